Context: an optimization exercise on an open-source flow, tuned for small area. The choices shown serve that exercise and are no tape-out recipe. At most, simulation tests tie the RTL to the original design; equivalence was not proved. Order is by start time. A run may have started before the one above it ended, and the first run may already hold edits. Some runs may be left out. An edit can pass the tests and still lose a function that they never use. Function not checked in runs 2 to 6: the RTL went through the layout flow alone. Power and IR drop assume default switching activity.

$ cat flow/run.sh
#!/bin/bash
# synth_recipe.tcl (not shown) runs the flow's synth.tcl, then flattens the netlist and writes it again
# the make line also repeats each setting of config.mk as NAME=value (left out here)
make -C /OpenROAD-flow-scripts/flow DESIGN_CONFIG=/design/flow/config.mk WORK_HOME=/design/flow/orfs CLKGATE_MAP_FILE= SYNTH_SCRIPT=/design/flow/synth_recipe.tcl finish
$ cat flow/config.mk
export PLATFORM = sky130hd
export DESIGN_NAME = rv_core
export DESIGN_NICKNAME = rv_core
export VERILOG_FILES = /design/flow/design.v
export SDC_FILE = /design/flow/constraint.sdc
export NUM_CORES = 4
export LEC_CHECK = 0
export ABC_AREA = 0
export CAP_MARGIN = 20
export CORE_MARGIN = 2
export CORE_UTILIZATION = 40
export SLEW_MARGIN = 20
$ cat flow/constraint.sdc
create_clock -name core_clock -period 6.0 [get_ports {clk}]
set_input_delay 1.2000 -clock core_clock [delete_from_list [all_inputs] [get_ports {clk}]]
set_output_delay 1.2000 -clock core_clock [all_outputs]
set_load 0.01 [all_outputs]
$ cat flow/design.v
package rv_pkg;
  localparam int XLEN       = 32;
  localparam int REG_ADDR_W = 5;
  typedef logic [XLEN-1:0]       word_t;
  typedef logic [REG_ADDR_W-1:0] reg_idx_t;
  localparam logic [6:0] OPC_LUI    = 7'b0110111;
  localparam logic [6:0] OPC_OP_IMM = 7'b0010011;
  localparam logic [2:0] F3_ADD  = 3'b000;
  localparam logic [2:0] F3_SLL  = 3'b001;
  localparam logic [2:0] F3_SLT  = 3'b010;
  localparam logic [2:0] F3_SLTU = 3'b011;
  localparam logic [2:0] F3_XOR  = 3'b100;
  localparam logic [2:0] F3_SR   = 3'b101;
  localparam logic [2:0] F3_OR   = 3'b110;
  localparam logic [2:0] F3_AND  = 3'b111;
  localparam logic [6:0] F7_SRL = 7'b0000000;
  localparam logic [6:0] F7_SRA = 7'b0100000;
  localparam word_t NOP_INSN = 32'h0000_0013;  
  typedef struct packed {
    logic [19:0] imm20;
    reg_idx_t    rd;
    logic [6:0]  opcode;
  } u_view_t;
  typedef struct packed {
    logic [11:0] imm12;
    reg_idx_t    rs1;
    logic [2:0]  funct3;
    reg_idx_t    rd;
    logic [6:0]  opcode;
  } i_view_t;
  typedef union packed {
    u_view_t u;
    i_view_t i;
  } insn_u_t;
  typedef enum logic [1:0] {
    RET_RESET   = 2'd0,
    RET_OK      = 2'd1,
    RET_ILLEGAL = 2'd2
  } retire_e;
  typedef struct packed {
    word_t pc;
    word_t insn;
    logic  valid;  
  } fetch_t;
  typedef struct packed {
    word_t      pc;
    word_t      insn;
    retire_e    status;
    reg_idx_t   rd;
    reg_idx_t   rs1;
    logic       we;
    word_t      rs1_data;
    word_t      imm;      
    logic [2:0] funct3;
    logic       sra;
  } exec_t;
  typedef struct packed {
    word_t    pc;
    word_t    insn;
    retire_e  status;
    reg_idx_t rd;
    logic     we;
    word_t    data;
  } result_t;
endpackage
module rv_fetch #(
  parameter rv_pkg::word_t BOOT_PC = '0
) (
  input  logic           clk,
  input  logic           rst,
  input  rv_pkg::word_t  insn_i,
  output rv_pkg::word_t  pc_o,
  output rv_pkg::fetch_t fetch_o
);
  rv_pkg::word_t pc;
  assign pc_o = pc;
  always_ff @(posedge clk) begin
    if (rst) begin
      pc <= BOOT_PC;
    end else begin
      pc <= pc + 32'd4;
    end
  end
  always_ff @(posedge clk) begin
    if (rst) begin
      fetch_o.pc    <= BOOT_PC;
      fetch_o.insn  <= rv_pkg::NOP_INSN;
      fetch_o.valid <= 1'b0;  
    end else begin
      fetch_o.pc    <= pc;
      fetch_o.insn  <= insn_i;  
      fetch_o.valid <= 1'b1;
    end
  end
endmodule
module rv_decode (
  input  logic             clk,
  input  logic             rst,
  input  rv_pkg::fetch_t   fetch_i,
  output rv_pkg::reg_idx_t rs1_o,
  input  rv_pkg::word_t    rs1_data_i,
  output rv_pkg::exec_t    exec_o
);
  rv_pkg::insn_u_t  insn;
  rv_pkg::word_t    imm;
  rv_pkg::reg_idx_t rd;
  rv_pkg::retire_e  status;
  logic             is_lui;
  logic             is_op_imm;
  logic             bad_shift;
  logic             illegal;
  assign insn      = fetch_i.insn;
  assign is_lui    = (insn.u.opcode == rv_pkg::OPC_LUI);
  assign is_op_imm = (insn.i.opcode == rv_pkg::OPC_OP_IMM);
  assign bad_shift = is_op_imm && (insn.i.funct3 == rv_pkg::F3_SR) &&
                     (insn.i.imm12[11:5] != rv_pkg::F7_SRL) &&
                     (insn.i.imm12[11:5] != rv_pkg::F7_SRA);
  assign illegal   = !(is_lui || is_op_imm) || bad_shift;
  always_comb begin
    if (is_lui) begin
      imm   = {insn.u.imm20, 12'b0};
      rd    = insn.u.rd;
      rs1_o = '0;  
    end else begin
      imm   = {{(rv_pkg::XLEN-12){insn.i.imm12[11]}}, insn.i.imm12};
      rd    = insn.i.rd;
      rs1_o = is_op_imm ? insn.i.rs1 : '0;
    end
  end
  always_comb begin
    if (!fetch_i.valid) status = rv_pkg::RET_RESET;
    else if (illegal)   status = rv_pkg::RET_ILLEGAL;
    else                status = rv_pkg::RET_OK;
  end
  always_ff @(posedge clk) begin
    if (rst) begin
      exec_o        <= '0;
      exec_o.status <= rv_pkg::RET_RESET;
    end else begin
      exec_o.pc       <= fetch_i.pc;
      exec_o.insn     <= fetch_i.insn;
      exec_o.status   <= status;
      exec_o.rd       <= rd;
      exec_o.rs1      <= rs1_o;
      exec_o.we       <= (status == rv_pkg::RET_OK);
      exec_o.rs1_data <= rs1_data_i;
      exec_o.imm      <= imm;
      exec_o.funct3   <= insn.i.funct3;
      exec_o.sra      <= insn.i.imm12[10];   
    end
  end
endmodule
module rv_regfile (
  input  logic             clk,
  input  logic             rst,
  input  logic             we_i,
  input  rv_pkg::reg_idx_t rd_i,
  input  rv_pkg::word_t    rd_data_i,
  input  rv_pkg::reg_idx_t rs1_i,
  output rv_pkg::word_t    rs1_data_o
);
  localparam int NUM_REGS = 2 ** rv_pkg::REG_ADDR_W;
  rv_pkg::word_t regs [NUM_REGS];
  always_ff @(posedge clk) begin
    if (rst) begin
      for (int i = 0; i < NUM_REGS; i++) begin
        regs[i] <= '0;
      end
    end else if (we_i && (rd_i != '0)) begin  
      regs[rd_i] <= rd_data_i;
    end
  end
  always_comb begin
    if (rs1_i == '0) begin
      rs1_data_o = '0;
    end else if (we_i && (rd_i == rs1_i)) begin
      rs1_data_o = rd_data_i;
    end else begin
      rs1_data_o = regs[rs1_i];
    end
  end
endmodule
module rv_execute (
  input  logic            clk,
  input  logic            rst,
  input  rv_pkg::exec_t   exec_i,
  input  rv_pkg::result_t wb_i,
  output rv_pkg::result_t mem_o
);
  rv_pkg::insn_u_t insn;
  rv_pkg::word_t   op_a;
  rv_pkg::word_t   imm;
  rv_pkg::word_t   result;
  logic [4:0]      shamt;
  logic            mem_hit;
  logic            wb_hit;
  logic            is_lui;
  assign insn   = exec_i.insn;
  assign is_lui = (insn.u.opcode == rv_pkg::OPC_LUI);
  assign imm    = exec_i.imm;
  assign shamt  = exec_i.imm[4:0];
  assign mem_hit = mem_o.we && (mem_o.rd != '0) && (mem_o.rd == exec_i.rs1);
  assign wb_hit  = wb_i.we && (wb_i.rd != '0) && (wb_i.rd == exec_i.rs1);
  always_comb begin
    if (mem_hit) begin
      op_a = mem_o.data;
    end else if (wb_hit) begin
      op_a = wb_i.data;
    end else begin
      op_a = exec_i.rs1_data;  
    end
  end
  always_comb begin
    result = '0;
    if (is_lui) begin
      result = imm;
    end else begin
      case (exec_i.funct3)
        rv_pkg::F3_ADD:  result = op_a + imm;
        rv_pkg::F3_SLT: begin
          result = {{(rv_pkg::XLEN-1){1'b0}}, ($signed(op_a) < $signed(imm))};
        end
        rv_pkg::F3_SLTU: begin
          result = {{(rv_pkg::XLEN-1){1'b0}}, (op_a < imm)};
        end
        rv_pkg::F3_XOR:  result = op_a ^ imm;
        rv_pkg::F3_OR:   result = op_a | imm;
        rv_pkg::F3_AND:  result = op_a & imm;
        rv_pkg::F3_SLL:  result = op_a << shamt;
        rv_pkg::F3_SR: begin
          if (exec_i.sra) begin
            result = $signed(op_a) >>> shamt;
          end else begin
            result = op_a >> shamt;
          end
        end
        default: result = '0;
      endcase
    end
  end
  always_ff @(posedge clk) begin
    if (rst) begin
      mem_o        <= '0;
      mem_o.status <= rv_pkg::RET_RESET;
    end else begin
      mem_o.pc     <= exec_i.pc;
      mem_o.insn   <= exec_i.insn;
      mem_o.status <= exec_i.status;
      mem_o.rd     <= exec_i.rd;
      mem_o.we     <= exec_i.we;
      mem_o.data   <= result;
    end
  end
endmodule
module rv_retire (
  input  logic             clk,
  input  logic             rst,
  input  rv_pkg::result_t  mem_i,
  output rv_pkg::result_t  wb_o,
  output rv_pkg::word_t    trace_pc_o,
  output rv_pkg::word_t    trace_insn_o,
  output rv_pkg::retire_e  trace_status_o,
  output logic             wb_we_o,
  output rv_pkg::reg_idx_t wb_rd_o,
  output rv_pkg::word_t    wb_data_o
);
  logic bubble;
  always_ff @(posedge clk) begin
    if (rst) begin
      wb_o        <= '0;
      wb_o.status <= rv_pkg::RET_RESET;
    end else begin
      wb_o <= mem_i;
    end
  end
  assign bubble = (wb_o.status == rv_pkg::RET_RESET);
  assign trace_pc_o     = bubble ? '0 : wb_o.pc;
  assign trace_insn_o   = bubble ? '0 : wb_o.insn;
  assign trace_status_o = wb_o.status;
  assign wb_we_o   = wb_o.we;
  assign wb_rd_o   = wb_o.rd;
  assign wb_data_o = wb_o.data;
endmodule
module rv_core #(
  parameter rv_pkg::word_t BOOT_PC = '0
) (
  input  logic             clk,
  input  logic             rst,
  output rv_pkg::word_t    imem_addr_o,
  input  rv_pkg::word_t    imem_data_i,
  output rv_pkg::word_t    trace_pc_o,
  output rv_pkg::word_t    trace_insn_o,
  output rv_pkg::retire_e  trace_status_o,
  output logic             wb_we_o,
  output rv_pkg::reg_idx_t wb_rd_o,
  output rv_pkg::word_t    wb_data_o
);
  rv_pkg::fetch_t   fetch;
  rv_pkg::exec_t    exec;
  rv_pkg::result_t  mem;
  rv_pkg::result_t  wb;
  rv_pkg::reg_idx_t rs1;
  rv_pkg::word_t    rs1_data;
  rv_fetch #(
    .BOOT_PC (BOOT_PC)
  ) u_fetch (
    .clk     (clk),
    .rst     (rst),
    .insn_i  (imem_data_i),
    .pc_o    (imem_addr_o),
    .fetch_o (fetch)
  );
  rv_decode u_decode (
    .clk        (clk),
    .rst        (rst),
    .fetch_i    (fetch),
    .rs1_o      (rs1),
    .rs1_data_i (rs1_data),
    .exec_o     (exec)
  );
  rv_regfile u_regfile (
    .clk        (clk),
    .rst        (rst),
    .we_i       (wb.we),
    .rd_i       (wb.rd),
    .rd_data_i  (wb.data),
    .rs1_i      (rs1),
    .rs1_data_o (rs1_data)
  );
  rv_execute u_execute (
    .clk    (clk),
    .rst    (rst),
    .exec_i (exec),
    .wb_i   (wb),     
    .mem_o  (mem)
  );
  rv_retire u_retire (
    .clk            (clk),
    .rst            (rst),
    .mem_i          (mem),
    .wb_o           (wb),
    .trace_pc_o     (trace_pc_o),
    .trace_insn_o   (trace_insn_o),
    .trace_status_o (trace_status_o),
    .wb_we_o        (wb_we_o),
    .wb_rd_o        (wb_rd_o),
    .wb_data_o      (wb_data_o)
  );
endmodule
==> summary.md, run 1 <==
| Metric | Value |
|---|---|
| Cell depth of the worst hold path | 1 |
| Fill count | 15,240 |
| Crit path depth | 18 |
| Number of global-route vias before repair | 46,540 |
| Outcome | finished clean |
| Die height | 413.3 um |
| Crit path buf inv count | 3 |
| WL final | 235,000 um |
| Fraction of layout cells with a size suffix above 1 | 9.516% |
| Critical path's largest stage delay | 0.75 ns |
| Hold path start | u_execute.mem_o[68] |
| Share of the synthesized area in the top cell type | 45.90% |
| Critical Path RT | 6.74 ns |
| FMAX | 0.1803 GHz |
| Worst slew pin tran | 1.214 ns |
| Util after Layout | 45.81% |
| Setup Viol. Count Final | 0 |
| CP arrival | 6.28 ns |
| Die width | 413.3 um |
| Register area | 39,100 um2 |
| Max Slew Vio Count | 0 |
| Synth Cell Area | 67,000 um2 |
| Vias | 48,770 |
| Number of routed nets with antenna violations | 0 |
| R2R Setup Slk | 0.45 ns |
| Yosys cell types | 84 |
| Max VDD drop | 0.3364 mV |
| RSZ-0062 raised after global routing | no |
| Clk Latency, worst-skew pair | 0.83 ns |
| Die area | 170,800 um2 |
| # port buffers | 165 |
| # IOs | 170 |
| Worst Hold Path EP | u_retire.wb_o[68] |
| Cell area power density | 289.7 nW/um2 |
| End of the worst register-to-register path | u_execute.mem_o[31] |
| Clock Sinks | 1,441 |
| HP Class | reg2reg |
| Ys flop type | edfxtp_1 |
| Yosys warnings | 5 |
| # nets final | 6,231 |
| First-pass GRT wire length | 335,500 um |
| Reg2Reg Depth | 18 |
| Syn Inst Count | 6,112 |
| GRT Total Usage | 27.03% |
| Top cells by count, synth | edfxtp_1 (1,024), and2_1 (1,007), nand2_1 (577), clkbuf_1 (486), dfxtp_1 (417) |
| Critical Path End Type | flop |
| Largest net degree at the start of global routing | 249 |
| Top cell by count, worst path | a221oi_1 |
| Max H-tree Level | 4 |
| CTS Buf Count | 157 |
| Post-CTS Hold Fix Bufs | 0 |
| CP Class | reg2reg |
| Register bit total from synthesis | 1,441 |
| Clock-pin transition on the worst setup and hold timing paths | 0.06 ns |
| Initial Util | 40.16% |
| Max_cap viols | 0 |
| Core area | 166,800 um2 |
| Pleak | 27.61 nW |
| Synth Area per Inst | 10.96 um2 |
| Post-synth EDFFs | 1,024 |
| Synth-to-layout area growth | 14.07% |
| Slew headroom | 18.35% |
| RePlAce Congestion | 0.9746 |
| Area contributors post-synth | edfxtp_1 (46%), dfxtp_1 (12%), and2_1 (9.4%), nand2_1 (3.2%), nor2b_1 (3.1%) |
| Area of the multi-input gates | 25,740 um2 |
| Tcrit/Tclk final | 92.42% |
| Sequential area share after synthesis | 58.36% |
| Clock Skews | 0.04503 ns |
| Vias per cell | 5.785 |
| Root buf cell | clkbuf_16 |
| CTS tree | built |
| Clk buf depth | 3 |
| Gr ovfl total | 0 |
| Worst r2r src | u_retire.wb_o[51] |
| CP max FO | 20 |
| Critical-path top delay cell | nand4_1 |
| TritonRoute pass-1 iters | 6 |
| Ys async rst share | 0% |
| Detailed placement HPWL | 149,600 um |
| Delay-heaviest family, CP | compound AO/OA/AOI/OAI gates |
| CP cell instances | xnor2_1 > nand4_1 > buf_4 > o21ai_0 > a31oi_2 > buf_4 > ha_1 > a21oi_1 > o21ai_0 > a221oi_1 > o41ai_1 > buf_4 > a221oi_1 > a221oi_1 > a221oi_1 > xor2_1 > a21oi_1 > a221oi_1 |
| DR DRC count | 0 |
| Antenna violations before repair | 20 |
| Rows | 150 |
| Period minus WS final | 5.545 ns |
| DR iter-0 viols | 6,262 |
| Most frequent cell after synthesis | edfxtp_1 |
| Worst setup SP type | flop |
| Yosys top cell by area | edfxtp_1 |
| Average routed wire per standard cell | 27.88 um |
| Final number of hold-violating endpoints | 0 |
| Final TNS setup | 0 ns |
## per-layer routing
layer,global-route usage (%),share of wire [%],vias to the layer above
met5,0,0.023,-
met4,10.45,3.9,6
met3,8.169,11,460
met2,39.87,44,2464
met1,37.19,42,24190
li1,-,-,21660
## cell usage in the layout (no fill, tap or decap), types with 191 or more instances in the layout
master    instances
edfxtp_1       1024
o22ai_1         239
dfxtp_1         415
a311oi_1        191
and2_1         1005
nand2_1         572
a21oi_1         217
nor2b_1         336
nor2_1          244
buf_4           197
## worst max-delay path by stage
| stage | slack (ns) | end | from |
|---|---|---|---|
| 2_1_floorplan | 1.37 | u_regfile.regs[30][0] | rst |
| 3_3_place_gp | 0.62 | u_execute.mem_o[9] | u_retire.wb_o[49] |
| 3_5_place_dp | 0.54 | u_execute.mem_o[9] | u_retire.wb_o[49] |
| 4_1_cts | 0.51 | u_execute.mem_o[9] | u_retire.wb_o[49] |
| 5_1_grt | 0.05 | u_execute.mem_o[9] | u_retire.wb_o[51] |
| 6_report | 0.45 | u_execute.mem_o[31] | u_retire.wb_o[51] |
## logic make-up after synthesis
logic type / after synthesis / synth area share, %
AO/OA/AOI/OAI: 1130 / 11.45
XOR/XNOR: 66 / 0.8740
adder cells (fa/ha/maj): 106 / 1.991
buffers and inverters: 692 / 4.198
flip-flops: 1441 / 58.36
multiplexers: 175 / 3.132
other: 1 / 0.005597
AND/OR/NAND/NOR: 2501 / 19.99
## stage by stage
step / total power [mW] / area, um2 / hold slack [ns] / instances / worst slack [ns]
2_1_floorplan: 12.09 / 67130 / 0.4138 / 6147 / 1.372
3_3_place_gp: 12.81 / 71330 / 0.4168 / 8134 / 0.6199
3_5_place_dp: 12.82 / 71390 / 0.4204 / 8136 / 0.5356
4_1_cts: 22.21 / 76400 / 0.4266 / 8425 / 0.5146
5_1_grt: 22.75 / 76410 / 0.4415 / 8426 / 0.04804
6_report: 22.14 / 76430 / 0.4164 / 8431 / 0.4548
## timing repair
item | 4_1_cts | 5_1_grt
endpoints found under the setup margin | 0 | 1
gates resized for setup | 0 | 2
setup buffers | 0 | 0
## cell type report
class                           instances  area share [%]
Sequential cell                      1441           51.16
Multi-Input combinational cell       4014           33.67
Clock buffer                          212           5.612
Timing Repair Buffer                  376           4.489
Tap cell                             2204           3.608
Clock inverter                         77          0.9381
Inverter                              101          0.4977
Antenna cell                            6         0.01965
## flip-flops by register name, indices dropped and copies added, names as in the netlist
signal / count
u_fetch.pc: 30
u_decode.exec_o: 132
u_regfile.regs: 1024
u_retire.wb_o: 96
u_execute.mem_o: 96
u_fetch.fetch_o: 63
## power breakdown
group / switching, mW / total [mW] / internal, mW
combinational: 1.16 / 1.59 / 0.430
sequential: 0.135 / 11.1 / 10.9
clock: 4.15 / 9.47 / 5.32
total: 5.45 / 22.1 / 16.7
==> run 2, diff against run 1 <==
==> flow/design.v (replaced) <==
module rv_core #(
  parameter logic [31:0] BOOT_PC = '0
) (
  input  logic        clk,
  input  logic        rst,
  output logic [31:0] imem_addr_o,
  input  logic [31:0] imem_data_i,
  output logic [31:0] trace_pc_o,
  output logic [31:0] trace_insn_o,
  output logic [1:0]  trace_status_o,
  output logic        wb_we_o,
  output logic [4:0]  wb_rd_o,
  output logic [31:0] wb_data_o
);
  logic [31:2] pc;
  always_ff @(posedge clk) begin
    if (rst) pc <= BOOT_PC[31:2];
    else     pc <= pc + 30'd1;
  end
  assign imem_addr_o = {pc, 2'b00};
  logic [31:0] insn1, insn2, insn3, insn4;
  logic        v1, v2, v3, v4;
  always_ff @(posedge clk) begin
    insn1 <= imem_data_i;
    insn2 <= insn1;
    insn3 <= insn2;
    insn4 <= insn3;
  end
  always_ff @(posedge clk) begin
    v1 <= !rst;
    v2 <= !rst && v1;
    v3 <= !rst && v2;
    v4 <= !rst && v3;
  end
  logic [31:0] regs [1:31];
  logic [4:0]  rs1_2;
  logic [31:0] rdata;
  logic [31:0] op_q;
  assign rs1_2 = insn2[19:15];
  always_comb begin
    rdata = '0;
    for (int i = 1; i < 32; i++) rdata = rdata | ({32{rs1_2 == 5'(i)}} & regs[i]);
  end
  always_ff @(posedge clk) op_q <= rdata;
  logic [2:0]  f3;
  logic [4:0]  rd3, rs1_3, shamt;
  logic        legal3;
  assign rd3    = insn3[11:7];
  assign f3     = insn3[14:12];
  assign rs1_3  = insn3[19:15];
  assign shamt  = insn3[24:20];
  assign legal3 = (insn3[6:0] == 7'b0110111) ||
                  (insn3[6:0] == 7'b0010011 &&
                   !(f3 == 3'b101 && (insn3[31] || insn3[29:25] != 5'd0)));
  logic        ok4;
  logic [31:0] res_q;
  logic        fwd;
  logic [31:0] a;
  assign fwd = v4 && ok4 && (insn4[11:7] == rs1_3) && (rs1_3 != 5'd0);
  assign a   = fwd ? res_q : op_q;
  logic [31:0] imm;
  logic [31:0] result;
  assign imm = {{20{insn3[31]}}, insn3[31:20]};
  logic        left;
  logic [31:0] sh_in, sr, shl;
  assign left = !f3[2];
  always_comb begin
    for (int k = 0; k < 32; k++) sh_in[k] = left ? a[31-k] : a[k];
  end
  assign sr = 32'($signed({insn3[30] & !left & a[31], sh_in}) >>> shamt);
  always_comb begin
    for (int k = 0; k < 32; k++) shl[k] = sr[31-k];
  end
  logic        sub;
  logic [32:0] sum;
  logic        lt;
  assign sub = f3[1];
  assign sum = {1'b0, a} + {1'b0, sub ? ~imm : imm} + {32'd0, sub};
  assign lt  = f3[0] ? !sum[32] : ((a[31] ^ imm[31]) ? a[31] : sum[31]);
  always_comb begin
    if (insn3[2]) begin   
      result = {insn3[31:12], 12'b0};
    end else begin
      case (f3)
        3'b000: result = sum[31:0];
        3'b010, 3'b011: result = {31'd0, lt};
        3'b100: result = a ^ imm;
        3'b110: result = a | imm;
        3'b111: result = a & imm;
        3'b001: result = shl;
        default: result = sr;
      endcase
    end
  end
  always_ff @(posedge clk) begin
    res_q <= result;
    ok4   <= legal3;
  end
  logic        we3;
  logic [31:0] wdata;
  assign we3   = v3 && legal3;
  assign wdata = rst ? 32'd0 : result;
  always_ff @(posedge clk) begin
    for (int i = 1; i < 32; i++) begin
      if (rst || (we3 && rd3 == 5'(i))) regs[i] <= wdata;
    end
  end
  logic [31:2] ret_pc;
  assign ret_pc         = pc - 30'd4;
  assign trace_pc_o     = v4 ? {ret_pc, 2'b00} : 32'd0;
  assign trace_insn_o   = v4 ? insn4 : 32'd0;
  assign trace_status_o = !v4 ? 2'd0 : ok4 ? 2'd1 : 2'd2;
  assign wb_we_o        = v4 && ok4;
  assign wb_rd_o        = insn4[11:7];
  assign wb_data_o      = res_q;
endmodule
==> summary.md, run 2 <==
| Metric | Value |
|---|---|
| HP Class | reg2reg |
| CTS Buf Count | 121 |
| Number of global-route vias before repair | 35,520 |
| Postcts setup bufs | 0 |
| CTS tree | built |
| DR DRC count | 0 |
| Ys async rst share | 0% |
| Fill count | 10,910 |
| Top cells by count, synth | edfxtp_1 (992), a22oi_1 (306), dfxtp_1 (227), nor2_1 (206), nand2_1 (181) |
| Clock Skews | 0.06281 ns |
| Cell area power density | 345.6 nW/um2 |
| First-pass GRT wire length | 292,100 um |
| Largest register FFs | 992 |
| Clk Latency, worst-skew pair | 0.74 ns |
| Die height | 358.9 um |
| Area contributors post-synth | edfxtp_1 (59%), dfxtp_1 (9.0%), a22oi_1 (4.6%), ha_1 (2.4%), a221oi_1 (1.7%) |
| Sequential area share after synthesis | 68.15% |
| Yosys warnings | 2 |
| Routing usage on met2 | 51.97% |
| Met3 usage | 5.950% |
| GRT Total Usage | 32.24% |
| Number of diodes | 0 |
| Final number of hold-violating endpoints | 0 |
| CP max FO | 32 |
| Synth-to-layout area growth | 19.34% |
| Synth Area per Inst | 13.69 um2 |
| Largest net degree at the start of global routing | 64 |
| WL final | 213,300 um |
| Gr ovfl total | 0 |
| Post-synth EDFFs | 992 |
| Gr busiest metal | met2 |
| # nets final | 4,125 |
| Max H-tree Level | 3 |
| Most frequent cell after synthesis | edfxtp_1 |
| CP Class | reg2reg |
| Reg with most FFs | regs |
| Register bit total from synthesis | 1,219 |
| Initial Util | 40.22% |
| DR iter-0 viols | 5,618 |
| Commonest non-fill, non-tap cell in the layout | edfxtp_1 |
| # port buffers | 165 |
| Clk buf depth | 3 |
| Clock Sinks | 1,219 |
| Setup Viol. Count Final | 0 |
| Most frequent cells in the layout | edfxtp_1 (992), a22oi_1 (306), dfxtp_1 (223), buf_4 (209), nor2_1 (169) |
| Number of routed nets with antenna violations | 0 |
| Syn Inst Count | 3,680 |
| Util after Layout | 48.00% |
| Final TNS setup | 0 ns |
| Die width | 358.9 um |
| Yosys top cell by area | edfxtp_1 |
| Core area | 125,200 um2 |
| Yosys cell types | 89 |
| Fraction of layout cells with a size suffix above 1 | 14.47% |
| Antenna violations before repair | 14 |
| # IOs | 170 |
| Period minus WS final | 5.804 ns |
| Ys flop type | edfxtp_1 |
| Max VDD drop | 0.2687 mV |
| Average routed wire per standard cell | 37.15 um |
| Synth Cell Area | 50,380 um2 |
| Critical Path End Type | flop |
| Slew headroom | 21.48% |
| CP arrival | 6.18 ns |
| Share of the synthesized area in the top cell type | 59.13% |
| Vias | 37,720 |
| M1 GR Usage | 41.29% |
| Max Slew Vio Count | 0 |
| RSZ-0062 raised after global routing | no |
| Die area | 128,800 um2 |
| Detailed placement HPWL | 131,500 um |
| Tcrit/Tclk final | 96.73% |
| Vias per cell | 6.570 |
| Max_cap viols | 0 |
| Clock-pin transition on the worst setup and hold timing paths | 0.06 ns |
| Worst setup SP type | flop |
| Root buf cell | clkbuf_16 |
| Outcome | finished clean |
| Critical Path RT | 6.38 ns |
| Worst slew pin tran | 1.145 ns |
| FMAX | 0.1723 GHz |
| TritonRoute pass-1 iters | 8 |
| Rows | 130 |
| RePlAce Congestion | 1.044 |
| Pleak | 21.43 nW |
==> run 2: cell types whose count changed after synthesis, moves of 74 or more <==
| cell | before | now |
|---|---|---|
| clkbuf_1 | 486 | 170 |
| o21ai_0 | 199 | 93 |
| a22oi_1 | 7 | 306 |
| a21oi_1 | 217 | 143 |
| a22o_1 | 3 | 81 |
| nand4_1 | 12 | 98 |
| nand2_1 | 577 | 181 |
| dfxtp_1 | 417 | 227 |
| a311oi_1 | 191 | 4 |
| nor2b_1 | 336 | 17 |
| and2_1 | 1007 | 88 |
| o22ai_1 | 239 | 34 |
| mux2i_1 | 141 | 10 |
==> run 2: cell type report <==
class | count | area [um2] | share of cell area [%]
Clock buffer | 163 | 3369 | 5.605
Clock inverter | 59 | 650.6 | 1.082
Multi-Input combinational cell | 2164 | 15390 | 25.59
Sequential cell | 1219 | 34340 | 57.12
Inverter | 70 | 262.8 | 0.4370
Tap cell | 1650 | 2064 | 3.434
Timing Repair Buffer | 416 | 4048 | 6.733
==> run 2: kinds of logic (layout without fill, tap and decap cells) <==
logic type                 Yosys count  in the layout  share of synthesized area [%]
AOI/OAI and AO/OA                 1026           1026                          14.93
and+or+nand+nor                    916            916                          9.321
buffers and inverters              300            708                          2.449
xor gates and xnor gates            80             80                          1.391
muxes                               39             39                          1.272
DFF                               1219           1219                          68.15
adders and majority gates           99             99                          2.474
other                                1              4                       0.007444
==> run 2: routing by layer <==
| layer | up-vias | share of wire, % | routed length [um] |
|---|---|---|---|
| met4 | 10 | 6.6 | 14030 |
| met1 | 19250 | 37 | 79290 |
| li1 | 15320 | - | - |
| met3 | 625 | 9.9 | 21130 |
| met2 | 2514 | 46 | 98780 |
| met5 | - | 0.032 | 68 |
==> run 2: power breakdown <==
group	internal, mW	leakage [nW]	total [mW]	switching (mW)
Sequential	9.90	12.1	10.2	0.344
Clock	4.37	1.94	7.65	3.28
Combinational	0.875	7.40	2.89	2.02
Total	15.1	21.4	20.8	5.64
==> run 2: worst paths after layout <==
path | startpoint | end | slack, ns | cells past startpoint
hold / removal | insn2[14] | insn3[14] | 0.30 | 0
setup / recovery | insn4[11] | regs[21][26] | 0.20 | 19
hold reg to reg | insn2[14] | insn3[14] | 0.30 | 0
setup reg to reg | insn4[11] | regs[21][26] | 0.20 | 19
==> run 2: metrics by stage <==
| step | hold WS, ns | worst slack (ns) | cells | power [mW] | cell area (um2) |
|---|---|---|---|---|---|
| floorplan | 0.3096 | 0.01807 | 3683 | 11.61 | 50460 |
| global placement | 0.3097 | 0.2945 | 5517 | 13.16 | 56060 |
| detailed placement | 0.3121 | 0.2094 | 5519 | 13.16 | 56090 |
| CTS | 0.3013 | 0.2188 | 5741 | 20.71 | 60110 |
| global route | 0.3074 | 0.1127 | 5741 | 21.29 | 60120 |
| finish | 0.3024 | 0.1961 | 5741 | 20.78 | 60120 |
==> run 2: repair_timing <==
action / 4_1_cts / 5_1_grt
hold buffers: 0 / 0
hold endpoints to repair: 0 / 0
endpoints found under the setup margin: 0 / 31
resized for setup: 0 / 1
==> run 2: worst max-delay path: stages (launching register included) <==
cell	delay, ns
dfxtp_1	0.33
or2_1	0.26
o21a_2	0.24
buf_12	0.18
o31ai_1	0.50
and2_1	0.26
inv_1	0.10
ha_1	0.41
nand4_1	0.20
or2_2	0.33
a2bb2oi_1	0.17
o211ai_1	0.46
o21a_1	0.21
o21ai_0	0.09
buf_4	0.14
a31oi_1	0.68
buf_4	0.23
a211oi_1	0.06
a31o_2	0.25
and2_2	0.38
==> run 3, diff against run 2 <==
--- a/flow/config.mk
+++ b/flow/config.mk
@@ -10,3 +10,5 @@
 export CORE_MARGIN = 2
-export CORE_UTILIZATION = 40
+export CORE_UTILIZATION = 55
+export CTS_BUF_LIST = sky130_fd_sc_hd__clkbuf_8
+export CTS_CLUSTER_SIZE = 20
 export SLEW_MARGIN = 20
==> summary.md, run 3 <==
| Metric | Value |
|---|---|
| # IOs | 170 |
| Final TNS setup | 0 ns |
| DR iter-0 viols | 6,999 |
| Crit path depth | 10 |
| # nets final | 4,196 |
| Pre-CTS setup slack | 0.2633 ns |
| Clock-pin transition on the worst setup and hold timing paths | 0.08 ns |
| HP Class | reg2reg |
| CTS tree | built |
| Reg with most FFs | regs |
| Synth-to-layout area growth | 17.70% |
| GRT Total Usage | 43.63% |
| Worst setup path start | pc[6] |
| Area of the multi-input gates | 15,420 um2 |
| Number of routed nets with antenna violations | 0 |
| FMAX | 0.1731 GHz |
| Critical Path End Type | output pin |
| Share of the synthesized area in the top cell type | 59.13% |
| Slew headroom | 10.62% |
| Ys async rst share | 0% |
| Crit path buf inv count | 1 |
| CP arrival | 4.58 ns |
| Util after Layout | 64.98% |
| Fill count | 6,455 |
| Area contributors post-synth | edfxtp_1 (59%), dfxtp_1 (9.0%), a22oi_1 (4.6%), ha_1 (2.4%), a221oi_1 (1.7%) |
| Die height | 306.6 um |
| Worst r2r src | insn4[9] |
| Sequential area share after synthesis | 68.15% |
| R2R Setup Slk | 0.30 ns |
| Pwr Total | 20.04 mW |
| Critical-path top delay cell | clkdlybuf4s50_1 |
| First-pass GRT wire length | 284,500 um |
| Top cell by count, worst path | or3_4 |
| Register area | 34,340 um2 |
| Number of global-route vias before repair | 37,320 |
| Vias per cell | 7.208 |
| Int Pwr | 14.41 mW |
| Critical Path Sink | trace_pc_o[31] |
| WL final | 207,700 um |
| Max VDD drop | 0.2761 mV |
| Antenna violations before repair | 11 |
| Largest net degree at the start of global routing | 64 |
| CP max FO | 10 |
| Postcts setup bufs | 0 |
| Syn Inst Count | 3,680 |
| RSZ-0062 raised after global routing | no |
| Max_cap viols | 0 |
| Reg2Reg Depth | 19 |
| Pleak | 21.62 nW |
| Top cells by count, synth | edfxtp_1 (992), a22oi_1 (306), dfxtp_1 (227), nor2_1 (206), nand2_1 (181) |
| Die area | 94,030 um2 |
| Register bit total from synthesis | 1,219 |
| Most frequent cells in the layout | edfxtp_1 (992), a22oi_1 (306), buf_4 (225), dfxtp_1 (223), clkbuf_8 (205) |
| RePlAce Congestion | 1.055 |
| Fin area | 59,290 um2 |
| Max Slew Vio Count | 0 |
| Clk network pwr share | 34.6% |
| DR DRC count | 0 |
| Core area | 91,250 um2 |
| Worst setup SP type | flop |
| Clock Skews | 0.09869 ns |
| Clock Sinks | 1,219 |
| Die width | 306.6 um |
| Yosys cell types | 89 |
| # port buffers | 165 |
| Setup Viol. Count Final | 0 |
| Vias | 38,990 |
| Critical path's largest stage delay | 0.53 ns |
| Max H-tree Level | 4 |
| Critical Path RT | 4.80 ns |
| Detailed placement HPWL | 127,300 um |
| CP Class | reg2out |
| End of the worst register-to-register path | regs[15][28] |
| Final number of hold-violating endpoints | 0 |
| Gr ovfl total | 0 |
| Commonest non-fill, non-tap cell in the layout | edfxtp_1 |
| Sw frac | 28.08% |
| Gate power share | 14.1% |
| Largest register FFs | 992 |
| Worst setup margin | 0.2221 ns |
| Post-CTS Hold Fix Bufs | 0 |
| DP Area | 55,460 um2 |
| Clk Latency, worst-skew pair | 0.93 ns |
| CTS Buf Count | 184 |
| Yosys top cell by area | edfxtp_1 |
| Ys flop type | edfxtp_1 |
| Synth Area per Inst | 13.69 um2 |
| Fraction of layout cells with a size suffix above 1 | 16.13% |
| Cell area power density | 337.9 nW/um2 |
| Worst slew pin tran | 1.303 ns |
| Clk buf depth | 3 |
| Initial Util | 55.21% |
| Rows | 111 |
| Yosys warnings | 2 |
| Root buf cell | clkbuf_8 |
| Average routed wire per standard cell | 38.39 um |
| Most frequent cell after synthesis | edfxtp_1 |
| Outcome | finished clean |
| CP cell instances | or3_4 > or3_4 > or3_4 > or4_4 > or4_4 > or2_4 > nor3_2 > xor2_1 > and2_1 > clkdlybuf4s50_1 |
| Switch Pwr | 5.627 mW |
| Delay-heaviest family, CP | simple AND/OR/NAND/NOR gates |
| Period minus WS final | 5.778 ns |
| Synth Cell Area | 50,380 um2 |
| Tcrit/Tclk final | 96.30% |
| TritonRoute pass-1 iters | 6 |
| Post-synth EDFFs | 992 |
| Sequential power share | 51.2% |
[run 3: changes by cell type in the layout (fill, tap and decap cells not counted), moves of 7 or more]
cell and delta:
clkbuf_16 -124, clkinv_2 +14, buf_4 +16, diode_2 +7, buf_12 -9, inv_1 +55, clkinv_1 +10, clkbuf_8 +193
clkbuf_1 -27
[run 3: metal layers]
metal  share of wire, %  wire [um]  global-route usage [%]
met5              0.023         47                       0
met4                7.1      14780                   26.30
met3                 15      30500                   13.47
met2                 44      90610                   65.01
met1                 35      71720                   56.38
[run 3: logic make-up (layout without fill, tap and decap cells)]
kind of cell | count (synthesis) | after routing | synth area share (%)
and+or+nand+nor | 916 | 916 | 9.321
DFF | 1219 | 1219 | 68.15
AOI/OAI and AO/OA | 1026 | 1026 | 14.93
muxes | 39 | 39 | 1.272
buffers and inverters | 300 | 833 | 2.449
xor gates and xnor gates | 80 | 80 | 1.391
other | 1 | 11 | 0.007444
adders and majority gates | 99 | 99 | 2.474
[run 3: worst min-delay path by stage]
stage | slack, ns | to | cells after the start | from
4_1_cts | 0.29 | insn3[26] | 0 | insn2[26]
3_5_place_dp | 0.31 | insn2[4] | 0 | insn1[4]
5_1_grt | 0.31 | insn2[21] | 0 | insn1[21]
3_3_place_gp | 0.31 | insn2[30] | 0 | insn1[30]
2_1_floorplan | 0.31 | insn2[0] | 0 | insn1[0]
6_report | 0.29 | insn3[26] | 0 | insn2[26]
[run 3: metrics by stage]
step | std cells | hold slack, ns
after floorplan | 3683 | 0.3096
after global placement | 5061 | 0.3101
after detailed placement | 5062 | 0.3121
after CTS | 5401 | 0.2903
after global routing | 5404 | 0.3138
final | 5409 | 0.2871
[run 3: power groups by stage]
| stage | logic (mW) | clock network (mW) | registers [mW] |
|---|---|---|---|
| after global routing | 2.92 | 7.31 | 10.3 |
| after floorplan | 1.36 | 0 | 10.2 |
| after CTS | 2.71 | 6.97 | 10.2 |
| after global placement | 2.70 | 0 | 10.4 |
| after detailed placement | 2.70 | 0 | 10.4 |
| final | 2.83 | 6.94 | 10.3 |
[run 3: timing repair]
| item | in CTS | in global routing |
|---|---|---|
| resized for setup | 0 | 3 |
| endpoints found under the setup margin | 0 | 64 |
| hold endpoints to repair | 0 | 0 |
[run 3: layout make-up]
class                   instances  area share, %
flip-flops and latches       1219          57.91
multi-input cells            2164          26.01
repair buffers                424          6.744
clock buffers                 205          4.758
well taps                    1186          2.503
clock inverters               134          1.602
inverters                      70         0.4431
diodes                          7        0.02954
==> run 4, diff against run 3 <==
--- a/flow/design.v
+++ b/flow/design.v
@@ -79,17 +79,14 @@
   assign lt  = f3[0] ? !sum[32] : ((a[31] ^ imm[31]) ? a[31] : sum[31]);
-  always_comb begin
-    if (insn3[2]) begin   
-      result = {insn3[31:12], 12'b0};
-    end else begin
-      case (f3)
-        3'b000: result = sum[31:0];
-        3'b010, 3'b011: result = {31'd0, lt};
-        3'b100: result = a ^ imm;
-        3'b110: result = a | imm;
-        3'b111: result = a & imm;
-        3'b001: result = shl;
-        default: result = sr;
-      endcase
-    end
-  end
+  logic [31:0] lu;
+  assign lu = (a & imm & {32{f3[1]}}) | ((a ^ imm) & {32{!f3[0]}});
+  logic        s_lui, s_add, s_lt, s_lu, s_sh;
+  logic [31:0] sh_out;
+  assign sh_out = left ? shl : sr;
+  assign s_lui  = insn3[2];   
+  assign s_add  = !insn3[2] && f3 == 3'b000;
+  assign s_lt   = !insn3[2] && f3[2:1] == 2'b01;
+  assign s_lu   = !insn3[2] && f3[2] && f3[1:0] != 2'b01;
+  assign s_sh   = !insn3[2] && f3[1:0] == 2'b01;
+  assign result = ({32{s_lui}} & {insn3[31:12], 12'b0}) | ({32{s_add}} & sum[31:0]) |
+                  ({32{s_lu}} & lu) | ({32{s_sh}} & sh_out) | {31'd0, s_lt & lt};
   always_ff @(posedge clk) begin
--- a/flow/config.mk
+++ b/flow/config.mk
@@ -11,4 +11,4 @@
 export CORE_UTILIZATION = 55
-export CTS_BUF_LIST = sky130_fd_sc_hd__clkbuf_8
-export CTS_CLUSTER_SIZE = 20
+export CTS_CLUSTER_DIAMETER = 100
+export CTS_CLUSTER_SIZE = 30
 export SLEW_MARGIN = 20
==> summary.md, run 4 <==
| Metric | Value |
|---|---|
| Reg with most FFs | regs |
| End of the worst register-to-register path | regs[30][19] |
| Initial Util | 55.25% |
| DR DRC count | 0 |
| Commonest non-fill, non-tap cell in the layout | edfxtp_1 |
| Pwr Total | 17.44 mW |
| Top cells by count, synth | edfxtp_1 (992), a22oi_1 (342), dfxtp_1 (227), nand2_1 (205), clkbuf_1 (187) |
| Fraction of layout cells with a size suffix above 1 | 10.76% |
| Final number of hold-violating endpoints | 0 |
| Slew headroom | 19.80% |
| Postcts setup bufs | 0 |
| Vias per cell | 7.455 |
| Register bit total from synthesis | 1,219 |
| Largest register FFs | 992 |
| Critical Path End Type | flop |
| Post-synth EDFFs | 992 |
| Tcrit/Tclk final | 96.19% |
| Die area | 94,240 um2 |
| Period minus WS final | 5.771 ns |
| CTS Buf Count | 52 |
| Worst Hold Path EP | insn2[30] |
| Largest net degree at the start of global routing | 72 |
| Synth-to-layout area growth | 12.15% |
| Clk buf depth | 3 |
| Number of routed nets with antenna violations | 0 |
| Most frequent cells in the layout | edfxtp_1 (992), a22oi_1 (342), dfxtp_1 (221), nand2_1 (205), buf_4 (171) |
| Rows | 111 |
| Gr ovfl total | 0 |
| Yosys cell types | 93 |
| CTS tree | built |
| Final TNS setup | 0 ns |
| Clock Skews | 0.05108 ns |
| Max VDD drop | 0.3986 mV |
| DR iter-0 viols | 6,600 |
| Ys async rst share | 0% |
| RePlAce Congestion | 1.068 |
| Clock-pin transition on the worst setup and hold timing paths | 0.12 ns |
| WL final | 206,300 um |
| Hold path start | insn1[30] |
| Most frequent cell after synthesis | edfxtp_1 |
| GRT Total Usage | 42.95% |
| Max Slew Vio Count | 0 |
| Synth Area per Inst | 13.68 um2 |
| Cell area power density | 308.0 nW/um2 |
| Core area | 91,390 um2 |
| Setup Viol. Count Final | 0 |
| Root buf cell | clkbuf_16 |
| Cell depth of the worst hold path | 0 |
| Reg2Reg Depth | 18 |
| # nets final | 3,962 |
| FMAX | 0.1733 GHz |
| Synth Cell Area | 50,490 um2 |
| Average routed wire per standard cell | 40.51 um |
| First-pass GRT wire length | 280,100 um |
| CP Class | reg2reg |
| # IOs | 170 |
| Die height | 307.0 um |
| CP max FO | 31 |
| R2R Setup Slk | 0.23 ns |
| # port buffers | 165 |
| CP arrival | 6.14 ns |
| Max H-tree Level | 2 |
| HP Class | reg2reg |
| Critical Path RT | 6.37 ns |
| Pleak | 20.10 nW |
| Syn Inst Count | 3,690 |
| RSZ-0062 raised after global routing | no |
| Yosys warnings | 2 |
| Detailed placement HPWL | 128,900 um |
| Clock Sinks | 1,219 |
| Worst r2r src | insn3[19] |
| Die width | 307.0 um |
| Sequential area share after synthesis | 68.00% |
| Share of the synthesized area in the top cell type | 59.00% |
| Ys flop type | edfxtp_1 |
| Worst setup SP type | flop |
| Number of global-route vias before repair | 35,550 |
| Worst slew pin tran | 1.194 ns |
| Antenna violations before repair | 6 |
| Clk Latency, worst-skew pair | 0.71 ns |
| TritonRoute pass-1 iters | 6 |
| Outcome | finished clean |
| Vias | 37,980 |
| Max_cap viols | 0 |
| Area contributors post-synth | edfxtp_1 (59%), dfxtp_1 (9.0%), a22oi_1 (5.1%), ha_1 (1.6%), a221oi_1 (1.6%) |
| Yosys top cell by area | edfxtp_1 |
run 4: changes by cell type after synthesis, moves of 23 or more:
cell,before,now
nand4_1,98,75
mux2i_1,10,33
a21o_1,18,47
nand2_1,181,205
nor2_1,206,178
ha_1,98,66
a22oi_1,306,342
a21oi_1,143,104
inv_1,63,33
run 4: worst max path at each step:
stage,start,end,slack [ns],cells after the start
floorplan,insn3[14],regs[12][0],0.19,10
global placement,insn3[16],regs[10][31],0.40,17
detailed placement,insn3[19],regs[6][24],0.24,17
CTS,insn3[19],regs[13][24],0.19,17
global route,insn3[19],regs[27][19],0.05,18
finish,insn3[19],regs[30][19],0.23,18
run 4: report_power, final:
group	internal [mW]	switching, mW	total, mW
clock	1.79	2.72	4.50
combinational	0.809	1.83	2.64
sequential	9.87	0.427	10.3
run 4: critical path, cell delays in order, from the launching register on:
cell and delay (ns):
dfxtp_1 0.51, xor2_1 0.26, or4_4 0.71, nor2_2 0.25
buf_4 0.18, nand2_1 0.05, nand2_1 0.13, ha_1 0.25
buf_4 0.16, and3_1 0.21, a221oi_1 0.26, o21ai_0 0.16
a311oi_1 0.37, buf_4 0.19, o31ai_1 0.07, a21oi_1 0.20
xnor2_1 0.22, a221o_1 0.37, a32o_1 0.87
run 4: kinds of logic after synthesis:
| family | share of synthesized area, % |
|---|---|
| flip-flops | 68.00 |
| AO/OA/AOI/OAI | 15.92 |
| multiplexers | 1.665 |
| adder cells (fa/ha/maj) | 1.675 |
| AND/OR/NAND/NOR | 8.857 |
| other | 0.007427 |
| buffers and inverters | 2.258 |
| XOR/XNOR | 1.613 |
run 4: repair_timing:
item	CTS	global route
setup endpoints to repair	0	62
hold buffers	0	0
gates resized for setup	0	2
run 4: final cells by class:
| class | instances | area [um2] |
|---|---|---|
| well taps | 1186 | 1484 |
| flip-flops and latches | 1219 | 34340 |
| clock inverters | 11 | 300.3 |
| diodes | 4 | 10.01 |
| repair buffers | 354 | 3306 |
| inverters | 36 | 135.1 |
| fillers | 6838 | 34760 |
| multi-input cells | 2198 | 15590 |
| clock buffers | 86 | 1460 |
run 4: metrics by stage:
stage	cell area (um2)	hold slack (ns)	utilization, %	setup WS [ns]	std cells
floorplan	50520	0.3096	-	0.1936	3693
global route	56610	0.3309	61.95	0.04949	5090
finish	56620	0.3211	61.96	0.2288	5094
global placement	54800	0.3104	59.97	0.3963	4993
CTS	56560	0.3241	61.90	0.1885	5090
detailed placement	54800	0.3121	59.97	0.2361	4993
run 4: metal layers:
layer,track usage [%],wire (um),vias up
li1,-,-,15070
met1,53.61,69310,18740
met2,66.74,92820,3376
met3,11.97,28560,790
met4,26.58,15640,4
met5,0,25,-
==> run 5, diff against run 4 <==
--- a/flow/design.v
+++ b/flow/design.v
@@ -35,4 +35,15 @@
   logic [31:0] regs [1:31];
+  logic [2:0]  f3;
+  logic [4:0]  rd3, shamt;
+  logic        legal3;
+  assign rd3    = insn3[11:7];
+  assign f3     = insn3[14:12];
+  assign shamt  = insn3[24:20];
+  assign legal3 = (insn3[6:0] == 7'b0110111) ||
+                  (insn3[6:0] == 7'b0010011 &&
+                   !(f3 == 3'b101 && (insn3[31] || insn3[29:25] != 5'd0)));
+  logic [31:0] result;
   logic [4:0]  rs1_2;
   logic [31:0] rdata;
+  logic        fwd;
   logic [31:0] op_q;
@@ -43,21 +54,7 @@
   end
-  always_ff @(posedge clk) op_q <= rdata;
-  logic [2:0]  f3;
-  logic [4:0]  rd3, rs1_3, shamt;
-  logic        legal3;
-  assign rd3    = insn3[11:7];
-  assign f3     = insn3[14:12];
-  assign rs1_3  = insn3[19:15];
-  assign shamt  = insn3[24:20];
-  assign legal3 = (insn3[6:0] == 7'b0110111) ||
-                  (insn3[6:0] == 7'b0010011 &&
-                   !(f3 == 3'b101 && (insn3[31] || insn3[29:25] != 5'd0)));
-  logic        ok4;
-  logic [31:0] res_q;
-  logic        fwd;
+  assign fwd = v3 && legal3 && (rd3 == rs1_2) && (rd3 != 5'd0);
+  always_ff @(posedge clk) op_q <= fwd ? result : rdata;
   logic [31:0] a;
-  assign fwd = v4 && ok4 && (insn4[11:7] == rs1_3) && (rs1_3 != 5'd0);
-  assign a   = fwd ? res_q : op_q;
   logic [31:0] imm;
-  logic [31:0] result;
+  assign a   = op_q;
   assign imm = {{20{insn3[31]}}, insn3[31:20]};
@@ -76,4 +73,18 @@
   logic        lt;
+  logic [12:0] lo;
+  logic        ub;
+  logic [32:12] c, any1, all1;
   assign sub = f3[1];
-  assign sum = {1'b0, a} + {1'b0, sub ? ~imm : imm} + {32'd0, sub};
+  assign lo  = {1'b0, a[11:0]} + {1'b0, sub ? ~imm[11:0] : imm[11:0]} + {12'd0, sub};
+  assign ub  = imm[31] ^ sub;
+  always_comb begin
+    any1[12] = 1'b0;
+    all1[12] = 1'b1;
+    for (int i = 12; i < 32; i++) begin
+      any1[i+1] = any1[i] | a[i];
+      all1[i+1] = all1[i] & a[i];
+    end
+    for (int i = 12; i <= 32; i++) c[i] = ub ? (lo[12] | any1[i]) : (lo[12] & all1[i]);
+  end
+  assign sum = {c[32], a[31:12] ^ {20{ub}} ^ c[31:12], lo[11:0]};
   assign lt  = f3[0] ? !sum[32] : ((a[31] ^ imm[31]) ? a[31] : sum[31]);
@@ -91,2 +102,4 @@
                   ({32{s_lu}} & lu) | ({32{s_sh}} & sh_out) | {31'd0, s_lt & lt};
+  logic        ok4;
+  logic [31:0] res_q;
   always_ff @(posedge clk) begin
--- a/flow/config.mk
+++ b/flow/config.mk
@@ -8,7 +8,7 @@
 export ABC_AREA = 0
-export CAP_MARGIN = 20
+export CAP_MARGIN = 0
 export CORE_MARGIN = 2
 export CORE_UTILIZATION = 55
-export CTS_CLUSTER_DIAMETER = 100
-export CTS_CLUSTER_SIZE = 30
-export SLEW_MARGIN = 20
+export CTS_CLUSTER_DIAMETER = 80
+export CTS_CLUSTER_SIZE = 24
+export SLEW_MARGIN = 0
==> summary.md, run 5 <==
| Metric | Value |
|---|---|
| Commonest non-fill, non-tap cell in the layout | edfxtp_1 |
| Pre-CTS setup slack | 0.9818 ns |
| Gr ovfl total | 0 |
| CTS tree | built |
| Sequential area share after synthesis | 69.51% |
| Average routed wire per standard cell | 37.39 um |
| GRT Total Usage | 38.52% |
| SO Faults | capacitance limit, slew limit |
| Cell depth of the worst hold path | 0 |
| # nets final | 3,695 |
| Area contributors post-synth | edfxtp_1 (60%), dfxtp_1 (9.2%), a22oi_1 (7.4%), mux4_2 (2.7%), nand2_1 (1.7%) |
| CP arrival | 5.77 ns |
| Reg2Reg Depth | 10 |
| Worst setup margin | 0.6112 ns |
| Clock-pin transition on the worst setup and hold timing paths | 0.09 ns |
| Final TNS setup | 0 ns |
| Outcome | failed layout checks |
| Critical Path End Type | flop |
| Clock Skews | 0.06633 ns |
| Most frequent cell after synthesis | edfxtp_1 |
| Die width | 303.7 um |
| CP max FO | 31 |
| Slew headroom | -1.070% |
| Largest net degree at the start of global routing | 70 |
| Hold path start | insn2[27] |
| # IOs | 170 |
| Compound-Gate Fraction of Synth Area | 13.22% |
| # port buffers | 165 |
| Register bit total from synthesis | 1,219 |
| Worst setup SP type | flop |
| Post-CTS Hold Fix Bufs | 0 |
| Max_cap viols | 1 |
| DR iter-0 viols | 5,732 |
| Largest family of logic cells by synthesized area | compound AO/OA/AOI/OAI gates |
| Ys async rst share | 0% |
| Antenna violations before repair | 10 |
| Yosys warnings | 2 |
| Fraction of layout cells with a size suffix above 1 | 11.21% |
| Critical-path top delay cell | a2111oi_0 |
| Syn Inst Count | 3,474 |
| DR DRC count | 0 |
| Simple-gate share of the synthesized area | 8.808% |
| Synth Area per Inst | 14.22 um2 |
| Cell count after placement | 4,716 |
| Largest register FFs | 992 |
| Reg with most FFs | regs |
| Worst Hold Margin | 0.3305 ns |
| Die area | 92,220 um2 |
| Share of the synthesized area in the top cell type | 60.31% |
| Delay-heaviest family, CP | compound AO/OA/AOI/OAI gates |
| Root buf cell | clkbuf_16 |
| Top cells by count, synth | edfxtp_1 (992), a22oi_1 (486), nand2_1 (229), dfxtp_1 (227), clkbuf_1 (195) |
| Critical path's largest stage delay | 1.06 ns |
| Vias | 34,560 |
| Xor and xnor area share after synthesis | 1.259% |
| Ys flop type | edfxtp_1 |
| Most frequent cells in the layout | edfxtp_1 (992), a22oi_1 (486), nand2_1 (221), dfxtp_1 (221), clkdlybuf4s50_1 (164) |
| Resized Gates After CTS | 0 |
| Synth-to-layout area growth | 11.17% |
| Number of global-route vias before repair | 32,830 |
| Worst Hold Path EP | insn3[27] |
| Synth Cell Area | 49,390 um2 |
| Final number of hold-violating endpoints | 0 |
| Max Slew Vio Count | 33 |
| FMAX | 0.1856 GHz |
| TritonRoute pass-1 iters | 8 |
| Detailed placement HPWL | 112,500 um |
| Post-Layout Cell Count | 4,817 |
| Fin area | 54,910 um2 |
| Worst r2r src | insn3[13] |
| Post-synth EDFFs | 992 |
| Core area | 88,650 um2 |
| Max VDD drop | 0.2960 mV |
| End of the worst register-to-register path | regs[31][19] |
| Cell area power density | 309.9 nW/um2 |
| Pleak | 19.47 nW |
| DP Area | 53,100 um2 |
| Clk buf depth | 3 |
| HP Class | reg2reg |
| WL final | 180,100 um |
| First-pass GRT wire length | 251,200 um |
| Postcts setup bufs | 0 |
| Worst slew pin tran | 1.516 ns |
| RePlAce Congestion | 1.002 |
| Tcrit/Tclk final | 89.81% |
| Adder-cell share of the synthesized area | 1.206% |
| Number of routed nets with antenna violations | 0 |
| Rows | 109 |
| RSZ-0062 raised after global routing | no |
| CP Class | reg2reg |
| Max H-tree Level | 2 |
| Vias per cell | 7.175 |
| CTS Buf Count | 61 |
| Yosys cell types | 89 |
| Critical Path RT | 6.38 ns |
| CP cell instances | xnor2_1 > buf_4 > inv_1 > ha_1 > nand2_1 > a2111oi_0 > o21ai_0 > o21a_1 > o211ai_1 > and2_1 |
| Clk Latency, worst-skew pair | 0.75 ns |
| Yosys top cell by area | edfxtp_1 |
| Die height | 303.7 um |
| R2R Setup Slk | 0.61 ns |
| Post-synthesis mux area share | 3.693% |
| Clock Sinks | 1,219 |
| Crit path buf inv count | 2 |
| Period minus WS final | 5.389 ns |
| Initial Util | 55.72% |
| Setup Viol. Count Final | 0 |
==> run 5: worst max-delay path by stage <==
| stage | startpoint | to | slack (ns) | cells after the start |
|---|---|---|---|---|
| 6_report | insn3[13] | regs[31][19] | 0.61 | 10 |
| 5_1_grt | insn3[31] | regs[2][29] | 0.43 | 11 |
| 4_1_cts | pc[7] | trace_pc_o[31] | 0.84 | 8 |
| 3_5_place_dp | insn3[13] | regs[10][29] | 0.98 | 10 |
| 3_3_place_gp | insn3[13] | regs[14][19] | 1.04 | 10 |
| 2_1_floorplan | insn3[31] | regs[12][0] | 0.05 | 6 |
==> run 5: final cells by class <==
class                           instances  area [um2]
Antenna cell                            2       5.005
Clock buffer                           85        1617
Clock inverter                         14       190.2
Fill cell                            6714       33740
Inverter                               29       108.9
Multi-Input combinational cell       1982       14320
Sequential cell                      1219       34340
Tap cell                             1165        1458
Timing Repair Buffer                  321        2870
==> run 5: metal layers <==
metal | routed length, um | share of wire, % | GRT usage, %
met5 | 46 | 0.026 | 0
met4 | 10020 | 5.6 | 18.56
met3 | 24140 | 13 | 9.171
met2 | 81200 | 45 | 59.43
met1 | 64700 | 36 | 51.87
==> run 5: cells by family after synthesis <==
group,count (synthesis)
flip-flops,1219
AND/OR/NAND/NOR,870
buffers and inverters,276
adder cells (fa/ha/maj),47
other,1
XOR/XNOR,71
AO/OA/AOI/OAI,883
multiplexers,107
==> run 5: metrics by stage <==
stage / total power [mW] / util, %
final: 17.02 / 61.94
after global routing: 17.41 / 61.93
after CTS: 16.94 / 61.93
after detailed placement: 12.47 / 59.90
after global placement: 12.43 / 59.90
after floorplan: 11.39 / -
==> run 5: power by group <==
part           internal [mW]  total [mW]  leakage, nW  switching, mW
Combinational          0.689        2.16         6.51           1.48
Sequential              9.85        10.2         12.1          0.356
Clock                   1.94        4.65        0.869           2.71
==> run 6, diff against run 5 <==
==> flow/flow/run.sh (new file) <==
#!/bin/bash
# The standard layout (standard.sh, with config.mk's settings) with two
# changes: the port buffers are buf_2 cells rather than the cell buffer_ports
# picks by default, and clock tree synthesis adds no dummy loads (its
# clustering settings match config.mk's). make's output goes to standard.log;
# each tool's own log is under orfs/logs/.
set -euo pipefail
export BUFFER_PORTS_ARGS="-buffer_cell sky130_fd_sc_hd__buf_2"
export CTS_ARGS="-sink_clustering_enable -repair_clock_nets -dont_use_dummy_load -sink_clustering_size 24 -sink_clustering_max_diameter 80"
bash standard.sh finish > standard.log 2>&1
==> flow/standard.sh (new file) <==
#!/bin/bash
# synth_recipe.tcl (not shown) runs the flow's synth.tcl, then flattens the netlist and writes it again
# the make line also repeats each setting of config.mk as NAME=value (left out here)
make -C /OpenROAD-flow-scripts/flow DESIGN_CONFIG=/design/flow/config.mk WORK_HOME=/design/flow/orfs CLKGATE_MAP_FILE= SYNTH_SCRIPT=/design/flow/synth_recipe.tcl "${@:-finish}"
--- a/flow/config.mk
+++ b/flow/config.mk
@@ -8,3 +8,3 @@
 export ABC_AREA = 0
-export CAP_MARGIN = 0
+export CAP_MARGIN = 20
 export CORE_MARGIN = 2
@@ -13,2 +13,2 @@
 export CTS_CLUSTER_SIZE = 24
-export SLEW_MARGIN = 0
+export SLEW_MARGIN = 20
removed: flow/run.sh
==> summary.md, run 6 <==
| Metric | Value |
|---|---|
| Average routed wire per standard cell | 38.78 um |
| # IOs | 170 |
| Post-Layout Cell Count | 4,770 |
| Postcts setup bufs | 0 |
| Setup Viol. Count Final | 0 |
| Worst Hold Margin | 0.2948 ns |
| CTS tree | built |
| Length of routed met3 wiring | 26,460 um |
| Max H-tree Level | 2 |
| Period minus WS final | 5.023 ns |
| Pwr Total | 16.66 mW |
| RSZ-0062 raised after global routing | no |
| CP Class | reg2reg |
| Final TNS setup | 0 ns |
| Commonest non-fill, non-tap cell in the layout | edfxtp_1 |
| Yosys warnings | 2 |
| Sequential area share after synthesis | 69.51% |
| Area contributors post-synth | edfxtp_1 (60%), dfxtp_1 (9.2%), a22oi_1 (7.4%), mux4_2 (2.7%), nand2_1 (1.7%) |
| Reg2Reg Depth | 8 |
| Outcome | finished clean |
| Util after Layout | 60.74% |
| Tcrit/Tclk final | 83.71% |
| Most frequent cell after synthesis | edfxtp_1 |
| Max Used Layer | met5 |
| Worst slew pin tran | 1.197 ns |
| Clk Latency, worst-skew pair | 0.71 ns |
| Post-CTS Hold Fix Bufs | 0 |
| Area of the multi-input gates | 14,410 um2 |
| Top cells by count, synth | edfxtp_1 (992), a22oi_1 (486), nand2_1 (229), dfxtp_1 (227), clkbuf_1 (195) |
| Syn Inst Count | 3,474 |
| Cell count after placement | 4,709 |
| Number of global-route vias before repair | 32,880 |
| Final number of hold-violating endpoints | 0 |
| Rows | 109 |
| Root buf cell | clkbuf_16 |
| Die width | 303.7 um |
| # port buffers | 165 |
| Vias | 34,930 |
| DR DRC count | 0 |
| Clk buf depth | 3 |
| Largest net degree at the start of global routing | 70 |
| Most frequent cells in the layout | edfxtp_1 (992), a22oi_1 (486), nand2_1 (221), dfxtp_1 (221), buf_2 (164) |
| CTS Buf Count | 60 |
| Register bit total from synthesis | 1,219 |
| First-pass GRT wire length | 255,400 um |
| Vias per cell | 7.323 |
| Cell depth of the worst hold path | 0 |
| DR iter-0 viols | 5,930 |
| Clock Sinks | 1,219 |
| Worst setup margin | 0.9774 ns |
| Synth Cell Area | 49,390 um2 |
| WL final | 185,000 um |
| Clk network pwr share | 25.8% |
| Critical Path End Type | flop |
| Resized Gates After CTS | 0 |
| Max VDD drop | 0.2610 mV |
| Synth-to-layout area growth | 9.008% |
| Sw frac | 26.42% |
| Int Pwr | 12.26 mW |
| Fin area | 53,840 um2 |
| GRT Total Usage | 39.37% |
| Detailed placement HPWL | 115,500 um |
| Clock-pin transition on the worst setup and hold timing paths | 0.09 ns |
| Post-synth EDFFs | 992 |
| Die height | 303.7 um |
| Worst Hold Path EP | insn3[31] |
| Pleak | 19.56 nW |
| Ys async rst share | 0% |
| End of the worst register-to-register path | regs[10][29] |
| Core area | 88,650 um2 |
| Number of routed nets with antenna violations | 0 |
| Synth Area per Inst | 14.22 um2 |
| Worst r2r src | insn3[31] |
| Critical Path RT | 6.38 ns |
| CP arrival | 5.41 ns |
| Yosys cell types | 89 |
| Reg with most FFs | regs |
| Initial Util | 55.72% |
| Pre-CTS setup slack | 1.186 ns |
| Cell area power density | 309.4 nW/um2 |
| HP Class | reg2reg |
| Switch Pwr | 4.401 mW |
| Fill count | 6,765 |
| Die area | 92,220 um2 |
| DP Area | 52,300 um2 |
| Yosys top cell by area | edfxtp_1 |
| Hold path start | insn2[31] |
| FMAX | 0.1991 GHz |
| Gate power share | 12.7% |
| Met1 Wirelength | 66,110 um |
| CP max FO | 26 |
| Fraction of layout cells with a size suffix above 1 | 15.37% |
| Ys flop type | edfxtp_1 |
| RePlAce Congestion | 1.049 |
| Worst setup SP type | flop |
| Register area | 34,340 um2 |
| Max_cap viols | 0 |
| TritonRoute pass-1 iters | 6 |
| Share of the synthesized area in the top cell type | 60.31% |
| Antenna violations before repair | 5 |
| # nets final | 3,687 |
| Largest register FFs | 992 |
| Routed length on met2 | 81,960 um |
| Clock Skews | 0.09849 ns |
| R2R Setup Slk | 0.98 ns |
| Sequential power share | 61.6% |
| Max Slew Vio Count | 0 |
| Slew headroom | 19.09% |
| Gr ovfl total | 0 |
-- run 6: cell types whose count changed in the layout (fill, tap and decap cells not counted), sizes merged --
| cell | change |
|---|---|
| clkdlybuf4s50 | -164 |
| buf | +157 |
| clkbuf | -25 |
| clkinv | -7 |
| inv | -7 |
| diode | -1 |
-- run 6: area by class of cell --
class / count / area share, %
Inverter: 29 / 0.2022
Tap cell: 1165 / 2.707
Clock buffer: 60 / 2.789
Timing Repair Buffer: 314 / 3.751
Sequential cell: 1219 / 63.79
Multi-Input combinational cell: 1982 / 26.76
Antenna cell: 1 / 0.004648
-- run 6: how the worst max path moves through the flow --
stage,end,slack (ns),start,depth (start not counted)
detailed placement,regs[9][17],1.19,insn3[31],8
CTS,regs[9][29],1.19,insn3[31],8
floorplan,regs[12][0],0.05,insn3[31],6
finish,regs[10][29],0.98,insn3[31],8
global route,regs[10][29],0.78,insn3[31],8
global placement,regs[15][9],1.24,insn3[20],10
-- run 6: logic make-up (layout without fill, tap and decap cells) --
kind of cell / count (synthesis) / after routing / share of synthesized area (%)
xor+xnor: 71 / 71 / 1.259
flops: 1219 / 1219 / 69.51
compound gates: 883 / 883 / 13.22
mux: 107 / 107 / 3.693
buf+inv: 276 / 403 / 2.290
simple gates: 870 / 870 / 8.808
other cells: 1 / 5 / 0.007592
fa+ha+maj: 47 / 47 / 1.206
-- run 6: layer usage --
metal / GRT usage, % / up-vias
li1: - / 13950
met1: 52.91 / 17390
met2: 59.55 / 3023
met3: 11.27 / 567
met4: 18.69 / 4
met5: 0 / -
-- run 6: worst max-delay path, stage by stage (launching register included) --
cell      delay, ns
dfxtp_1        0.48
or4_1          0.59
o311ai_1       0.55
a21oi_1        0.19
nor3b_1        0.85
nand2b_1       0.39
nor2b_1        0.37
a21o_2         0.98
buf_4          0.35
-- run 6: power by group through the flow --
stage / Clock (mW) / Sequential [mW] / Combinational, mW
final: 4.29 / 10.3 / 2.11
after global routing: 4.57 / 10.3 / 2.17
after CTS: 4.29 / 10.2 / 2.02
after detailed placement: 0 / 10.4 / 2.01
after global placement: 0 / 10.4 / 1.99
after floorplan: 0 / 10.2 / 1.17
==> run 7, diff against run 6 <==
--- a/flow/design.v
+++ b/flow/design.v
@@ -77,3 +77,22 @@
   assign sub = f3[1];
-  assign lo  = {1'b0, a[11:0]} + {1'b0, sub ? ~imm[11:0] : imm[11:0]} + {12'd0, sub};
+  logic [11:0] b_lo;
+  logic [12:0] gp_g [5];
+  logic [12:0] gp_p [5];
+  assign b_lo = sub ? ~imm[11:0] : imm[11:0];
+  always_comb begin
+    gp_g[0] = {a[11:0] & b_lo, sub};
+    gp_p[0] = {a[11:0] ^ b_lo, 1'b0};
+    for (int l = 0; l < 4; l++) begin
+      for (int i = 0; i < 13; i++) begin
+        if (((i >> l) & 1) == 1) begin
+          gp_g[l+1][i] = gp_g[l][i] | (gp_p[l][i] & gp_g[l][((i >> l) << l) - 1]);
+          gp_p[l+1][i] = gp_p[l][i] & gp_p[l][((i >> l) << l) - 1];
+        end else begin
+          gp_g[l+1][i] = gp_g[l][i];
+          gp_p[l+1][i] = gp_p[l][i];
+        end
+      end
+    end
+  end
+  assign lo = {gp_g[4][12], gp_p[0][12:1] ^ gp_g[4][11:0]};
   assign ub  = imm[31] ^ sub;
==> flow/run.sh (new file) <==
#!/bin/bash
# synth_recipe.tcl (not shown) runs the flow's synth.tcl, then flattens the netlist and writes it again
# the make line also repeats each setting of config.mk as NAME=value (left out here)
make -C /OpenROAD-flow-scripts/flow DESIGN_CONFIG=/design/flow/config.mk WORK_HOME=/design/flow/orfs CLKGATE_MAP_FILE= SYNTH_SCRIPT=/design/flow/synth_recipe.tcl finish
removed: flow/flow/run.sh
removed: flow/standard.sh
==> summary.md, run 7 <==
| Metric | Value |
|---|---|
| Register bit total from synthesis | 1,219 |
| Initial Util | 55.47% |
| Sw frac | 26.47% |
| Outcome | finished clean |
| End of the worst register-to-register path | regs[19][10] |
| DR iter-0 viols | 5,722 |
| Synth Area per Inst | 14.33 um2 |
| Synth Cell Area | 49,020 um2 |
| Critical Path End Type | output pin |
| WL final | 178,300 um |
| Max_cap viols | 0 |
| Largest register FFs | 992 |
| Share of the synthesized area in the top cell type | 60.77% |
| Max VDD drop | 0.3011 mV |
| Cell count after placement | 4,657 |
| Yosys warnings | 4 |
| TritonRoute pass-1 iters | 6 |
| Die area | 91,530 um2 |
| Worst setup SP type | flop |
| Gate power share | 12.3% |
| CP Class | reg2out |
| Die width | 302.5 um |
| Die height | 302.5 um |
| # port buffers | 165 |
| Int Pwr | 12.51 mW |
| Rows | 109 |
| Largest net degree at the start of global routing | 65 |
| RePlAce Congestion | 0.9508 |
| Gr ovfl total | 0 |
| Detailed placement HPWL | 108,600 um |
| Number of routed nets with antenna violations | 0 |
| Clock Skews | 0.09759 ns |
| Most frequent cell after synthesis | edfxtp_1 |
| Postcts setup bufs | 0 |
| CP arrival | 3.83 ns |
| Cell depth of the worst hold path | 0 |
| Core area | 88,370 um2 |
| Syn Inst Count | 3,422 |
| CP max FO | 7 |
| Vias per cell | 7.084 |
| Max H-tree Level | 2 |
| Number of global-route vias before repair | 31,820 |
| DP Area | 52,680 um2 |
| Clock Sinks | 1,219 |
| Period minus WS final | 5.031 ns |
| Max Slew Vio Count | 0 |
| Tcrit/Tclk final | 83.86% |
| HP Class | reg2reg |
| Clock-pin transition on the worst setup and hold timing paths | 0.09 ns |
| Critical Path RT | 4.80 ns |
| GRT Total Usage | 38.68% |
| Fin area | 54,610 um2 |
| Worst slew pin tran | 1.241 ns |
| Post-CTS Hold Fix Bufs | 0 |
| RSZ-0062 raised after global routing | no |
| Most frequent cells in the layout | edfxtp_1 (992), a22oi_1 (487), nand2_1 (245), dfxtp_1 (222), clkdlybuf4s50_1 (164) |
| Clk buf depth | 3 |
| First-pass GRT wire length | 245,800 um |
| Area contributors post-synth | edfxtp_1 (61%), dfxtp_1 (9.3%), a22oi_1 (7.5%), mux4_2 (2.7%), nand2_1 (1.9%) |
| Final TNS setup | 0 ns |
| R2R Setup Slk | 1.24 ns |
| Sequential area share after synthesis | 70.04% |
| Vias | 33,830 |
| FMAX | 0.1988 GHz |
| DR DRC count | 0 |
| Yosys cell types | 85 |
| Pwr Total | 17.01 mW |
| Post-Layout Cell Count | 4,775 |
| Yosys top cell by area | edfxtp_1 |
| Final number of hold-violating endpoints | 0 |
| Root buf cell | clkbuf_16 |
| Sequential power share | 60.2% |
| Clk network pwr share | 27.5% |
| Top cells by count, synth | edfxtp_1 (992), a22oi_1 (487), nand2_1 (253), dfxtp_1 (227), clkbuf_1 (192) |
| Slew headroom | 17.08% |
| Cell area power density | 311.4 nW/um2 |
| Average routed wire per standard cell | 37.35 um |
| Ys async rst share | 0% |
| Ys flop type | edfxtp_1 |
| Worst Hold Path EP | insn2[30] |
| Switch Pwr | 4.502 mW |
| Post-synth EDFFs | 992 |
| Antenna violations before repair | 3 |
| CTS tree | built |
| Fraction of layout cells with a size suffix above 1 | 11.04% |
| # nets final | 3,638 |
| Synth-to-layout area growth | 11.41% |
| Resized Gates After CTS | 0 |
| # IOs | 170 |
| CTS Buf Count | 60 |
| Reg with most FFs | regs |
| Commonest non-fill, non-tap cell in the layout | edfxtp_1 |
| Clk Latency, worst-skew pair | 0.75 ns |
| Hold path start | insn1[30] |
| Reg2Reg Depth | 8 |
| Worst r2r src | insn3[13] |
| Pleak | 19.43 nW |
| Setup Viol. Count Final | 0 |
[run 7: final cells by class]
| class | count | area, um2 |
|---|---|---|
| clock inverters | 11 | 182.7 |
| fillers | 6604 | 33760 |
| flip-flops and latches | 1219 | 34340 |
| multi-input cells | 1946 | 14120 |
| repair buffers | 302 | 2734 |
| clock buffers | 102 | 1669 |
| inverters | 26 | 97.59 |
| diodes | 4 | 10.01 |
| well taps | 1165 | 1458 |
[run 7: power by group through the flow]
stage | logic (mW) | clock network, mW | registers [mW]
2_1_floorplan | 1.13 | 0 | 10.2
3_3_place_gp | 2.01 | 0 | 10.4
3_5_place_dp | 2.03 | 0 | 10.4
4_1_cts | 2.03 | 4.69 | 10.2
5_1_grt | 2.17 | 4.98 | 10.3
6_report | 2.10 | 4.67 | 10.2
[run 7: logic make-up after synthesis]
family	after synthesis	synth area share [%]
fa+ha+maj	49	1.297
xor+xnor	65	1.161
other cells	1	0.007650
flops	1219	70.04
mux	117	3.966
buf+inv	260	2.195
simple gates	874	8.795
compound gates	837	12.54
[run 7: routing by layer]
metal | share of wire [%] | vias up | track usage [%]
met5 | 0 | - | 0
met4 | 6.2 | 0 | 20.06
met3 | 12 | 517 | 8.077
met2 | 46 | 2710 | 61.31
met1 | 35 | 16840 | 50.82
li1 | - | 13760 | -
[run 7: per-stage QoR]
step                utilization [%]  hold slack (ns)  setup WS (ns)
global placement              59.56           0.3101          1.417
CTS                           61.70           0.3309         0.9068
floorplan                         -           0.3096         0.5202
global route                  61.79           0.3343         0.6800
detailed placement            59.60           0.3121          1.390
finish                        61.80           0.3297         0.9687
[run 7: worst max path at each step]
stage                         start  slack [ns]             end
after floorplan           insn3[31]        0.52     regs[12][0]
after global routing          pc[9]        0.68  trace_pc_o[30]
final                         pc[8]        0.97  trace_pc_o[30]
after CTS                     pc[9]        0.91  trace_pc_o[30]
after global placement    insn3[13]        1.42    regs[24][19]
after detailed placement  insn3[13]        1.39    regs[29][12]
[run 7: worst max-delay path, cell delays in order, from the launching register on]
cell,delay (ns)
dfxtp_1,0.39
nor4_1,0.73
nand4_1,0.31
or2_2,0.41
nand2b_1,0.21
nor4_1,0.24
xor2_1,0.16
and2_1,0.13
clkdlybuf4s50_1,0.53
==> run 8, diff against run 7 <==
==> flow/flow/run.sh (new file) <==
#!/bin/bash
# The standard layout (standard.sh, with config.mk's settings) with two
# changes: the port buffers are buf_2 cells rather than the cell buffer_ports
# picks by default, and clock tree synthesis adds no dummy loads (its
# clustering settings match config.mk's). make's output goes to standard.log;
# each tool's own log is under orfs/logs/.
set -euo pipefail
export BUFFER_PORTS_ARGS="-buffer_cell sky130_fd_sc_hd__buf_2"
export CTS_ARGS="-sink_clustering_enable -repair_clock_nets -dont_use_dummy_load -sink_clustering_size 24 -sink_clustering_max_diameter 80"
bash standard.sh finish > standard.log 2>&1
==> flow/standard.sh (new file) <==
#!/bin/bash
# synth_recipe.tcl (not shown) runs the flow's synth.tcl, then flattens the netlist and writes it again
# the make line also repeats each setting of config.mk as NAME=value (left out here)
make -C /OpenROAD-flow-scripts/flow DESIGN_CONFIG=/design/flow/config.mk WORK_HOME=/design/flow/orfs CLKGATE_MAP_FILE= SYNTH_SCRIPT=/design/flow/synth_recipe.tcl "${@:-finish}"
removed: flow/run.sh
==> summary.md, run 8 <==
| Metric | Value |
|---|---|
| Resized Gates After CTS | 0 |
| Worst Hold Margin | 0.2988 ns |
| CP Class | reg2reg |
| Hold path start | insn2[27] |
| First-pass GRT wire length | 245,900 um |
| Max_cap viols | 0 |
| Synth Area per Inst | 14.33 um2 |
| Area of the multi-input gates | 14,110 um2 |
| Delay-heaviest family, CP | compound AO/OA/AOI/OAI gates |
| Register area | 34,340 um2 |
| Number of global-route vias before repair | 31,450 |
| Setup Viol. Count Final | 0 |
| Worst setup path start | insn3[13] |
| Critical Path RT | 6.33 ns |
| Antenna violations before repair | 6 |
| WL final | 179,600 um |
| RePlAce Congestion | 1.037 |
| Core area | 88,370 um2 |
| Cell depth of the worst hold path | 0 |
| Ys flop type | edfxtp_1 |
| Detailed placement HPWL | 108,600 um |
| Clk Latency, worst-skew pair | 0.69 ns |
| Register bit total from synthesis | 1,219 |
| Die height | 302.5 um |
| CP max FO | 31 |
| Final TNS setup | 0 ns |
| Worst setup SP type | flop |
| Max H-tree Level | 3 |
| Most frequent cells in the layout | edfxtp_1 (992), a22oi_1 (487), nand2_1 (245), dfxtp_1 (222), buf_2 (164) |
| Sequential area share after synthesis | 70.04% |
| Fill count | 6,708 |
| Clock Sinks | 1,219 |
| DR iter-0 viols | 5,987 |
| Critical Path End Type | flop |
| Worst r2r src | insn3[13] |
| Share of the synthesized area in the top cell type | 60.77% |
| Max Slew Vio Count | 0 |
| FMAX | 0.2172 GHz |
| Util after Layout | 60.65% |
| Initial Util | 55.47% |
| R2R Setup Slk | 1.40 ns |
| Average routed wire per standard cell | 38.00 um |
| Die area | 91,530 um2 |
| Largest net degree at the start of global routing | 65 |
| CTS tree | built |
| Yosys warnings | 4 |
| # port buffers | 165 |
| Worst Hold Path EP | insn3[27] |
| Yosys cell types | 85 |
| Crit path depth | 9 |
| Outcome | finished clean |
| GRT Total Usage | 38.95% |
| Clock-pin transition on the worst setup and hold timing paths | 0.09 ns |
| Tcrit/Tclk final | 76.73% |
| Critical path's largest stage delay | 0.83 ns |
| Largest register FFs | 992 |
| Period minus WS final | 4.604 ns |
| End of the worst register-to-register path | regs[6][19] |
| Root buf cell | clkbuf_16 |
| Gr ovfl total | 0 |
| CTS Buf Count | 66 |
| Die width | 302.5 um |
| # nets final | 3,645 |
| RSZ-0062 raised after global routing | no |
| Worst slew pin tran | 1.205 ns |
| DR DRC count | 0 |
| Synth Cell Area | 49,020 um2 |
| Critical-path top delay cell | and2_1 |
| Fraction of layout cells with a size suffix above 1 | 15.62% |
| Area contributors post-synth | edfxtp_1 (61%), dfxtp_1 (9.3%), a22oi_1 (7.5%), mux4_2 (2.7%), nand2_1 (1.9%) |
| Post-synth EDFFs | 992 |
| HP Class | reg2reg |
| CP cell instances | xor2_1 > ha_1 > a211o_1 > a221oi_1 > nand3_1 > o21ai_0 > mux2i_1 > a31o_2 > and2_1 |
| Top cells by count, synth | edfxtp_1 (992), a22oi_1 (487), nand2_1 (253), dfxtp_1 (227), clkbuf_1 (192) |
| Syn Inst Count | 3,422 |
| Slew headroom | 19.47% |
| Vias | 33,770 |
| Clk buf depth | 3 |
| Crit path buf inv count | 0 |
| Synth-to-layout area growth | 9.347% |
| Ys async rst share | 0% |
| Commonest non-fill, non-tap cell in the layout | edfxtp_1 |
| TritonRoute pass-1 iters | 7 |
| Clock Skews | 0.1268 ns |
| Pleak | 19.60 nW |
| Final number of hold-violating endpoints | 0 |
| Rows | 109 |
| Number of routed nets with antenna violations | 0 |
| Most frequent cell after synthesis | edfxtp_1 |
| # IOs | 170 |
| Reg2Reg Depth | 9 |
| Vias per cell | 7.143 |
| Postcts setup bufs | 0 |
| Cell area power density | 313.2 nW/um2 |
| CP arrival | 4.93 ns |
| Max VDD drop | 0.2905 mV |
| Reg with most FFs | regs |
| Yosys top cell by area | edfxtp_1 |
| Post-CTS Hold Fix Bufs | 0 |
-- run 8: cell count changes in the layout (fill, tap and decap cells not counted), sizes merged --
cell           before  now
buf               138  303
clkdlybuf4s50     164    0
clkbuf            102   66
inv                32   24
clkinv              5    2
diode               4    3
-- run 8: cells by family after synthesis --
family	Yosys count	synth area share, %
AO/OA/AOI/OAI	837	12.54
XOR/XNOR	65	1.161
adder cells (fa/ha/maj)	49	1.297
buffers and inverters	260	2.195
flip-flops	1219	70.04
multiplexers	117	3.966
other	1	0.007650
AND/OR/NAND/NOR	874	8.795
-- run 8: area by class of cell --
class,instances,area share (%)
clock buffer,66,3.081
antenna,3,0.01401
multi-input combinational,1946,26.33
sequential,1219,64.07
tap,1165,2.719
timing repair buffer,303,3.609
inverter,26,0.1821
-- run 8: worst reg2reg max path: cells and delay by family (launching register included) --
| family | cells | cell delay [ns] |
|---|---|---|
| compound gates | 4 | 1.85 |
| fa+ha+maj | 1 | 0.30 |
| simple gates | 2 | 0.96 |
| mux | 1 | 0.26 |
| xor+xnor | 1 | 0.26 |
| flops | 1 | 0.72 |
-- run 8: power by group --
group | switching [mW] | internal (mW)
clock | 2.54 | 1.97
combinational | 1.40 | 0.613
sequential | 0.399 | 9.87
-- run 8: per-stage QoR --
stage	std cells	setup slack, ns	power, mW	area, um2
3_5_place_dp	4659	1.458	12.39	51900
3_3_place_gp	4658	1.528	12.35	51870
6_report	4728	1.396	16.79	53600
5_1_grt	4725	1.161	17.19	53600
2_1_floorplan	3425	0.5202	11.37	49030
4_1_cts	4725	1.460	16.71	53560
-- run 8: worst max path at each step --
| stage | endpoint |
|---|---|
| floorplan | regs[12][0] |
| global placement | regs[19][19] |
| detailed placement | regs[28][30] |
| CTS | trace_pc_o[30] |
| global route | regs[18][19] |
| finish | regs[6][19] |
-- run 8: routing by layer --
| metal | up-vias | track usage, % | routed length (um) |
|---|---|---|---|
| met2 | 2688 | 60.71 | 82430 |
| met4 | 10 | 19.38 | 10480 |
| li1 | 13690 | - | - |
| met1 | 16840 | 51.41 | 63820 |
| met5 | - | 0.7764 | 145 |
| met3 | 549 | 9.545 | 22780 |
==> run 9, diff against run 8 <==
--- a/flow/config.mk
+++ b/flow/config.mk
@@ -13,2 +13,3 @@
 export CTS_CLUSTER_SIZE = 24
+export PLACE_DENSITY = 0.72
 export SLEW_MARGIN = 20
==> summary.md, run 9 <==
| Metric | Value |
|---|---|
| DR DRC count | 0 |
| Vias per cell | 7.140 |
| Post-synth EDFFs | 992 |
| Max VDD drop | 0.2784 mV |
| Rows | 109 |
| Area contributors post-synth | edfxtp_1 (61%), dfxtp_1 (9.3%), a22oi_1 (7.5%), mux4_2 (2.7%), nand2_1 (1.9%) |
| HP Class | reg2reg |
| Synth Cell Area | 49,020 um2 |
| Tcrit/Tclk final | 78.13% |
| Clock Sinks | 1,219 |
| Post-CTS Hold Fix Bufs | 0 |
| FMAX | 0.2133 GHz |
| Syn Inst Count | 3,422 |
| Yosys top cell by area | edfxtp_1 |
| RePlAce Congestion | 1.012 |
| Delay-heaviest family, CP | compound AO/OA/AOI/OAI gates |
| Average routed wire per standard cell | 35.65 um |
| DR iter-0 viols | 5,877 |
| Detailed placement HPWL | 98,370 um |
| Most frequent cell after synthesis | edfxtp_1 |
| # nets final | 3,614 |
| Clock-pin transition on the worst setup and hold timing paths | 0.09 ns |
| Worst slew pin tran | 1.264 ns |
| Critical Path RT | 6.34 ns |
| Period minus WS final | 4.688 ns |
| Critical-path top delay cell | and2_1 |
| TritonRoute pass-1 iters | 8 |
| Initial Util | 55.47% |
| Hold path start | insn1[14] |
| Worst Hold Path EP | insn2[14] |
| Cell depth of the worst hold path | 0 |
| Reg2Reg Depth | 10 |
| Vias | 33,530 |
| CTS tree | built |
| CP Class | reg2reg |
| CP max FO | 31 |
| Outcome | finished clean |
| Util after Layout | 60.20% |
| First-pass GRT wire length | 233,300 um |
| Largest register FFs | 992 |
| Critical Path End Type | flop |
| Worst Hold Margin | 0.3274 ns |
| Antenna violations before repair | 4 |
| Clk buf depth | 3 |
| Commonest non-fill, non-tap cell in the layout | edfxtp_1 |
| Most frequent cells in the layout | edfxtp_1 (992), a22oi_1 (487), nand2_1 (245), dfxtp_1 (222), buf_2 (164) |
| Die height | 302.5 um |
| Worst r2r src | insn3[13] |
| Largest net degree at the start of global routing | 68 |
| Postcts setup bufs | 0 |
| Critical path's largest stage delay | 0.98 ns |
| WL final | 167,400 um |
| # port buffers | 165 |
| Register bit total from synthesis | 1,219 |
| Yosys cell types | 85 |
| Setup Viol. Count Final | 0 |
| Pleak | 19.39 nW |
| RSZ-0062 raised after global routing | no |
| # IOs | 170 |
| Ys flop type | edfxtp_1 |
| Core area | 88,370 um2 |
| Cell area power density | 309.5 nW/um2 |
| Share of the synthesized area in the top cell type | 60.77% |
| Max_cap viols | 0 |
| Number of global-route vias before repair | 31,330 |
| Final TNS setup | 0 ns |
| Gr ovfl total | 0 |
| Root buf cell | clkbuf_16 |
| CTS Buf Count | 60 |
| End of the worst register-to-register path | regs[10][8] |
| GRT Total Usage | 36.16% |
| Synth-to-layout area growth | 8.525% |
| Resized Gates After CTS | 0 |
| R2R Setup Slk | 1.31 ns |
| Slew headroom | 15.72% |
| CP cell instances | xor2_1 > ha_1 > and3_1 > a31oi_1 > nand2_1 > a31oi_1 > fa_1 > xor2_1 > o221ai_1 > and2_1 |
| Fraction of layout cells with a size suffix above 1 | 14.91% |
| Clock Skews | 0.1608 ns |
| Crit path buf inv count | 0 |
| Sequential area share after synthesis | 70.04% |
| Number of routed nets with antenna violations | 0 |
| Synth Area per Inst | 14.33 um2 |
| Max Slew Vio Count | 0 |
| CP arrival | 5.03 ns |
| Worst setup SP type | flop |
| Reg with most FFs | regs |
| Max H-tree Level | 2 |
| Final number of hold-violating endpoints | 0 |
| Die area | 91,530 um2 |
| Yosys warnings | 4 |
| Die width | 302.5 um |
| Clk Latency, worst-skew pair | 0.73 ns |
| Ys async rst share | 0% |
| Top cells by count, synth | edfxtp_1 (992), a22oi_1 (487), nand2_1 (253), dfxtp_1 (227), clkbuf_1 (192) |
run 9: cell types whose count changed in the layout (fill, tap and decap cells not counted), moves of 5 or more:
cell / change
a21o_4: -5
a21o_2: +5
clkbuf_16: -6
buf_4: -24
run 9: worst max path at each step:
stage / from / endpoint / slack [ns] / cells after the start
2_1_floorplan: insn3[31] / regs[12][0] / 0.52 / 6
3_3_place_gp: insn3[13] / regs[20][20] / 1.37 / 10
3_5_place_dp: insn3[13] / regs[18][20] / 1.32 / 10
4_1_cts: insn3[13] / regs[2][24] / 1.27 / 9
5_1_grt: insn3[13] / regs[31][23] / 1.0 / 9
6_report: insn3[13] / regs[10][8] / 1.31 / 10
run 9: logic make-up after synthesis:
logic type | synth area share, %
XOR/XNOR | 1.161
multiplexers | 3.966
AO/OA/AOI/OAI | 12.54
buffers and inverters | 2.195
adder cells (fa/ha/maj) | 1.297
other | 0.007650
AND/OR/NAND/NOR | 8.795
flip-flops | 70.04
run 9: stage by stage:
step / cells / instance area (um2) / worst slack [ns] / total power, mW
4_1_cts: 4693 / 53140 / 1.274 / 16.38
3_5_place_dp: 4633 / 51640 / 1.320 / 12.29
6_report: 4696 / 53200 / 1.312 / 16.46
3_3_place_gp: 4633 / 51640 / 1.365 / 12.26
5_1_grt: 4695 / 53200 / 0.9985 / 16.86
2_1_floorplan: 3425 / 49030 / 0.5202 / 11.37
run 9: final cells by class:
class	count	area, um2
clock buffers	60	1501
repair buffers	278	1722
flip-flops and latches	1219	34340
well taps	1165	1458
fillers	6705	35180
inverters	26	97.59
diodes	2	5.005
multi-input cells	1946	14070
run 9: per-layer routing:
layer  up-vias  global-route usage (%)  share of wire, %
met4         4                   19.07               6.5
met3       617                   8.414                13
li1      13650                       -                 -
met2      2834                   56.83                46
met1     16430                   47.18                34
met5         -                       0             0.020
run 9: power breakdown:
| group | internal, mW | switching, mW | total (mW) |
|---|---|---|---|
| clock | 1.77 | 2.49 | 4.26 |
| combinational | 0.601 | 1.33 | 1.93 |
| sequential | 9.87 | 0.406 | 10.3 |
| total | 12.2 | 4.22 | 16.5 |
==> run 10, diff against run 9 <==
--- a/flow/design.v
+++ b/flow/design.v
@@ -45,16 +45,14 @@
   logic [31:0] result;
-  logic [4:0]  rs1_2;
+  logic [31:1] sel_q;
   logic [31:0] rdata;
-  logic        fwd;
-  logic [31:0] op_q;
-  assign rs1_2 = insn2[19:15];
+  always_ff @(posedge clk) begin
+    for (int i = 1; i < 32; i++) sel_q[i] <= (insn2[19:15] == 5'(i));
+  end
   always_comb begin
     rdata = '0;
-    for (int i = 1; i < 32; i++) rdata = rdata | ({32{rs1_2 == 5'(i)}} & regs[i]);
+    for (int i = 1; i < 32; i++) rdata = rdata | ({32{sel_q[i]}} & regs[i]);
   end
-  assign fwd = v3 && legal3 && (rd3 == rs1_2) && (rd3 != 5'd0);
-  always_ff @(posedge clk) op_q <= fwd ? result : rdata;
   logic [31:0] a;
   logic [31:0] imm;
-  assign a   = op_q;
+  assign a   = rdata;
   assign imm = {{20{insn3[31]}}, insn3[31:20]};
--- a/flow/config.mk
+++ b/flow/config.mk
@@ -13,3 +13,2 @@
 export CTS_CLUSTER_SIZE = 24
-export PLACE_DENSITY = 0.72
 export SLEW_MARGIN = 20
==> summary.md, run 10 <==
| Metric | Value |
|---|---|
| Outcome | finished clean |
| Reg with most FFs | regs |
| DR DRC count | 0 |
| Switch Pwr | 4.157 mW |
| # nets final | 3,561 |
| Sequential area share after synthesis | 72.38% |
| Root buf cell | clkbuf_16 |
| Final number of hold-violating endpoints | 0 |
| TritonRoute pass-1 iters | 8 |
| Ys async rst share | 0% |
| Critical Path RT | 6.42 ns |
| Synth Cell Area | 47,410 um2 |
| Largest net degree at the start of global routing | 65 |
| Clk Latency, worst-skew pair | 0.71 ns |
| Max VDD drop | 0.2826 mV |
| Ys flop type | edfxtp_1 |
| Clk buf depth | 3 |
| Number of diodes | 0 |
| Largest register FFs | 992 |
| Sequential power share | 62.0% |
| Top cell by count, worst path | buf_4 |
| Yosys cell types | 74 |
| Critical path's largest stage delay | 0.89 ns |
| Worst setup SP type | flop |
| Synth-to-layout area growth | 11.05% |
| Top cells by count, synth | edfxtp_1 (992), a22oi_1 (361), dfxtp_1 (226), nand2_1 (179), nor2_1 (171) |
| Average routed wire per standard cell | 38.79 um |
| Synth Area per Inst | 14.73 um2 |
| Share of the synthesized area in the top cell type | 62.83% |
| Tcrit/Tclk final | 97.57% |
| # port buffers | 165 |
| GRT Total Usage | 39.74% |
| CTS tree | built |
| CTS Buf Count | 58 |
| RePlAce Congestion | 1.045 |
| Most frequent cells in the layout | edfxtp_1 (992), a22oi_1 (361), buf_4 (216), dfxtp_1 (193), nor2_1 (171) |
| Sw frac | 25.57% |
| RSZ-0062 raised after global routing | no |
| HP Class | reg2reg |
| Commonest non-fill, non-tap cell in the layout | edfxtp_1 |
| Delay-heaviest family, CP | simple AND/OR/NAND/NOR gates |
| Detailed placement HPWL | 120,500 um |
| Cell area power density | 308.8 nW/um2 |
| Final TNS setup | 0 ns |
| Most frequent cell after synthesis | edfxtp_1 |
| Number of global-route vias before repair | 31,650 |
| Critical Path End Type | flop |
| Worst slew pin tran | 1.187 ns |
| Die width | 297.6 um |
| Max Slew Vio Count | 0 |
| Syn Inst Count | 3,218 |
| Clock-pin transition on the worst setup and hold timing paths | 0.09 ns |
| Period minus WS final | 5.854 ns |
| Clock Sinks | 1,218 |
| First-pass GRT wire length | 246,400 um |
| Critical-path top delay cell | nor4_1 |
| Yosys warnings | 4 |
| Clock Skews | 0.1438 ns |
| Register bit total from synthesis | 1,218 |
| DR iter-0 viols | 6,099 |
| Post-synth EDFFs | 992 |
| Core area | 85,280 um2 |
| Slew headroom | 20.87% |
| Yosys top cell by area | edfxtp_1 |
| Fill count | 6,384 |
| Setup Viol. Count Final | 0 |
| Gate power share | 12.4% |
| Die height | 297.6 um |
| CP arrival | 6.27 ns |
| Rows | 107 |
| # IOs | 170 |
| CP Class | reg2reg |
| Area contributors post-synth | edfxtp_1 (63%), dfxtp_1 (9.5%), a22oi_1 (5.7%), nand2_1 (1.4%), nor2_1 (1.4%) |
| Vias | 33,520 |
| Fraction of layout cells with a size suffix above 1 | 17.26% |
| CP cell instances | buf_12 > buf_4 > a22oi_1 > nand4_1 > nor2_1 > nand2_1 > o22ai_1 > nor3_1 > nor4_1 > mux2i_1 > o221ai_1 > o22ai_2 > buf_4 |
| WL final | 179,200 um |
| Pleak | 18.98 nW |
| Initial Util | 55.59% |
| Vias per cell | 7.254 |
| Antenna violations before repair | 3 |
| Gr ovfl total | 0 |
| Int Pwr | 12.10 mW |
| FMAX | 0.1708 GHz |
| Max_cap viols | 0 |
| Number of routed nets with antenna violations | 0 |
| Clk network pwr share | 25.6% |
| CP max FO | 31 |
| Die area | 88,560 um2 |
| Pwr Total | 16.26 mW |
| Max H-tree Level | 2 |
| Crit path buf inv count | 3 |
## run 10: final timing paths
check / end / slack, ns / start / cells past startpoint
worst min register to register: insn3[26] / 0.31 / insn2[26] / 0
worst max register to register: regs[26][5] / 0.15 / sel_q[11] / 13
worst min-delay path: insn3[26] / 0.31 / insn2[26] / 0
worst max-delay path: regs[26][5] / 0.15 / sel_q[11] / 13
## run 10: final cells by class
cell class                      count  area, um2  area share [%]
Clock buffer                       58       1451           2.757
Inverter                           29      108.9          0.2068
Multi-Input combinational cell   1769      12440           23.62
Sequential cell                  1218      34350           65.25
Tap cell                         1144       1431           2.719
Timing Repair Buffer              402       2868           5.447
## run 10: per-layer routing
metal	vias up	track usage [%]	part of all wire, %
li1	13320	-	-
met1	16710	53.80	36
met2	2925	60.98	45
met3	561	10.09	14
met4	0	17.93	5.7
met5	-	0	0
## run 10: power by group through the flow
| stage | combinational (mW) | clock (mW) | sequential, mW |
|---|---|---|---|
| 2_1_floorplan | 0.997 | 0 | 10.2 |
| 3_3_place_gp | 1.94 | 0 | 10.2 |
| 3_5_place_dp | 1.94 | 0 | 10.3 |
| 4_1_cts | 1.94 | 4.16 | 10.1 |
| 5_1_grt | 2.09 | 4.42 | 10.1 |
| 6_report | 2.02 | 4.16 | 10.1 |
## run 10: metrics by stage
stage	hold slack, ns	cells	util (%)	instance area, um2	worst slack, ns
4_1_cts	0.3092	4618	61.67	52590	0.2177
3_3_place_gp	0.3105	4560	59.95	51130	0.3887
6_report	0.3068	4620	61.74	52650	0.1456
3_5_place_dp	0.3121	4560	59.97	51140	0.3569
5_1_grt	0.3185	4620	61.74	52650	0.2445
2_1_floorplan	0.3096	3221	-	47420	0.1739
## run 10: timing repair
item | 4_1_cts | 5_1_grt
resized for setup | 0 | 1
hold buffers | 0 | 0
setup buffers | 0 | 0
endpoints found under the setup margin | 0 | 2
hold endpoints to repair | 0 | 0
## run 10: kinds of logic after synthesis
kind of cell / Yosys count / synth area share, %
adders and majority gates: 49 / 1.341
muxes: 41 / 1.486
xor gates and xnor gates: 77 / 1.422
and+or+nand+nor: 802 / 8.569
AOI/OAI and AO/OA: 796 / 12.78
buffers and inverters: 234 / 2.016
DFF: 1218 / 72.38
other: 1 / 0.007910
==> run 11, diff against run 10 <==
--- a/flow/config.mk
+++ b/flow/config.mk
@@ -13,2 +13,3 @@
 export CTS_CLUSTER_SIZE = 24
+export PLACE_DENSITY = 0.72
 export SLEW_MARGIN = 20
==> summary.md, run 11 <==
| Metric | Value |
|---|---|
| Ys async rst share | 0% |
| DP Area | 51,160 um2 |
| Routing usage on met2 | 62.28% |
| Clock Sinks | 1,218 |
| Fraction of layout cells with a size suffix above 1 | 17.19% |
| Int Pwr | 12.18 mW |
| Max_cap viols | 0 |
| Syn Inst Count | 3,218 |
| Initial Util | 55.59% |
| R2R Setup Slk | 0.25 ns |
| Delay-heaviest family, CP | simple AND/OR/NAND/NOR gates |
| Share of the synthesized area in the top cell type | 62.83% |
| Worst r2r src | sel_q[8] |
| Ys flop type | edfxtp_1 |
| RSZ-0062 raised after global routing | no |
| # nets final | 3,563 |
| Die height | 297.6 um |
| Largest register FFs | 992 |
| DR DRC count | 0 |
| Crit path buf inv count | 3 |
| Reg2Reg Depth | 17 |
| Clock Skews | 0.1567 ns |
| Top cells by count, synth | edfxtp_1 (992), a22oi_1 (361), dfxtp_1 (226), nand2_1 (179), nor2_1 (171) |
| CTS Buf Count | 60 |
| Clk network pwr share | 25.9% |
| Root buf cell | clkbuf_16 |
| HP Class | reg2reg |
| Post-synth EDFFs | 992 |
| Tcrit/Tclk final | 95.75% |
| Vias per cell | 7.414 |
| Worst setup SP type | flop |
| Synth Cell Area | 47,410 um2 |
| Synth-to-layout area growth | 11.18% |
| Die width | 297.6 um |
| FMAX | 0.1741 GHz |
| Cell depth of the worst hold path | 0 |
| Largest net degree at the start of global routing | 60 |
| TritonRoute pass-1 iters | 8 |
| Number of global-route vias before repair | 32,360 |
| Switch Pwr | 4.269 mW |
| Critical Path RT | 6.41 ns |
| M1 GR Usage | 50.98% |
| Reg with most FFs | regs |
| Sequential area share after synthesis | 72.38% |
| Cell area power density | 312.1 nW/um2 |
| Worst Hold Path EP | insn2[27] |
| Hold path start | insn1[27] |
| # port buffers | 165 |
| Antenna violations before repair | 10 |
| # IOs | 170 |
| Area contributors post-synth | edfxtp_1 (63%), dfxtp_1 (9.5%), a22oi_1 (5.7%), nand2_1 (1.4%), nor2_1 (1.4%) |
| CTS tree | built |
| Register bit total from synthesis | 1,218 |
| Sw frac | 25.95% |
| Slew headroom | 22.18% |
| Worst slew pin tran | 1.163 ns |
| Yosys warnings | 4 |
| Critical Path End Type | flop |
| CP Class | reg2reg |
| WL final | 182,100 um |
| Average routed wire per standard cell | 39.39 um |
| Gr busiest metal | met2 |
| Clock-pin transition on the worst setup and hold timing paths | 0.10 ns |
| Detailed placement HPWL | 120,700 um |
| RePlAce Congestion | 1.058 |
| Setup Viol. Count Final | 0 |
| Gate power share | 12.9% |
| Die area | 88,560 um2 |
| Yosys cell types | 74 |
| Synth Area per Inst | 14.73 um2 |
| Max VDD drop | 0.2888 mV |
| Outcome | finished clean |
| Fill count | 6,291 |
| Sequential power share | 61.2% |
| Post-CTS Hold Fix Bufs | 0 |
| CP arrival | 6.16 ns |
| Number of routed nets with antenna violations | 0 |
| Final TNS setup | 0 ns |
| Max Slew Vio Count | 0 |
| Vias | 34,280 |
| Area of the multi-input gates | 12,420 um2 |
| First-pass GRT wire length | 251,300 um |
| GRT Total Usage | 40.50% |
| Most frequent cells in the layout | edfxtp_1 (992), a22oi_1 (361), buf_4 (214), dfxtp_1 (194), nor2_1 (171) |
| Max H-tree Level | 2 |
| Commonest non-fill, non-tap cell in the layout | edfxtp_1 |
| Most frequent cell after synthesis | edfxtp_1 |
| Register area | 34,350 um2 |
| Critical-path top delay cell | a22oi_1 |
| CP cell instances | buf_4 > a22oi_1 > nand4_1 > nor2_1 > nand2_1 > ha_1 > and3_1 > o2111ai_1 > o2bb2ai_1 > nor2_1 > buf_4 > or3_1 > o22ai_1 > xnor2_1 > nand2_1 > a41oi_2 > buf_4 |
| Top cell by count, worst path | buf_4 |
| Gr ovfl total | 0 |
| Clk Latency, worst-skew pair | 0.74 ns |
| Period minus WS final | 5.745 ns |
| Critical path's largest stage delay | 0.64 ns |
| DR iter-0 viols | 6,880 |
| End of the worst register-to-register path | regs[30][20] |
| Fin area | 52,710 um2 |
| Pleak | 19.01 nW |
| CP max FO | 31 |
| Yosys top cell by area | edfxtp_1 |
| Core area | 85,280 um2 |
| Rows | 107 |
| Met3 usage | 12.12% |
| Final number of hold-violating endpoints | 0 |
| Clk buf depth | 3 |
run 11: cell counts after synthesis:
Identical to the previous run, type by type.
run 11: power groups by stage:
stage | clock network [mW] | registers (mW) | logic (mW)
detailed placement | 0 | 10.2 | 2.02
global placement | 0 | 10.2 | 2.02
floorplan | 0 | 10.2 | 0.997
finish | 4.26 | 10.1 | 2.12
CTS | 4.25 | 10.1 | 2.02
global route | 4.52 | 10.1 | 2.17
run 11: worst max path at each step:
stage | startpoint | to | slack [ns] | depth (start not counted)
2_1_floorplan | insn3[13] | regs[10][14] | 0.17 | 15
3_5_place_dp | sel_q[8] | regs[13][30] | 0.36 | 16
4_1_cts | sel_q[8] | regs[30][30] | 0.44 | 16
3_3_place_gp | sel_q[8] | regs[13][30] | 0.40 | 17
6_report | sel_q[8] | regs[30][20] | 0.25 | 17
5_1_grt | sel_q[8] | regs[8][19] | 0.08 | 17
run 11: cell type report:
class,count,area share [%]
antenna,2,0.009495
clock buffer,60,2.849
sequential,1218,65.18
inverter,29,0.2065
multi-input combinational,1769,23.56
timing repair buffer,402,5.488
tap,1144,2.716
run 11: per-stage QoR:
step / utilization (%) / total power, mW / setup WS [ns] / hold slack, ns / cells
detailed placement: 59.99 / 12.26 / 0.3561 / 0.3120 / 4561
finish: 61.81 / 16.45 / 0.2548 / 0.2810 / 4624
floorplan: - / 11.16 / 0.1739 / 0.3096 / 3221
global route: 61.80 / 16.79 / 0.07919 / 0.2815 / 4622
global placement: 59.97 / 12.24 / 0.4017 / 0.3101 / 4560
CTS: 61.75 / 16.33 / 0.4361 / 0.2815 / 4621
run 11: cell families (layout without fill, tap and decap cells):
family,count (synthesis),count (layout),share of synthesized area (%)
compound gates,796,796,12.78
xor+xnor,77,77,1.422
fa+ha+maj,49,49,1.341
buf+inv,234,491,2.016
flops,1218,1218,72.38
mux,41,41,1.486
other cells,1,6,0.007910
simple gates,802,802,8.569
run 11: layer usage:
layer | up-vias | part of all wire (%)
li1 | 13300 | -
met1 | 16720 | 32
met3 | 804 | 15
met4 | 4 | 7.9
met2 | 3448 | 44
met5 | - | 0.019
run 11: what timing repair did:
action,in CTS,in global routing
endpoints found under the setup margin,0,8
setup buffers,0,0
resized for setup,0,1
==> run 12, diff against run 11 <==
==> flow/run.sh (new file) <==
#!/bin/bash
# synth_recipe.tcl (not shown) runs the flow's synth.tcl, then flattens the netlist and writes it again
# the make line also repeats each setting of config.mk as NAME=value (left out here)
make -C /OpenROAD-flow-scripts/flow DESIGN_CONFIG=/design/flow/config.mk WORK_HOME=/design/flow/orfs CLKGATE_MAP_FILE= SYNTH_SCRIPT=/design/flow/synth_recipe.tcl finish
removed: flow/flow/run.sh
removed: flow/standard.sh
==> summary.md, run 12 <==
| Metric | Value |
|---|---|
| Outcome | finished clean |
| Clk buf depth | 3 |
| Post-synth EDFFs | 992 |
| Vias | 33,870 |
| Commonest non-fill, non-tap cell in the layout | edfxtp_1 |
| Max H-tree Level | 2 |
| Initial Util | 55.59% |
| RePlAce Congestion | 1.019 |
| Crit path buf inv count | 4 |
| Slew headroom | 20.96% |
| Pleak | 18.77 nW |
| Final TNS setup | 0 ns |
| HP Class | reg2reg |
| Average routed wire per standard cell | 38.92 um |
| Die width | 297.6 um |
| Delay-heaviest family, CP | compound AO/OA/AOI/OAI gates |
| Syn Inst Count | 3,218 |
| Most frequent cells in the layout | edfxtp_1 (992), a22oi_1 (361), buf_4 (209), dfxtp_1 (194), nor2_1 (171) |
| Die area | 88,560 um2 |
| Register bit total from synthesis | 1,218 |
| CP cell instances | a22oi_1 > nand4_1 > nor2_1 > nand2_1 > ha_1 > and3b_1 > o21ai_0 > buf_4 > nor4b_1 > buf_4 > o2bb2ai_1 > nor2_1 > buf_4 > nor4_1 > o21ai_0 > o31ai_1 > a31oi_2 > buf_4 |
| R2R Setup Slk | 0.15 ns |
| # port buffers | 165 |
| Synth-to-layout area growth | 12.98% |
| Synth Cell Area | 47,410 um2 |
| Yosys warnings | 4 |
| RSZ-0062 raised after global routing | no |
| Yosys top cell by area | edfxtp_1 |
| CTS tree | built |
| Setup Viol. Count Final | 0 |
| Detailed placement HPWL | 120,700 um |
| Number of routed nets with antenna violations | 0 |
| TritonRoute pass-1 iters | 6 |
| Reg with most FFs | regs |
| Most frequent cell after synthesis | edfxtp_1 |
| Share of the synthesized area in the top cell type | 62.83% |
| CP arrival | 6.27 ns |
| Fill count | 6,136 |
| Max Slew Vio Count | 0 |
| Worst setup SP type | flop |
| Final number of hold-violating endpoints | 0 |
| Post-CTS Hold Fix Bufs | 0 |
| First-pass GRT wire length | 249,900 um |
| Period minus WS final | 5.849 ns |
| Critical path's largest stage delay | 0.64 ns |
| Ys flop type | edfxtp_1 |
| WL final | 180,700 um |
| Synth Area per Inst | 14.73 um2 |
| Vias per cell | 7.294 |
| Number of global-route vias before repair | 32,440 |
| DR DRC count | 0 |
| DR iter-0 viols | 6,208 |
| Post-Layout Cell Count | 4,643 |
| Max VDD drop | 0.2966 mV |
| Gr ovfl total | 0 |
| Postcts setup bufs | 0 |
| # IOs | 170 |
| Top cells by count, synth | edfxtp_1 (992), a22oi_1 (361), dfxtp_1 (226), nand2_1 (179), nor2_1 (171) |
| Yosys cell types | 74 |
| Critical-path top delay cell | a22oi_1 |
| Area contributors post-synth | edfxtp_1 (63%), dfxtp_1 (9.5%), a22oi_1 (5.7%), nand2_1 (1.4%), nor2_1 (1.4%) |
| Cell count after placement | 4,549 |
| Largest net degree at the start of global routing | 65 |
| Antenna violations before repair | 9 |
| Resized Gates After CTS | 0 |
| # nets final | 3,549 |
| Root buf cell | clkbuf_16 |
| CP max FO | 31 |
| Clock Sinks | 1,218 |
| Rows | 107 |
| Ys async rst share | 0% |
| CP Class | reg2reg |
| GRT Total Usage | 40.25% |
| Cell area power density | 313.0 nW/um2 |
| Critical Path RT | 6.42 ns |
| Critical Path End Type | flop |
| Core area | 85,280 um2 |
| Fraction of layout cells with a size suffix above 1 | 12.24% |
| Largest register FFs | 992 |
| Max_cap viols | 0 |
| Clock Skews | 0.06465 ns |
| Sequential area share after synthesis | 72.38% |
| Worst slew pin tran | 1.181 ns |
| Clk Latency, worst-skew pair | 0.72 ns |
| Clock-pin transition on the worst setup and hold timing paths | 0.09 ns |
| Worst Hold Margin | 0.3269 ns |
| Top cell by count, worst path | buf_4 |
| Tcrit/Tclk final | 97.48% |
| CTS Buf Count | 59 |
| Die height | 297.6 um |
| FMAX | 0.1710 GHz |
## run 12: cell counts after synthesis
No cell type changed its count.
## run 12: final timing paths
path | startpoint | endpoint | cells after the start
min | insn1[26] | insn2[26] | 0
max reg2reg | sel_q[4] | regs[31][23] | 18
min reg2reg | insn1[26] | insn2[26] | 0
max | sel_q[4] | regs[31][23] | 18
## run 12: worst reg2reg max path, cell delays in order (launching register included)
cell	delay, ns
dfxtp_2	0.50
a22oi_1	0.64
nand4_1	0.18
nor2_1	0.35
nand2_1	0.19
ha_1	0.32
and3b_1	0.15
o21ai_0	0.08
buf_4	0.16
nor4b_1	0.15
buf_4	0.14
o2bb2ai_1	0.36
nor2_1	0.26
buf_4	0.22
nor4_1	0.54
o21ai_0	0.19
o31ai_1	0.58
a31oi_2	0.23
buf_4	0.31
## run 12: power by group
| group | switching [mW] | leakage (nW) | internal, mW |
|---|---|---|---|
| Sequential | 0.246 | 12.1 | 9.83 |
| Combinational | 1.52 | 5.85 | 0.629 |
| Clock | 2.63 | 0.842 | 1.91 |
## run 12: per-stage QoR
| step | setup slack (ns) | instance area [um2] | total power, mW | util, % |
|---|---|---|---|---|
| 6_report | 0.1514 | 53560 | 16.76 | 62.81 |
| 5_1_grt | 0.005510 | 53560 | 17.11 | 62.80 |
| 3_5_place_dp | 0.3613 | 51800 | 12.31 | 60.74 |
| 2_1_floorplan | 0.1739 | 47420 | 11.16 | - |
| 4_1_cts | 0.3483 | 53560 | 16.65 | 62.80 |
| 3_3_place_gp | 0.3470 | 51790 | 12.29 | 60.73 |
## run 12: routing by layer
metal | routed length [um] | up-vias | part of all wire [%] | track usage [%]
li1 | - | 13320 | - | -
met1 | 59020 | 16610 | 33 | 50.42
met2 | 80730 | 3166 | 45 | 61.70
met3 | 25790 | 764 | 14 | 10.79
met4 | 15140 | 8 | 8.4 | 27.08
met5 | 54 | - | 0.030 | 0.05411
## run 12: kinds of logic after synthesis
group | after synthesis | share of synthesized area (%)
AND/OR/NAND/NOR | 802 | 8.569
other | 1 | 0.007910
AO/OA/AOI/OAI | 796 | 12.78
XOR/XNOR | 77 | 1.422
adder cells (fa/ha/maj) | 49 | 1.341
flip-flops | 1218 | 72.38
buffers and inverters | 234 | 2.016
multiplexers | 41 | 1.486
## run 12: area by class of cell
type	count	area (um2)	area share [%]
sequential	1218	34350	64.13
multi-input combinational	1769	12390	23.14
timing repair buffer	389	3516	6.564
clock buffer	82	1573	2.936
tap	1144	1431	2.672
clock inverter	10	182.7	0.3410
inverter	29	108.9	0.2032
antenna	2	5.005	0.009344

-- separate check: timing with driven ports --
In the flow no input, the clock included, has a driving cell. The finished layouts below were timed again as built, in two steps. Step 1, drivers: a clkbuf_16 drives clk and a buf_2 each remaining input, both assumed. Step 2, shift: input delay + t, output delay - t, t = (earliest + latest rising clock arrival at the registers) / 2. This alone moves slack from input paths to output paths. Three values: no drivers, after step 1, after step 2; two values: the first two.
| run | shift t [ns] | slack for setup (ns) | worst data-port slew with drivers (ns) |
|---|---|---|---|
| run 1 | 0.892 | 0.455 / 0.455 / 0.455 | 0.08 |
| run 2 | 0.788 | 0.196 / 0.196 / 0.196 | 0.09 |
| run 3 | 0.950 | 0.222 / 0.152 / 0.296 | 0.07 |
| run 4 | 0.756 | 0.229 / 0.229 / 0.229 | 0.07 |
| run 5 | 0.781 | 0.611 / 0.611 / 0.611 | 0.07 |
| run 6 | 0.727 | 0.977 / 0.977 / 0.977 | 0.07 |
| run 7 | 0.766 | 0.969 / 0.901 / 1.236 | 0.08 |
| run 8 | 0.696 | 1.396 / 1.396 / 1.396 | 0.06 |
| run 9 | 0.732 | 1.312 / 1.312 / 1.312 | 0.07 |
| run 10 | 0.705 | 0.146 / 0.146 / 0.146 | 0.07 |
| run 11 | 0.726 | 0.255 / 0.255 / 0.255 | 0.10 |
| run 12 | 0.766 | 0.151 / 0.151 / 0.151 | 0.10 |
